This is an optimization exercise on Yosys and OpenROAD, whose aim is small area and a short achievable clock period, not a production implementation. RTL that was checked went through simulation tests only; none was proved equivalent to the original. Order is by start time. A run may have started before the one above it ended, and the first run may already hold edits. Some runs may be left out. An edit can pass the tests and still lose a function that they never use. Function not checked in runs 2 and 3: the RTL went through the layout flow alone. No activity file was given, so power comes from the tool's default toggle rates.

==> flow/design.v <==
`timescale 1ns/1ps
`default_nettype none
package rvIsaPkg;
    localparam logic [6:0] opcodeOp    = 7'b0110011;  
    localparam logic [6:0] opcodeOpImm = 7'b0010011;  
    localparam logic [6:0] opcodeLui   = 7'b0110111;
    localparam logic [6:0] opcodeAuipc = 7'b0010111;
    localparam logic [2:0] f3AddSub = 3'b000;  
    localparam logic [2:0] f3Sll    = 3'b001;
    localparam logic [2:0] f3Slt    = 3'b010;
    localparam logic [2:0] f3Sltu   = 3'b011;
    localparam logic [2:0] f3Xor    = 3'b100;
    localparam logic [2:0] f3SrlSra = 3'b101;  
    localparam logic [2:0] f3Or     = 3'b110;
    localparam logic [2:0] f3And    = 3'b111;
    typedef union packed {
        struct packed {
            logic [6:0]               funct7;   
            logic [5-1:0] rs2;
            logic [5-1:0] rs1;
            logic [2:0]               funct3;
            logic [5-1:0] rd;
            logic [6:0]               opcode;
        } rType;
        struct packed {
            logic [11:0]              imm12;    
            logic [5-1:0] rs1;
            logic [2:0]               funct3;
            logic [5-1:0] rd;
            logic [6:0]               opcode;
        } iType;
        struct packed {
            logic [19:0]              imm20;    
            logic [5-1:0] rd;
            logic [6:0]               opcode;
        } uType;
    } instrWord;
endpackage
`default_nettype wire
`timescale 1ns/1ps
`default_nettype none
package rvPipePkg;
    localparam logic selRs1 = 1'b0;
    localparam logic selPc  = 1'b1;  
    localparam logic selRs2 = 1'b0;
    localparam logic selImm = 1'b1;
    localparam int aluOpW = 4;
    localparam int shamtW = $clog2(32);  
    localparam logic [aluOpW-1:0] aluAdd   = 4'b0000;
    localparam logic [aluOpW-1:0] aluSub   = 4'b1000;
    localparam logic [aluOpW-1:0] aluSll   = 4'b0001;
    localparam logic [aluOpW-1:0] aluSlt   = 4'b0010;
    localparam logic [aluOpW-1:0] aluSltu  = 4'b0011;
    localparam logic [aluOpW-1:0] aluXor   = 4'b0100;
    localparam logic [aluOpW-1:0] aluSrl   = 4'b0101;
    localparam logic [aluOpW-1:0] aluSra   = 4'b1101;
    localparam logic [aluOpW-1:0] aluOr    = 4'b0110;
    localparam logic [aluOpW-1:0] aluAnd   = 4'b0111;
    localparam logic [aluOpW-1:0] aluPassB = 4'b1111;  
endpackage
`default_nettype wire
`timescale 1ns/1ps
`default_nettype none
import rvIsaPkg::*;
module fetchStage (
    input  logic                clk,
    input  logic                rstN,
    input  logic [32-1:0] imemData,   
    output logic [32-1:0] imemAddr,
    output rvIsaPkg::instrWord            decInstr,   
    output logic [32-1:0] decPc       
);
    localparam logic [31:0] nopInstr = {12'd0, 5'd0, f3AddSub, 5'd0, opcodeOpImm};
    logic [32-1:0] pc;
    assign imemAddr = pc;   
    always_ff @(posedge clk) begin
        if (!rstN) begin
            pc <= 32'h0000_0000;
        end else begin
            pc <= pc + 32'd4;   
        end
    end
    always_ff @(posedge clk) begin
        if (!rstN) begin
            decInstr <= nopInstr;
        end else begin
            decInstr <= imemData;
        end
    end
    always_ff @(posedge clk) begin
        decPc <= pc;   
    end
endmodule
`default_nettype wire
`timescale 1ns/1ps
`default_nettype none
module regFile (
    input  logic                     clk,
    input  logic [5-1:0] rs1Idx,
    input  logic [5-1:0] rs2Idx,
    input  logic [5-1:0] wrIdx,
    input  logic                     wrEn,
    input  logic [32-1:0]      wrData,
    output logic [32-1:0]      rs1Data,
    output logic [32-1:0]      rs2Data
);
    logic [32-1:0] regs [1:32-1];   
    function automatic logic [32-1:0] readPort(input logic [5-1:0] idx);
        if (idx == '0) begin
            readPort = '0;
        end else if (wrEn && (idx == wrIdx)) begin
            readPort = wrData;   
        end else begin
            readPort = regs[idx];
        end
    endfunction
    always_ff @(posedge clk) begin
        if (wrEn && (wrIdx != '0)) begin
            regs[wrIdx] <= wrData;   
        end
    end
    always_comb begin
        rs1Data = readPort(rs1Idx);
        rs2Data = readPort(rs2Idx);
    end
endmodule
`default_nettype wire
`timescale 1ns/1ps
`default_nettype none
import rvIsaPkg::*;
import rvPipePkg::*;
module decodeStage (
    input  logic                     clk,
    input  logic                     rstN,
    input  rvIsaPkg::instrWord                 decInstr,
    input  logic [32-1:0]      decPc,
    input  logic [32-1:0]      rs1Data,
    input  logic [32-1:0]      rs2Data,
    output logic [5-1:0] rs1Idx,    
    output logic [5-1:0] rs2Idx,
    output logic [32-1:0]      exOpA,     
    output logic [32-1:0]      exOpB,     
    output logic [32-1:0]      exImm,
    output logic [32-1:0]      exPc,
    output logic                     exSelA,
    output logic                     exSelB,
    output logic [rvPipePkg::aluOpW-1:0]        exAluOp,
    output logic [5-1:0] exRd,
    output logic                     exWrEn     
);
    logic [32-1:0] iImm;
    logic [32-1:0] uImm;
    logic [32-1:0] imm;
    logic                selA;
    logic                selB;
    logic [aluOpW-1:0]   aluOp;
    logic                known;     
    logic                isShift;   
    logic                wrEn;
    assign rs1Idx = decInstr.rType.rs1;
    assign rs2Idx = decInstr.rType.rs2;
    assign iImm = {{(32-12){decInstr.iType.imm12[11]}}, decInstr.iType.imm12};
    assign uImm = {decInstr.uType.imm20, 12'd0};   
    assign isShift = (decInstr.rType.funct3 == f3SrlSra);
    always_comb begin
        selA  = selRs1;
        selB  = selRs2;
        imm   = iImm;
        aluOp = aluAdd;
        known = 1'b0;
        case (decInstr.rType.opcode)
            opcodeOp: begin
                known = 1'b1;
                aluOp = {decInstr.rType.funct7[5] &&
                         (isShift || (decInstr.rType.funct3 == f3AddSub)),
                         decInstr.rType.funct3};
            end
            opcodeOpImm: begin
                known = 1'b1;
                selB  = selImm;
                aluOp = {isShift && decInstr.iType.imm12[10], decInstr.iType.funct3};  
            end
            opcodeLui: begin
                known = 1'b1;
                selB  = selImm;
                imm   = uImm;
                aluOp = aluPassB;   
            end
            opcodeAuipc: begin
                known = 1'b1;
                selA  = selPc;
                selB  = selImm;
                imm   = uImm;
            end
            default: begin
                known = 1'b0;   
            end
        endcase
    end
    assign wrEn = known && (decInstr.rType.rd != '0);   
    always_ff @(posedge clk) begin
        if (!rstN) begin
            exWrEn <= 1'b0;
        end else begin
            exWrEn <= wrEn;
        end
    end
    always_ff @(posedge clk) begin
        exOpA   <= rs1Data;
        exOpB   <= rs2Data;
        exImm   <= imm;
        exPc    <= decPc;
        exSelA  <= selA;
        exSelB  <= selB;
        exAluOp <= aluOp;
        exRd    <= decInstr.rType.rd;
    end
endmodule
`default_nettype wire
`timescale 1ns/1ps
`default_nettype none
import rvPipePkg::*;
module aluUnit (
    input  logic [32-1:0] opA,
    input  logic [32-1:0] opB,
    input  logic [rvPipePkg::aluOpW-1:0]   aluOp,
    output logic [32-1:0] result
);
    logic [shamtW-1:0] shamt;
    logic              ltSigned;
    logic              ltUnsigned;
    assign shamt      = opB[shamtW-1:0];   
    assign ltSigned   = $signed(opA) < $signed(opB);
    assign ltUnsigned = opA < opB;
    always_comb begin
        case (aluOp)
            aluAdd: begin
                result = opA + opB;
            end
            aluSub: begin
                result = opA - opB;
            end
            aluSll: begin
                result = opA << shamt;
            end
            aluSlt: begin
                result = 32'(ltSigned);   
            end
            aluSltu: begin
                result = 32'(ltUnsigned);
            end
            aluXor: begin
                result = opA ^ opB;
            end
            aluSrl: begin
                result = opA >> shamt;
            end
            aluSra: begin
                result = $unsigned($signed(opA) >>> shamt);   
            end
            aluOr: begin
                result = opA | opB;
            end
            aluAnd: begin
                result = opA & opB;
            end
            aluPassB: begin
                result = opB;   
            end
            default: begin
                result = '0;
            end
        endcase
    end
endmodule
`default_nettype wire
`timescale 1ns/1ps
`default_nettype none
import rvPipePkg::*;
module executeStage (
    input  logic                     clk,
    input  logic                     rstN,
    input  logic [32-1:0]      exOpA,
    input  logic [32-1:0]      exOpB,
    input  logic [32-1:0]      exImm,
    input  logic [32-1:0]      exPc,
    input  logic                     exSelA,
    input  logic                     exSelB,
    input  logic [rvPipePkg::aluOpW-1:0]        exAluOp,
    input  logic [5-1:0] exRd,
    input  logic                     exWrEn,
    output logic                     wbValid,   
    output logic [5-1:0] wbRd,
    output logic [32-1:0]      wbData
);
    logic [32-1:0] aluA;
    logic [32-1:0] aluB;
    logic [32-1:0] aluResult;
    assign aluA = (exSelA == selPc)  ? exPc  : exOpA;   
    assign aluB = (exSelB == selImm) ? exImm : exOpB;
    aluUnit alu (
        .opA    (aluA),
        .opB    (aluB),
        .aluOp  (exAluOp),
        .result (aluResult)
    );
    always_ff @(posedge clk) begin
        if (!rstN) begin
            wbValid <= 1'b0;
        end else begin
            wbValid <= exWrEn;   
        end
    end
    always_ff @(posedge clk) begin
        wbRd   <= exRd;
        wbData <= aluResult;
    end
endmodule
`default_nettype wire
`timescale 1ns/1ps
`default_nettype none
import rvIsaPkg::*;
import rvPipePkg::*;
module rvPipe (
    input  logic                     clk,
    input  logic                     rstN,
    input  logic [32-1:0]      imemData,
    output logic [32-1:0]      imemAddr,
    output logic                     wbValid,
    output logic [5-1:0] wbRd,
    output logic [32-1:0]      wbData
);
    logic [32-1:0] decInstr;
    logic [32-1:0] decPc;
    logic [5-1:0] rs1Idx;
    logic [5-1:0] rs2Idx;
    logic [32-1:0]      rs1Data;
    logic [32-1:0]      rs2Data;
    logic [32-1:0]      exOpA;
    logic [32-1:0]      exOpB;
    logic [32-1:0]      exImm;
    logic [32-1:0]      exPc;
    logic                     exSelA;
    logic                     exSelB;
    logic [aluOpW-1:0]        exAluOp;
    logic [5-1:0] exRd;
    logic                     exWrEn;
    fetchStage fetch (
        .clk      (clk),
        .rstN     (rstN),
        .imemData (imemData),
        .imemAddr (imemAddr),
        .decInstr (decInstr),
        .decPc    (decPc)
    );
    decodeStage decode (
        .clk      (clk),
        .rstN     (rstN),
        .decInstr (decInstr),
        .decPc    (decPc),
        .rs1Data  (rs1Data),
        .rs2Data  (rs2Data),
        .rs1Idx   (rs1Idx),
        .rs2Idx   (rs2Idx),
        .exOpA    (exOpA),
        .exOpB    (exOpB),
        .exImm    (exImm),
        .exPc     (exPc),
        .exSelA   (exSelA),
        .exSelB   (exSelB),
        .exAluOp  (exAluOp),
        .exRd     (exRd),
        .exWrEn   (exWrEn)
    );
    regFile regs (
        .clk     (clk),
        .rs1Idx  (rs1Idx),
        .rs2Idx  (rs2Idx),
        .wrIdx   (wbRd),
        .wrEn    (wbValid),
        .wrData  (wbData),
        .rs1Data (rs1Data),
        .rs2Data (rs2Data)
    );
    executeStage execute (
        .clk     (clk),
        .rstN    (rstN),
        .exOpA   (exOpA),
        .exOpB   (exOpB),
        .exImm   (exImm),
        .exPc    (exPc),
        .exSelA  (exSelA),
        .exSelB  (exSelB),
        .exAluOp (exAluOp),
        .exRd    (exRd),
        .exWrEn  (exWrEn),
        .wbValid (wbValid),
        .wbRd    (wbRd),
        .wbData  (wbData)
    );
endmodule
`default_nettype wire
==> flow/run.sh <==
#!/bin/bash
# synth_recipe.tcl (not shown) runs the flow's synth.tcl, then flattens the netlist and writes it again
# the make line also repeats each setting of config.mk as NAME=value (left out here)
make -C /OpenROAD-flow-scripts/flow DESIGN_CONFIG=/design/flow/config.mk WORK_HOME=/design/flow/orfs CLKGATE_MAP_FILE= SYNTH_SCRIPT=/design/flow/synth_recipe.tcl finish
==> flow/config.mk <==
export PLATFORM = sky130hd
export DESIGN_NAME = rvPipe
export DESIGN_NICKNAME = rvPipe
export VERILOG_FILES = /design/flow/design.v
export SDC_FILE = /design/flow/constraint.sdc
export NUM_CORES = 4
export LEC_CHECK = 0
export CAP_MARGIN = 20
export CORE_MARGIN = 2
export CORE_UTILIZATION = 40
export SLEW_MARGIN = 20
==> flow/constraint.sdc <==
create_clock -name core_clock -period 6.0 [get_ports {clk}]
set_input_delay 1.2000 -clock core_clock [delete_from_list [all_inputs] [get_ports {clk}]]
set_output_delay 1.2000 -clock core_clock [all_outputs]
set_load 0.01 [all_outputs]
==> results of run 1 <==
## layout by cell type, fill, tap and decap left out, types with 86 or more instances in the layout
cell and instances:
a21oi_1 215, nand2_1 193, buf_4 128, a211oi_1 86, inv_1 86, clkbuf_16 140, ha_1 105, edfxtp_1 992
mux4_2 576, nor2_1 300, clkdlybuf4s50_1 100, o21ai_0 117, mux2i_1 187, dfxtp_1 254
## area by class of cell
cell class / instances / area (sq um)
fill: 13460 / 84710
sequential: 1260 / 35200
multi-input combinational: 2490 / 26030
clock buffer: 175 / 3699
tap: 2058 / 2575
timing repair buffer: 249 / 2376
clock inverter: 80 / 879.6
inverter: 96 / 365.4
antenna: 4 / 10.01
## registers in the layout, indices dropped and copies added (netlist names), 32 cells and up
signal and flops:
decode.exOpB 32, decode.exOpA 32, fetch.decInstr 32, execute.wbData 32, decode.exImm 32, regs.regs 992
## worst max-delay path, cell delays in order, from the launching register on
cell       delay, ns
dfxtp_2         0.81
buf_4           0.39
mux2_2          0.40
inv_1           0.09
ha_1            0.43
a21oi_1         0.35
o221ai_1        0.23
and2_1          0.20
a2111oi_0       0.90
buf_4           0.24
nor3_1          0.14
a21o_1          0.22
a21oi_1         0.17
xnor2_1         0.14
nor2_1          0.05
a211o_1         0.28
## cell usage after synthesis, drive strengths merged, types with 11 or more instances
| cell type | n | area share (%) |
|---|---|---|
| a211oi | 89 | 1.1 |
| a21boi | 11 | 0.13 |
| a21o | 37 | 0.44 |
| a21oi | 217 | 1.7 |
| a221oi | 24 | 0.35 |
| a31oi | 24 | 0.24 |
| and2 | 60 | 0.60 |
| buf | 125 | 1.1 |
| clkbuf | 181 | 1.1 |
| dfxtp | 268 | 8.6 |
| edfxtp | 992 | 48 |
| ha | 105 | 2.1 |
| inv | 95 | 0.58 |
| mux2 | 19 | 0.35 |
| mux2i | 217 | 3.8 |
| mux4 | 576 | 21 |
| nand2 | 193 | 1.2 |
| nand2b | 12 | 0.12 |
| nand3 | 38 | 0.30 |
| nand4 | 17 | 0.17 |
| nor2 | 339 | 2.0 |
| nor2b | 19 | 0.19 |
| nor3 | 40 | 0.32 |
| o211ai | 34 | 0.42 |
| o21ai | 144 | 1.2 |
| o221ai | 22 | 0.34 |
| o22ai | 21 | 0.21 |
| o31ai | 12 | 0.14 |
| or3 | 17 | 0.17 |
| xnor2 | 37 | 0.52 |
| xor2 | 14 | 0.20 |
## metal layers
layer  share of wire, %  track usage [%]  wire [microns]  vias up
met3                9.0            4.928           19110      373
met4                4.1            10.17            8792        8
li1                   -                -               -    16840
met5              0.023                0              49        -
met2                 47            41.46           99420     2188
met1                 40            36.94           86020    21050
## power by group
| part | internal [mW] | switching, mW | total (mW) | leakage, nW |
|---|---|---|---|---|
| registers | 10.6 | 0.339 | 10.9 | 11.2 |
| logic | 1.66 | 3.59 | 5.25 | 9.92 |
| clock network | 5.01 | 3.59 | 8.60 | 2.22 |
## path summary, 6_finish.rpt
kind                                from                         end  slack, ns  cells after the start
setup / recovery   decode.exSelB$_DFF_P_  execute.wbData[27]$_DFF_P_       0.88                     15
hold / removal    fetch.decPc[5]$_DFF_P_      decode.exPc[5]$_DFF_P_       0.32                      0
setup reg to reg   decode.exSelB$_DFF_P_  execute.wbData[27]$_DFF_P_       0.88                     15
hold reg to reg   fetch.decPc[5]$_DFF_P_      decode.exPc[5]$_DFF_P_       0.32                      0
## cells by family (layout without fill, tap and decap cells)
family                   Yosys count  after routing  share of synthesized area, %
multiplexers                     812            812                         24.91
buffers and inverters            402            600                         2.763
flip-flops                      1260           1260                         56.14
AND/OR/NAND/NOR                  781            781                         5.612
XOR/XNOR                          51             51                        0.7133
adder cells (fa/ha/maj)          107            107                         2.162
AO/OA/AOI/OAI                    737            737                         7.700
other                              1              6                      0.005988
==> summary.txt, run 1 <==
- Critical path peak fanout: 15
- DR pass1 iterations: 6
- Max_cap viols: 0
- Mapped cell area: 62620 sq um
- Post-placement setup slack: 0.9896 ns
- Hold WC Path Type: flop to flop
- HPWL after DPL: 137600 microns
- CP required: 6.65 ns
- Post-synth EDFFs: 992
- Pleak: 23.31 nW
- Final Core Density: 45.64%
- Cts hold-fix bufs: 0
- Min cycle time layout: 5.125 ns
- Synth unique cells: 95
- Clock Skews: 0.04562 ns
- Die area: 159700 sq um
- Actual slew at the worst max-slew pin: 1.171 ns
- CTS root buffer: clkbuf_16
- Post-Route WL: 213400 microns
- CP Class: flop to flop
- Ratio of cells with drive above 1 in the final layout: 24.48%
- CP arrival: 5.78 ns
- Area delta synth->final: 13.59%
- Overflow left after global routing: 0
- Final worst slack: 0.8754 ns
- Clock insertion delay at the later pin of the skew report: 0.79 ns
- Per-cell routed wire length: 33.28 microns
- # rows: 145
- Gpl congestion: 1.046
- Cells after Synth: 4151
- DIE WIDTH: 399.7 microns
- Num CTS Buffers: 138
- First-pass GRT wire length: 299600 microns
- Final hold viol count: 0
- Highest clock rate: 195.1 MHz
- Clock Path Buffers: 3
- Asr flop ratio synth: 0%
- Vias in the first global route: 39600
- H-tree levels: 4
- Slew HR: 21.09%
- Antenna violations before repair: 9
- TritonCTS clock tree: built
- Non-Filler Instances: 6412
- Synth warn: 5
- Initial Util: 40.18%
- Avg Cell Area, Syn: 15.09 sq um
- Fin crit share: 85.41%
- Status: finished clean
- Final Instance Area: 71130 sq um
- Peak supply drop: 0.2437 mV
- Placed insts: 6152
- Top FF cell, synth: edfxtp_1
- Sequential fraction of the synthesis area: 56.14%
- Final Setup Violations: 0
- Post-DRT Antenna Nets: 0
- Layout Nets: 4376
- Setup TNS: 0 ns
- Port bufs: 101
- WHS: 0.3217 ns
- Vias: 40460
- Unrepaired setup endpoints after global routing: false
- Die Y-Extent: 399.7 microns
- Area of the core: 155800 sq um
- Initial DRC count: 5414
- Largest net degree at the start of global routing: 136
- Worst-path clk slew: 0.06 ns
- PnR Total Power: 24.76 mW
- All-Layer GR Usage: 26.55%
- Post-CTS Resized: 0
- Area after DPL: 66520 sq um
- Vias per cell: 6.310
- PwrDens: 348.1 nW/um^2
- Pins Over Slew Limit: 0
- Setup crit end kind: flop
- Clock sink total: 1260
- DRC viols: 0
- Top-level port count: 104
- Synthesized flop and latch total: 1260
- Kind of start point of the critical path: flop
- Post-CTS Repair Setup Buffers: 0
==> run 2: changes to the inputs <==
==> flow/design.v (replaced) <==
`timescale 1ns/1ps
`default_nettype none
package rvIsaPkg;
    localparam logic [6:0] opcodeOp    = 7'b0110011;  
    localparam logic [6:0] opcodeOpImm = 7'b0010011;  
    localparam logic [6:0] opcodeLui   = 7'b0110111;
    localparam logic [6:0] opcodeAuipc = 7'b0010111;
    localparam logic [2:0] f3AddSub = 3'b000;  
    localparam logic [2:0] f3Sll    = 3'b001;
    localparam logic [2:0] f3Slt    = 3'b010;
    localparam logic [2:0] f3Sltu   = 3'b011;
    localparam logic [2:0] f3Xor    = 3'b100;
    localparam logic [2:0] f3SrlSra = 3'b101;  
    localparam logic [2:0] f3Or     = 3'b110;
    localparam logic [2:0] f3And    = 3'b111;
    typedef union packed {
        struct packed {
            logic [6:0]               funct7;   
            logic [5-1:0] rs2;
            logic [5-1:0] rs1;
            logic [2:0]               funct3;
            logic [5-1:0] rd;
            logic [6:0]               opcode;
        } rType;
        struct packed {
            logic [11:0]              imm12;    
            logic [5-1:0] rs1;
            logic [2:0]               funct3;
            logic [5-1:0] rd;
            logic [6:0]               opcode;
        } iType;
        struct packed {
            logic [19:0]              imm20;    
            logic [5-1:0] rd;
            logic [6:0]               opcode;
        } uType;
    } instrWord;
endpackage
`default_nettype wire
`timescale 1ns/1ps
`default_nettype none
package rvPipePkg;
    localparam logic selRs1 = 1'b0;
    localparam logic selPc  = 1'b1;  
    localparam logic selRs2 = 1'b0;
    localparam logic selImm = 1'b1;
    localparam int aluOpW = 4;
    localparam int shamtW = $clog2(32);  
    localparam logic [aluOpW-1:0] aluAdd   = 4'b0000;
    localparam logic [aluOpW-1:0] aluSub   = 4'b1000;
    localparam logic [aluOpW-1:0] aluSll   = 4'b0001;
    localparam logic [aluOpW-1:0] aluSlt   = 4'b0010;
    localparam logic [aluOpW-1:0] aluSltu  = 4'b0011;
    localparam logic [aluOpW-1:0] aluXor   = 4'b0100;
    localparam logic [aluOpW-1:0] aluSrl   = 4'b0101;
    localparam logic [aluOpW-1:0] aluSra   = 4'b1101;
    localparam logic [aluOpW-1:0] aluOr    = 4'b0110;
    localparam logic [aluOpW-1:0] aluAnd   = 4'b0111;
    localparam logic [aluOpW-1:0] aluPassB = 4'b1111;  
endpackage
`default_nettype wire
`timescale 1ns/1ps
`default_nettype none
module regFile (
    input  logic        clk,
    input  logic [4:0]  rs1Idx,
    input  logic [4:0]  rs2Idx,
    input  logic [4:0]  wrIdx,
    input  logic        wrEn,
    input  logic [31:0] wrData,
    output logic [31:0] rs1Data,    
    output logic [31:0] rs2Data
);
    logic [31:0] regs [1:31];
    for (genvar i = 1; i < 32; i++) begin : g_reg
        always_ff @(posedge clk) begin
            if (wrEn && (wrIdx == 5'(i))) regs[i] <= wrData;
        end
    end
    always_comb begin
        rs1Data = '0;
        rs2Data = '0;
        for (int i = 1; i < 32; i++) begin
            rs1Data = rs1Data | ({32{rs1Idx == 5'(i)}} & regs[i]);
            rs2Data = rs2Data | ({32{rs2Idx == 5'(i)}} & regs[i]);
        end
    end
endmodule
`default_nettype wire
`timescale 1ns/1ps
`default_nettype none
module aluUnit (
    input  logic [31:0] opA,
    input  logic [31:0] opB,
    input  logic [2:0]  f3,
    input  logic        sub,       
    input  logic        sra,       
    input  logic [4:0]  shamt,
    output logic [31:0] result
);
    logic [32:0] sum;
    logic        lt;
    logic        ltu;
    logic [31:0] shr;
    logic [31:0] shl;
    assign sum = {1'b0, opA} + {1'b0, opB} + {32'd0, sub};
    assign ltu = ~sum[32];
    assign lt  = (opA[31] == opB[31]) ? opA[31] : sum[31];
    assign shr = 32'($signed({sra & opA[31], opA}) >>> shamt);
    always_comb begin
        for (int i = 0; i < 32; i++) shl[i] = shr[31-i];
    end
    always_comb begin
        case (f3)
            3'b000: result = sum[31:0];
            3'b001: result = shl;
            3'b010: result = {31'd0, lt};
            3'b011: result = {31'd0, ltu};
            3'b100: result = opA ^ opB;
            3'b101: result = shr;
            3'b110: result = opA | opB;
            default: result = opA & opB;
        endcase
    end
endmodule
`default_nettype wire
`timescale 1ns/1ps
`default_nettype none
module rvPipe (
    input  logic        clk,
    input  logic        rstN,
    input  logic [31:0] imemData,
    output logic [31:0] imemAddr,
    output logic        wbValid,
    output logic [4:0]  wbRd,
    output logic [31:0] wbData
);
    localparam logic [1:0] clsOp    = 2'b00;
    localparam logic [1:0] clsOpImm = 2'b01;
    localparam logic [1:0] clsLui   = 2'b10;
    localparam logic [1:0] clsAuipc = 2'b11;
    logic [31:2] pc;
    assign imemAddr = {pc, 2'b00};
    always_ff @(posedge clk) begin
        if (!rstN) pc <= '0;
        else       pc <= pc + 30'd1;
    end
    logic [6:0] fOpc;
    logic       fKnown;
    logic [1:0] fCls;
    assign fOpc = imemData[6:0];
    always_comb begin
        fKnown = 1'b1;
        fCls   = clsOp;
        case (fOpc)
            7'b0110011: fCls = clsOp;
            7'b0010011: fCls = clsOpImm;
            7'b0110111: fCls = clsLui;
            7'b0010111: fCls = clsAuipc;
            default: begin
                fKnown = 1'b0;
                fCls   = 2'bxx;
            end
        endcase
    end
    logic        dWr;       
    logic [1:0]  dCls;
    logic [31:7] dIr;       
    always_ff @(posedge clk) begin
        if (!rstN) dWr <= 1'b0;
        else       dWr <= fKnown && (imemData[11:7] != 5'd0);
    end
    always_ff @(posedge clk) begin
        dCls <= fCls;
        dIr  <= imemData[31:7];
    end
    logic [4:0]  dRs1, dRs2, dRd;
    logic [2:0]  dF3;
    logic        dB30;
    assign dRd  = dIr[11:7];
    assign dF3  = dIr[14:12];
    assign dRs1 = dIr[19:15];
    assign dRs2 = dIr[24:20];
    assign dB30 = dIr[30];
    logic [31:0] rf1, rf2;
    logic [31:0] rs1Val, rs2Val;
    regFile regs (
        .clk     (clk),
        .rs1Idx  (dRs1),
        .rs2Idx  (dRs2),
        .wrIdx   (wbRd),
        .wrEn    (wbValid),
        .wrData  (wbData),
        .rs1Data (rf1),
        .rs2Data (rf2)
    );
    assign rs1Val = (wbValid && (wbRd == dRs1)) ? wbData : rf1;
    assign rs2Val = (wbValid && (wbRd == dRs2)) ? wbData : rf2;
    logic [31:0] iImm;
    logic [19:0] uHiM1;     
    assign iImm  = {{20{dIr[31]}}, dIr[31:20]};
    assign uHiM1 = dIr[31:12] - 20'd1;
    logic        dSub, dSra, dSll;
    always_comb begin
        dSub = 1'b0;
        dSra = 1'b0;
        if (dCls == clsOp) begin
            dSub = (dF3 == 3'b000) && dB30;
            dSra = (dF3 == 3'b101) && dB30;
        end else if (dCls == clsOpImm) begin
            dSra = (dF3 == 3'b101) && dB30;
        end
        if (dF3[2:1] == 2'b01) dSub = (dCls == clsOp) || (dCls == clsOpImm);
        dSll = (dF3 == 3'b001) && !dCls[1];
    end
    logic [31:0] rs1Rev;
    always_comb begin
        for (int i = 0; i < 32; i++) rs1Rev[i] = rs1Val[31-i];
    end
    logic [31:0] dA, dB, dBraw;
    always_comb begin
        case (dCls)
            clsLui:   dA = '0;
            clsAuipc: dA = {pc, 2'b00};   
            default:  dA = dSll ? rs1Rev : rs1Val;
        endcase
        case (dCls)
            clsOp:    dBraw = rs2Val;
            clsOpImm: dBraw = iImm;
            clsLui:   dBraw = {dIr[31:12], 12'd0};
            default:  dBraw = {uHiM1, 12'hffc};
        endcase
        dB = dBraw ^ {32{dSub}};
    end
    logic [31:0] eA, eB;
    logic [2:0]  eF3;
    logic        eSub, eSra;
    logic [4:0]  eRd;
    logic        eWr;
    always_ff @(posedge clk) begin
        if (!rstN) eWr <= 1'b0;
        else       eWr <= dWr;
    end
    always_ff @(posedge clk) begin
        eA     <= dA;
        eB     <= dB;
        eF3    <= dCls[1] ? 3'b000 : dF3;
        eSub   <= dSub;
        eSra   <= dSra;
        eRd    <= dRd;
    end
    logic [31:0] aluResult;
    aluUnit alu (
        .opA    (eA),
        .opB    (eB),
        .f3     (eF3),
        .sub    (eSub),
        .sra    (eSra),
        .shamt  (eB[4:0]),
        .result (aluResult)
    );
    always_ff @(posedge clk) begin
        if (!rstN) wbValid <= 1'b0;
        else       wbValid <= eWr;
    end
    always_ff @(posedge clk) begin
        wbRd   <= eRd;
        wbData <= aluResult;
    end
endmodule
`default_nettype wire
--- a/flow/config.mk
+++ b/flow/config.mk
@@ -8,4 +8,5 @@
 export CAP_MARGIN = 20
 export CORE_MARGIN = 2
-export CORE_UTILIZATION = 40
+export CORE_UTILIZATION = 65
+export SETUP_SLACK_MARGIN = 3.3
 export SLEW_MARGIN = 20
==> run 2 against run 1 <==
Compared with the run above:
- the run now fails in global routing
- synthesized area decreased by 14%
- synthesized cell count rose by 6.2%
==> summary.txt, run 2 <==
- Cells after Synth: 4410
- Num CTS Buffers: 111
- Synth cell count leaders: edfxtp_1 (992), a22oi_1 (893), nand2_1 (437), nor2_1 (217), clkbuf_1 (192)
- Most common cell in the netlist: edfxtp_1
- Initial Util: 65.62%
- Post-synth EDFFs: 992
- Top FF cell, synth: edfxtp_1
- Synth unique cells: 90
- Avg Cell Area, Syn: 12.22 sq um
- All-Layer GR Usage: 80.56%
- Synth area leader: edfxtp_1
- Synth warn: 4
- Sequential fraction of the synthesis area: 61.64%
- Synth top area cells: edfxtp_1 (55%), a22oi_1 (12%), dfxtp_1 (6.4%), nand2_1 (3.0%), ha_1 (1.6%)
- Adder-Cell Fraction of Synth Area: 1.653%
- Stop stage: global routing
- Gpl congestion: 1.139
- HPWL after DPL: 165200 microns
- Top-level port count: 104
- Status: stopped before the end
- Fraction of synthesized area in multiplexers: 2.524%
- CTS root buffer: clkbuf_16
- Post-placement setup slack: 1.474 ns
- H-tree levels: 3
- Mapped cell area: 53880 sq um
- Error: [ERROR GRT-0232] Routing congestion too high. Check the congestion heatmap in the GUI.
- DIE WIDTH: 291.9 microns
- Asr flop ratio synth: 0%
- Clock sink total: 1163
- Overflow left after global routing: 4
- Largest family of logic cells by synthesized area: compound AO/OA/AOI/OAI gates
- Complex-gate fraction of the synthesized area: 18.98%
- Largest net degree at the start of global routing: 46
- Synthesized flop and latch total: 1163
- Port bufs: 101
- Simple-Gate Fraction of Synth Area: 10.33%
- Cts hold-fix bufs: 0
- Post-synthesis xor/xnor area fraction: 1.625%
- Yosys top cell area share: 55.28%
- # rows: 105
- Clock Path Buffers: 3
- Die Y-Extent: 291.9 microns
[run 2: changes by cell type after synthesis, sizes merged, moves of 97 or more]
cell | before | now
a21oi | 217 | 105
a22oi | 10 | 893
dfxtp | 268 | 171
nor2 | 339 | 219
mux4 | 576 | 37
nand2 | 193 | 437
mux2i | 217 | 27
[run 2: how the worst max path moves through the flow]
stage / start / to / slack, ns / depth (start not counted)
2_1_floorplan: wbValid$_SDFF_PN0_ / regs.regs[12][0]$_DFFE_PP_ / 3.20 / 4
3_3_place_gp: dIr[21]$_DFF_P_ / eB[30]$_DFF_P_ / 1.47 / 10
3_5_place_dp: dIr[21]$_DFF_P_ / eB[30]$_DFF_P_ / 1.47 / 10
4_1_cts: wbData[24]$_DFF_P_ / wbData[24] / 2.67 / 1
[run 2: cells by family after synthesis]
family,count (synthesis)
AOI/OAI and AO/OA,1407
xor gates and xnor gates,100
adders and majority gates,70
buffers and inverters,413
DFF,1163
muxes,83
other,1
and+or+nand+nor,1173
[run 2: power groups by stage]
stage	Sequential, mW	Combinational, mW	Clock [mW]
after floorplan	10.0	1.74	0
after global placement	9.91	3.27	0
after detailed placement	9.91	3.29	0
after CTS	9.79	4.46	7.43
[run 2: layer usage]
layer  overflow  track usage [%]
met5          0            52.75
met2          0            90.30
met1          0            82.85
met3          0            72.39
met4          4            73.70
[run 2: timing repair]
item / in CTS
endpoints found under the setup margin: 600
pin swaps: 141
cloned: 44
setup buffers: 273
gates resized for setup: 674
[run 2: per-stage QoR]
step / std cells / cell area (sq um)
after CTS: 6004 / 66570
after detailed placement: 5475 / 57380
after global placement: 5466 / 57150
after floorplan: 4411 / 53990
==> run 3: changes to the inputs <==
==> flow/design.v (replaced) <==
`timescale 1ns/1ps
`default_nettype none
package rvIsaPkg;
    localparam logic [6:0] opcodeOp    = 7'b0110011;  
    localparam logic [6:0] opcodeOpImm = 7'b0010011;  
    localparam logic [6:0] opcodeLui   = 7'b0110111;
    localparam logic [6:0] opcodeAuipc = 7'b0010111;
    localparam logic [2:0] f3AddSub = 3'b000;  
    localparam logic [2:0] f3Sll    = 3'b001;
    localparam logic [2:0] f3Slt    = 3'b010;
    localparam logic [2:0] f3Sltu   = 3'b011;
    localparam logic [2:0] f3Xor    = 3'b100;
    localparam logic [2:0] f3SrlSra = 3'b101;  
    localparam logic [2:0] f3Or     = 3'b110;
    localparam logic [2:0] f3And    = 3'b111;
    typedef union packed {
        struct packed {
            logic [6:0]               funct7;   
            logic [5-1:0] rs2;
            logic [5-1:0] rs1;
            logic [2:0]               funct3;
            logic [5-1:0] rd;
            logic [6:0]               opcode;
        } rType;
        struct packed {
            logic [11:0]              imm12;    
            logic [5-1:0] rs1;
            logic [2:0]               funct3;
            logic [5-1:0] rd;
            logic [6:0]               opcode;
        } iType;
        struct packed {
            logic [19:0]              imm20;    
            logic [5-1:0] rd;
            logic [6:0]               opcode;
        } uType;
    } instrWord;
endpackage
`default_nettype wire
`timescale 1ns/1ps
`default_nettype none
package rvPipePkg;
    localparam logic selRs1 = 1'b0;
    localparam logic selPc  = 1'b1;  
    localparam logic selRs2 = 1'b0;
    localparam logic selImm = 1'b1;
    localparam int aluOpW = 4;
    localparam int shamtW = $clog2(32);  
    localparam logic [aluOpW-1:0] aluAdd   = 4'b0000;
    localparam logic [aluOpW-1:0] aluSub   = 4'b1000;
    localparam logic [aluOpW-1:0] aluSll   = 4'b0001;
    localparam logic [aluOpW-1:0] aluSlt   = 4'b0010;
    localparam logic [aluOpW-1:0] aluSltu  = 4'b0011;
    localparam logic [aluOpW-1:0] aluXor   = 4'b0100;
    localparam logic [aluOpW-1:0] aluSrl   = 4'b0101;
    localparam logic [aluOpW-1:0] aluSra   = 4'b1101;
    localparam logic [aluOpW-1:0] aluOr    = 4'b0110;
    localparam logic [aluOpW-1:0] aluAnd   = 4'b0111;
    localparam logic [aluOpW-1:0] aluPassB = 4'b1111;  
endpackage
`default_nettype wire
`timescale 1ns/1ps
`default_nettype none
module regFile (
    input  logic        clk,
    input  logic [31:1] rs1Sel,     
    input  logic [31:1] rs2Sel,
    input  logic        rs1Byp,     
    input  logic        rs2Byp,
    input  logic [4:0]  wrIdx,
    input  logic        wrEn,
    input  logic [31:0] wrData,
    output logic [31:0] rs1Data,
    output logic [31:0] rs2Data
);
    logic [31:0] regs [1:31];
    for (genvar i = 1; i < 32; i++) begin : g_reg
        always_ff @(posedge clk) begin
            if (wrEn && (wrIdx == 5'(i))) regs[i] <= wrData;
        end
    end
    always_comb begin
        rs1Data = {32{rs1Byp}} & wrData;
        rs2Data = {32{rs2Byp}} & wrData;
        for (int i = 1; i < 32; i++) begin
            rs1Data = rs1Data | ({32{rs1Sel[i]}} & regs[i]);
            rs2Data = rs2Data | ({32{rs2Sel[i]}} & regs[i]);
        end
    end
endmodule
`default_nettype wire
`timescale 1ns/1ps
`default_nettype none
module aluUnit (
    input  logic [31:0] x,
    input  logic [31:0] g,
    input  logic [4:0]  shamt,
    input  logic        cin,       
    input  logic        fill,      
    input  logic        selAdd,    
    input  logic        selP,      
    input  logic        selG,      
    input  logic        selSr,     
    input  logic        selSl,     
    input  logic        selLt,
    input  logic        selLtu,
    output logic [31:0] result
);
    logic [31:0] gp [0:5];   
    logic [31:0] pp [0:5];
    logic [32:0] c;
    logic [31:0] sum;
    logic        lt, ltu;
    logic [31:0] shr, shl;
    always_comb begin
        gp[0] = g;
        pp[0] = x;
        gp[0][0] = (g[0] | x[0]) & (g[0] | cin);
        for (int l = 0; l < 5; l++) begin
            gp[l+1] = gp[l];
            pp[l+1] = pp[l];
            for (int i = 0; i < 32; i++) begin
                if (i == (1 << l)) begin
                    gp[l+1][i] = (gp[l][i] | pp[l][i]) & (gp[l][i] | gp[l][i - 1]);
                    pp[l+1][i] = pp[l][i] & pp[l][i - 1];
                end else if (((i >> l) & 1) == 1) begin
                    gp[l+1][i] = gp[l][i] | (pp[l][i] & gp[l][((i >> l) << l) - 1]);
                    pp[l+1][i] = pp[l][i] & pp[l][((i >> l) << l) - 1];
                end
            end
        end
        c[0] = cin;
        for (int i = 0; i < 32; i++) c[i+1] = gp[5][i];
    end
    assign sum = x ^ c[31:0];
    assign ltu = ~c[32];
    assign lt  = x[31] ? sum[31] : g[31];
    assign shr = 32'($signed({fill, x}) >>> shamt);
    always_comb begin
        for (int i = 0; i < 32; i++) shl[i] = shr[31-i];
    end
    assign result = ({32{selAdd}} & sum)
                  | ({32{selP}}   & x)
                  | ({32{selG}}   & g)
                  | ({32{selSr}}  & shr)
                  | ({32{selSl}}  & shl)
                  | {31'd0, (selLt & lt) | (selLtu & ltu)};
endmodule
`default_nettype wire
`timescale 1ns/1ps
`default_nettype none
module rvPipe (
    input  logic        clk,
    input  logic        rstN,
    input  logic [31:0] imemData,
    output logic [31:0] imemAddr,
    output logic        wbValid,
    output logic [4:0]  wbRd,
    output logic [31:0] wbData
);
    localparam logic [1:0] clsOp    = 2'b00;
    localparam logic [1:0] clsOpImm = 2'b01;
    localparam logic [1:0] clsLui   = 2'b10;
    localparam logic [1:0] clsAuipc = 2'b11;
    logic [31:0] eX, eG;
    logic [4:0]  eSh;
    logic        eSub, eFill;
    logic        eSelAdd, eSelP, eSelG, eSelSr, eSelSl, eSelLt, eSelLtu;
    logic [4:0]  eRd;
    logic        eWr;
    logic [31:2] pc;
    assign imemAddr = {pc, 2'b00};
    always_ff @(posedge clk) begin
        if (!rstN) pc <= '0;
        else       pc <= pc + 30'd1;
    end
    logic       fKnown;
    logic [1:0] fCls;
    always_comb begin
        fKnown = 1'b1;
        fCls   = clsOp;
        case (imemData[6:0])
            7'b0110011: fCls = clsOp;
            7'b0010011: fCls = clsOpImm;
            7'b0110111: fCls = clsLui;
            7'b0010111: fCls = clsAuipc;
            default: begin
                fKnown = 1'b0;
                fCls   = 2'bxx;
            end
        endcase
    end
    logic [4:0] fRs1, fRs2;
    logic       fUse1, fUse2;
    assign fRs1  = imemData[19:15];
    assign fRs2  = imemData[24:20];
    assign fUse1 = !fCls[1];
    assign fUse2 = (fCls == clsOp);
    logic fByp1, fByp2;
    assign fByp1 = fUse1 && eWr && (eRd == fRs1);
    assign fByp2 = fUse2 && eWr && (eRd == fRs2);
    logic [31:1] fSel1, fSel2;
    always_comb begin
        for (int i = 1; i < 32; i++) begin
            fSel1[i] = fUse1 && !fByp1 && (fRs1 == 5'(i));
            fSel2[i] = fUse2 && !fByp2 && (fRs2 == 5'(i));
        end
    end
    logic        dWr;       
    logic [1:0]  dCls;
    logic [31:7] dIr;       
    logic [31:1] dSel1, dSel2;
    logic        dByp1, dByp2;
    always_ff @(posedge clk) begin
        if (!rstN) dWr <= 1'b0;
        else       dWr <= fKnown && (imemData[11:7] != 5'd0);
    end
    always_ff @(posedge clk) begin
        dCls  <= fCls;
        dIr   <= imemData[31:7];
        dSel1 <= fSel1;
        dSel2 <= fSel2;
        dByp1 <= fByp1;
        dByp2 <= fByp2;
    end
    logic [4:0]  dRd;
    logic [2:0]  dF3;
    logic        dB30;
    assign dRd  = dIr[11:7];
    assign dF3  = dIr[14:12];
    assign dB30 = dIr[30];
    logic [31:0] rs1Val, rs2Val;
    regFile regs (
        .clk     (clk),
        .rs1Sel  (dSel1),
        .rs2Sel  (dSel2),
        .rs1Byp  (dByp1),
        .rs2Byp  (dByp2),
        .wrIdx   (wbRd),
        .wrEn    (wbValid),
        .wrData  (wbData),
        .rs1Data (rs1Val),
        .rs2Data (rs2Val)
    );
    logic dAlu;             
    logic dSub, dSra, dShift;
    logic dSelAdd, dSelP, dSelG, dSelSr, dSelSl, dSelLt, dSelLtu;
    always_comb begin
        dAlu    = !dCls[1];
        dSra    = dAlu && (dF3 == 3'b101) && dB30;
        dSub    = dAlu && ((dF3[2:1] == 2'b01) ||
                           ((dF3 == 3'b000) && dB30 && (dCls == clsOp)));
        dSelAdd = !dAlu || (dF3 == 3'b000);
        dSelSl  = dAlu && (dF3 == 3'b001);
        dSelLt  = dAlu && (dF3 == 3'b010);
        dSelLtu = dAlu && (dF3 == 3'b011);
        dSelP   = dAlu && ((dF3 == 3'b100) || (dF3 == 3'b110));
        dSelSr  = dAlu && (dF3 == 3'b101);
        dSelG   = dAlu && (dF3[2:1] == 2'b11);
        dShift  = dAlu && (dF3[1:0] == 2'b01);
    end
    logic [31:0] dImm;
    logic [19:0] uHiM1;     
    assign uHiM1 = dIr[31:12] - 20'd1;
    always_comb begin
        case (dCls)
            clsOp:    dImm = '0;
            clsOpImm: dImm = {{20{dIr[31]}}, dIr[31:20]};
            clsLui:   dImm = {dIr[31:12], 12'd0};
            default:  dImm = {uHiM1, 12'hffc};
        endcase
    end
    logic [31:0] dA, dArev, dB, dBs;
    assign dA  = rs1Val | ((dCls == clsAuipc) ? {pc, 2'b00} : 32'd0);   
    assign dB  = rs2Val | dImm;
    assign dBs = dB ^ {32{dSub}};
    always_comb begin
        for (int i = 0; i < 32; i++) dArev[i] = dA[31-i];
    end
    always_ff @(posedge clk) begin
        if (!rstN) eWr <= 1'b0;
        else       eWr <= dWr;
    end
    always_ff @(posedge clk) begin
        eX      <= dShift ? (dSelSl ? dArev : dA) : (dA ^ dBs);
        eG      <= dA & dBs;
        eSh     <= dB[4:0];
        eSub    <= dSub;
        eFill   <= dSra && dA[31];
        eSelAdd <= dSelAdd;
        eSelP   <= dSelP;
        eSelG   <= dSelG;
        eSelSr  <= dSelSr;
        eSelSl  <= dSelSl;
        eSelLt  <= dSelLt;
        eSelLtu <= dSelLtu;
        eRd     <= dRd;
    end
    logic [31:0] aluResult;
    aluUnit alu (
        .x      (eX),
        .g      (eG),
        .shamt  (eSh),
        .cin    (eSub),
        .fill   (eFill),
        .selAdd (eSelAdd),
        .selP   (eSelP),
        .selG   (eSelG),
        .selSr  (eSelSr),
        .selSl  (eSelSl),
        .selLt  (eSelLt),
        .selLtu (eSelLtu),
        .result (aluResult)
    );
    always_ff @(posedge clk) begin
        if (!rstN) wbValid <= 1'b0;
        else       wbValid <= eWr;
    end
    always_ff @(posedge clk) begin
        wbRd   <= eRd;
        wbData <= aluResult;
    end
endmodule
`default_nettype wire
==> flow/flow/run.sh (new file) <==
#!/bin/bash
# Standard ORFS layout with three changes: ports buffered with buf_2 (which the
# resizer may upsize) instead of the delay-cell default, clock tree without
# dummy balancing loads, and a clock buffer list that includes smaller cells.
set -euo pipefail
export BUFFER_PORTS_ARGS="-buffer_cell sky130_fd_sc_hd__buf_2"
export CTS_ARGS="-sink_clustering_enable -repair_clock_nets -dont_use_dummy_load -root_buf sky130_fd_sc_hd__clkbuf_16 -buf_list {sky130_fd_sc_hd__clkbuf_4 sky130_fd_sc_hd__clkbuf_8 sky130_fd_sc_hd__clkbuf_16}"
bash standard.sh finish > flow_make.log 2>&1
==> flow/standard.sh (new file) <==
#!/bin/bash
# synth_recipe.tcl (not shown) runs the flow's synth.tcl, then flattens the netlist and writes it again
# the make line also repeats each setting of config.mk as NAME=value (left out here)
make -C /OpenROAD-flow-scripts/flow DESIGN_CONFIG=/design/flow/config.mk WORK_HOME=/design/flow/orfs CLKGATE_MAP_FILE= SYNTH_SCRIPT=/design/flow/synth_recipe.tcl "${@:-finish}"
--- a/flow/config.mk
+++ b/flow/config.mk
@@ -7,6 +7,10 @@
 export LEC_CHECK = 0
 export CAP_MARGIN = 20
+export CELL_PAD_IN_SITES_DETAIL_PLACEMENT = 1
+export CELL_PAD_IN_SITES_GLOBAL_PLACEMENT = 1
 export CORE_MARGIN = 2
-export CORE_UTILIZATION = 65
-export SETUP_SLACK_MARGIN = 3.3
+export CORE_UTILIZATION = 45
+export PLACE_DENSITY = 0.55
+export SETUP_SLACK_MARGIN = 3.4
 export SLEW_MARGIN = 20
+export TNS_END_PERCENT = 20
removed: flow/run.sh
==> run 3 against run 2 <==
Compared with the run above:
- now clean on timing, DRC and antenna
- synthesized area shrank 1.9%
- synthesized cell count shrank 11%
==> summary.txt, run 3 <==
- Status: finished clean
- # rows: 125
- Area of the core: 116400 sq um
- Mapped cell area: 52850 sq um
- CP required: 6.59 ns
- DIE WIDTH: 346.7 microns
- Post-Route WL: 317100 microns
- Setup TNS: 0 ns
- Pins Over Slew Limit: 0
- Initial DRC count: 11540
- Kind of start point of the critical path: flop
- Top FF cell, synth: edfxtp_1
- Clock Path Buffers: 3
- Ratio of cells with drive above 1 in the final layout: 23.28%
- Unrepaired setup endpoints after global routing: true
- Top reg by flops: regs.regs
- Hold path cells: 0
- Top-level port count: 104
- Psw: 6.347 mW
- Largest net degree at the start of global routing: 65
- Complex-gate fraction of the synthesized area: 18.93%
- Post-DRT Antenna Nets: 0
- CP Class: flop to flop
- Synth cell count leaders: edfxtp_1 (992), a22oi_1 (658), dfxtp_1 (244), clkbuf_1 (233), nand2_1 (203)
- Most common cell in the netlist: edfxtp_1
- Switching Fraction: 29.12%
- Max_cap viols: 0
- Actual slew at the worst max-slew pin: 1.297 ns
- Vias per cell: 8.345
- All-Layer GR Usage: 50.95%
- Area delta synth->final: 21.30%
- Number of flip-flops in the largest register: 992
- Clock insertion delay at the later pin of the skew report: 0.78 ns
- Internal power: 15.45 mW
- Peak supply drop: 0.3135 mV
- Fillers: 11140
- WHS: 0.3250 ns
- Highest clock rate: 323.2 MHz
- Die area: 120200 sq um
- Setup crit end kind: flop
- Clock sink total: 1236
- Die Y-Extent: 346.7 microns
- Worst-path clk slew: 0.06 ns
- Layout Nets: 4396
- H-tree levels: 4
- Placed insts: 5444
- Per-cell routed wire length: 54.09 microns
- Adder-Cell Fraction of Synth Area: 0.8996%
- HPWL after DPL: 183900 microns
- Area after DPL: 56110 sq um
- Post-synth EDFFs: 992
- Simple-Gate Fraction of Synth Area: 7.964%
- Synth warn: 6
- Avg Cell Area, Syn: 13.45 sq um
- DRC viols: 0
- Synth unique cells: 71
- Final worst slack: 2.906 ns
- Crit path from: dCls[0]$_DFF_P_
- Critical path peak fanout: 6
- Synth area leader: edfxtp_1
- DR pass1 iterations: 10
- Slew HR: 13.55%
- Sequential fraction of the synthesis area: 65.61%
- Cts hold-fix bufs: 0
- Min cycle time layout: 3.094 ns
- PwrDens: 340.0 nW/um^2
- Vias in the first global route: 45570
- Commonest non-fill, non-tap cells in the layout: edfxtp_1 (992), a22oi_1 (657), buf_4 (306)
- Post-synthesis xor/xnor area fraction: 1.641%
- First-pass GRT wire length: 411900 microns
- Num CTS Buffers: 136
- Clock Skews: 0.07511 ns
- Sequential Area: 34990 sq um
- Synth top area cells: edfxtp_1 (56%), a22oi_1 (9.3%), dfxtp_1 (9.2%), a221oi_1 (3.3%), a22o_1 (3.1%)
- Fraction of synthesized area in multiplexers: 2.623%
- Post-placement setup slack: 1.586 ns
- Reg2reg path depth: 13
- Final Setup Violations: 0
- Hold Path Origin: dIr[8]$_DFF_P_
- Antenna violations before repair: 22
- Largest family of logic cells by synthesized area: compound AO/OA/AOI/OAI gates
- Multi-input logic area: 18040 sq um
- Asr flop ratio synth: 0%
- Yosys top cell area share: 56.36%
- Most common cell after layout, fill and taps aside: edfxtp_1
- Flop pwr share: 48.9%
- Pleak: 21.71 nW
- Cells after Synth: 3930
- Vias: 48920
- Overflow left after global routing: 0
- CTS root buffer: clkbuf_16
- Final hold viol count: 0
- Synthesized flop and latch total: 1236
- Hold WC Path Type: flop to flop
- Combinational share of power: 17.9%
- Non-Filler Instances: 5862
- Initial Util: 45.42%
- CP arrival: 3.68 ns
- Origin of the critical flop-to-flop path: dCls[0]$_DFF_P_
- Port bufs: 101
- Final Instance Area: 64110 sq um
- TritonCTS clock tree: built
- Clock Power Share: 33.2%
- Fin crit share: 51.57%
- Gpl congestion: 1.034
## run 3: layout make-up
class / count / area share (%)
diodes: 16 / 0.06246
clock buffers: 136 / 5.309
inverters: 21 / 0.1405
multi-input cells: 2377 / 28.14
flip-flops and latches: 1236 / 54.58
well taps: 1524 / 2.975
repair buffers: 550 / 8.767
repair inverters: 2 / 0.02342
## run 3: kinds of logic (layout without fill, tap and decap cells)
kind of cell    Yosys count  count (layout)
mux                      94              94
fa+ha+maj                38              38
buf+inv                 319             709
compound gates         1308            1308
flops                  1236            1236
simple gates            835             836
xor+xnor                 99              99
other cells               1              18
## run 3: worst max-delay path, cell delays in order, from the launching register on
cell	delay, ns
dfxtp_2	0.33
buf_12	0.12
nor2b_4	0.14
and2_4	0.22
buf_4	0.16
buf_12	0.15
a21oi_1	0.16
nand3_1	0.14
nor4_4	0.53
o21ai_1	0.28
xnor2_1	0.27
ha_1	0.27
nand2_1	0.06
o21ai_0	0.10
## run 3: final timing paths
| check | to | slack [ns] |
|---|---|---|
| setup / recovery | eX[27]$_DFF_P_ | 2.91 |
| hold / removal | eRd[1]$_DFF_P_ | 0.32 |
| setup reg to reg | eX[27]$_DFF_P_ | 2.91 |
| hold reg to reg | eRd[1]$_DFF_P_ | 0.32 |
## run 3: power groups by stage
stage / Combinational (mW) / Clock (mW) / Sequential, mW
final: 3.91 / 7.23 / 10.7
after global routing: 4.00 / 7.47 / 10.6
after CTS: 3.38 / 7.18 / 10.6
after detailed placement: 2.84 / 0 / 10.9
after global placement: 2.79 / 0 / 10.8
after floorplan: 1.37 / 0 / 10.7
## run 3: timing repair
action	4_1_cts	5_1_grt
pin swaps	85	21
setup buffers	173	68
gates resized for setup	377	66
setup endpoints to repair	481	528
gates cloned	16	9
## run 3: through the flow
| step | power, mW | util (%) |
|---|---|---|
| 6_report | 21.80 | 55.09 |
| 5_1_grt | 22.11 | 55.06 |
| 4_1_cts | 21.17 | 54.13 |
| 3_5_place_dp | 13.70 | 48.22 |
| 3_3_place_gp | 13.64 | 48.07 |
| 2_1_floorplan | 12.09 | - |
## run 3: routing by layer
metal	part of all wire, %	up-vias	GRT usage, %
met5	0.081	-	0.3201
met1	34	24370	63.47
met3	18	1698	25.28
met4	8.7	20	35.90
li1	-	16930	-
met2	39	5902	68.31
==> run 4: changes to the inputs <==
--- a/flow/design.v
+++ b/flow/design.v
@@ -66,8 +66,7 @@
     input  logic [31:1] rs1Sel,     
     input  logic [31:1] rs2Sel,
-    input  logic        rs1Byp,     
-    input  logic        rs2Byp,
-    input  logic [4:0]  wrIdx,
-    input  logic        wrEn,
+    input  logic [31:0] rs1Extra,   
+    input  logic [31:0] rs2Extra,
+    input  logic [31:1] wrSel,      
     input  logic [31:0] wrData,
     output logic [31:0] rs1Data,
@@ -77,10 +76,10 @@
     for (genvar i = 1; i < 32; i++) begin : g_reg
         always_ff @(posedge clk) begin
-            if (wrEn && (wrIdx == 5'(i))) regs[i] <= wrData;
+            if (wrSel[i]) regs[i] <= wrData;
         end
     end
     always_comb begin
-        rs1Data = {32{rs1Byp}} & wrData;
-        rs2Data = {32{rs2Byp}} & wrData;
+        rs1Data = rs1Extra;
+        rs2Data = rs2Extra;
         for (int i = 1; i < 32; i++) begin
             rs1Data = rs1Data | ({32{rs1Sel[i]}} & regs[i]);
@@ -95,5 +94,7 @@
     input  logic [31:0] x,
     input  logic [31:0] g,
-    input  logic [4:0]  shamt,
+    input  logic [3:0]  shLo,      
+    input  logic [3:0]  shMid,     
+    input  logic        sh16,      
     input  logic        cin,       
     input  logic        fill,      
@@ -136,5 +137,22 @@
     assign ltu = ~c[32];
     assign lt  = x[31] ? sum[31] : g[31];
-    assign shr = 32'($signed({fill, x}) >>> shamt);
+    logic [31:0] s1, s2;
+    always_comb begin
+        for (int i = 0; i < 32; i++) begin
+            s1[i] = sh16 ? ((i + 16 < 32) ? x[(i + 16) % 32] : fill) : x[i];
+        end
+        for (int i = 0; i < 32; i++) begin
+            s2[i] = 1'b0;
+            for (int k = 0; k < 4; k++) begin
+                s2[i] = s2[i] | (shMid[k] & ((i + 4 * k < 32) ? s1[(i + 4 * k) % 32] : fill));
+            end
+        end
+        for (int i = 0; i < 32; i++) begin
+            shr[i] = 1'b0;
+            for (int k = 0; k < 4; k++) begin
+                shr[i] = shr[i] | (shLo[k] & ((i + k < 32) ? s2[(i + k) % 32] : fill));
+            end
+        end
+    end
     always_comb begin
         for (int i = 0; i < 32; i++) shl[i] = shr[31-i];
@@ -164,5 +182,6 @@
     localparam logic [1:0] clsAuipc = 2'b11;
     logic [31:0] eX, eG;
-    logic [4:0]  eSh;
+    logic [3:0]  eShLo, eShMid;
+    logic        eSh16;
     logic        eSub, eFill;
     logic        eSelAdd, eSelP, eSelG, eSelSr, eSelSl, eSelLt, eSelLtu;
@@ -212,4 +231,5 @@
     logic [31:1] dSel1, dSel2;
     logic        dByp1, dByp2;
+    logic [31:2] dPc;       
     always_ff @(posedge clk) begin
         if (!rstN) dWr <= 1'b0;
@@ -219,4 +239,5 @@
         dCls  <= fCls;
         dIr   <= imemData[31:7];
+        dPc   <= pc;
         dSel1 <= fSel1;
         dSel2 <= fSel2;
@@ -231,15 +252,27 @@
     assign dB30 = dIr[30];
     logic [31:0] rs1Val, rs2Val;
+    logic [31:1] wbWe;      
+    logic [31:0] wbDataW;
+    logic [31:0] dImm;
+    always_comb begin
+        case (dCls)
+            clsOp:    dImm = '0;
+            clsOpImm: dImm = {{20{dIr[31]}}, dIr[31:20]};
+            default:  dImm = {dIr[31:12], 12'd0};
+        endcase
+    end
+    logic [31:0] dExtra1, dExtra2;
+    assign dExtra1 = ({32{dByp1}} & wbDataW) | ((dCls == clsAuipc) ? {dPc, 2'b00} : 32'd0);
+    assign dExtra2 = ({32{dByp2}} & wbDataW) | dImm;
     regFile regs (
-        .clk     (clk),
-        .rs1Sel  (dSel1),
-        .rs2Sel  (dSel2),
-        .rs1Byp  (dByp1),
-        .rs2Byp  (dByp2),
-        .wrIdx   (wbRd),
-        .wrEn    (wbValid),
-        .wrData  (wbData),
-        .rs1Data (rs1Val),
-        .rs2Data (rs2Val)
+        .clk      (clk),
+        .rs1Sel   (dSel1),
+        .rs2Sel   (dSel2),
+        .rs1Extra (dExtra1),
+        .rs2Extra (dExtra2),
+        .wrSel    (wbWe),
+        .wrData   (wbDataW),
+        .rs1Data  (rs1Val),
+        .rs2Data  (rs2Val)
     );
     logic dAlu;             
@@ -260,18 +293,7 @@
         dShift  = dAlu && (dF3[1:0] == 2'b01);
     end
-    logic [31:0] dImm;
-    logic [19:0] uHiM1;     
-    assign uHiM1 = dIr[31:12] - 20'd1;
-    always_comb begin
-        case (dCls)
-            clsOp:    dImm = '0;
-            clsOpImm: dImm = {{20{dIr[31]}}, dIr[31:20]};
-            clsLui:   dImm = {dIr[31:12], 12'd0};
-            default:  dImm = {uHiM1, 12'hffc};
-        endcase
-    end
-    logic [31:0] dA, dArev, dB, dBs;
-    assign dA  = rs1Val | ((dCls == clsAuipc) ? {pc, 2'b00} : 32'd0);   
-    assign dB  = rs2Val | dImm;
+    logic [31:0] dA, dB, dBs, dArev;
+    assign dA  = rs1Val;
+    assign dB  = rs2Val;
     assign dBs = dB ^ {32{dSub}};
     always_comb begin
@@ -283,7 +305,11 @@
     end
     always_ff @(posedge clk) begin
-        eX      <= dShift ? (dSelSl ? dArev : dA) : (dA ^ dBs);
+        eX      <= ({32{dSelSl}} & dArev) | ({32{dSelSr}} & dA) | ({32{!dShift}} & (dA ^ dBs));
         eG      <= dA & dBs;
-        eSh     <= dB[4:0];
+        for (int k = 0; k < 4; k++) begin
+            eShLo[k]  <= dB[1:0] == 2'(k);
+            eShMid[k] <= dB[3:2] == 2'(k);
+        end
+        eSh16   <= dB[4];
         eSub    <= dSub;
         eFill   <= dSra && dA[31];
@@ -301,5 +327,7 @@
         .x      (eX),
         .g      (eG),
-        .shamt  (eSh),
+        .shLo   (eShLo),
+        .shMid  (eShMid),
+        .sh16   (eSh16),
         .cin    (eSub),
         .fill   (eFill),
@@ -318,6 +346,13 @@
     end
     always_ff @(posedge clk) begin
-        wbRd   <= eRd;
-        wbData <= aluResult;
+        for (int i = 1; i < 32; i++) begin
+            if (!rstN) wbWe[i] <= 1'b0;
+            else       wbWe[i] <= eWr && (eRd == 5'(i));
+        end
+    end
+    always_ff @(posedge clk) begin
+        wbRd    <= eRd;
+        wbData  <= aluResult & {32{eWr}};
+        wbDataW <= aluResult;
     end
 endmodule
==> flow/flow/run.sh (replaced) <==
#!/bin/bash
# Standard ORFS layout (standard.sh) with three changes: ports are buffered
# with buf_2, which the resizer may upsize, instead of the delay-cell default;
# the clock tree gets no dummy balancing loads; and its sink clusters are
# larger, for fewer leaf buffers. The make output goes to flow_make.log.
set -euo pipefail
export BUFFER_PORTS_ARGS="-buffer_cell sky130_fd_sc_hd__buf_2"
export CTS_ARGS="-sink_clustering_enable -repair_clock_nets -dont_use_dummy_load -sink_clustering_size 20 -sink_clustering_max_diameter 100"
bash standard.sh finish > flow_make.log 2>&1
--- a/flow/config.mk
+++ b/flow/config.mk
@@ -14,3 +14,3 @@
 export SETUP_SLACK_MARGIN = 3.4
 export SLEW_MARGIN = 20
-export TNS_END_PERCENT = 20
+export TNS_END_PERCENT = 25
==> run 4 against run 3 <==
Compared with the run above:
- register-to-register slack improved by 0.38 ns
- clock skew down 0.0064 ns
- still clean on timing, DRC and antenna
- total power decreased by 7.1%
- clock-buffer cell count decreased by 59
- synthesized area increased by 4.3%
- sequential cell count grew 97
- largest power group unchanged
- via count grew 0.79%
- final area down 0.28%
- highest routed layer unchanged
- sequential power grew 8%
- critical path type unchanged
- setup slack better by 0.38 ns
- combinational power down 16%
- core utilization down 2.6 points
==> summary.txt, run 4 <==
- Num CTS Buffers: 77
- Synth top area cells: edfxtp_1 (54%), dfxtp_1 (12%), a22oi_1 (8.0%), a221oi_1 (4.0%), a22o_1 (3.8%)
- Gpl congestion: 0.9863
- WHS: 0.3328 ns
- Final Setup Violations: 0
- Most common cell in the netlist: edfxtp_1
- Pins Over Slew Limit: 0
- Clock Path Buffers: 3
- Overflow left after global routing: 0
- Max_cap viols: 0
- H-tree levels: 3
- Number of flip-flops in the largest register: 992
- Highest clock rate: 368.4 MHz
- All-Layer GR Usage: 48.39%
- Area delta synth->final: 15.91%
- Status: finished clean
- Per-cell routed wire length: 52.42 microns
- Fin crit share: 45.24%
- Ratio of cells with drive above 1 in the final layout: 20.98%
- Avg Cell Area, Syn: 13.44 sq um
- Top Family by Delay on Critical Path: simple AND/OR/NAND/NOR gates
- Clock sink total: 1333
- CP max stage cell: dfxtp_4
- Port bufs: 101
- Pleak: 21.31 nW
- Layout Nets: 4440
- Top-level port count: 104
- Origin of the critical flop-to-flop path: dSel2[2]$_DFF_P_
- Top FF cell, synth: edfxtp_1
- Critical path peak fanout: 7
- Synth cell count leaders: edfxtp_1 (992), a22oi_1 (589), dfxtp_1 (341), a221oi_1 (253), clkbuf_1 (241)
- Asr flop ratio synth: 0%
- Largest net degree at the start of global routing: 43
- Worst-path clk slew: 0.09 ns
- Vias in the first global route: 46230
- Kind of start point of the critical path: flop
- # rows: 128
- Mapped cell area: 55150 sq um
- Post-DRT Antenna Nets: 0
- Initial DRC count: 11160
- Vias per cell: 8.190
- Slew HR: 14.97%
- First-pass GRT wire length: 410500 microns
- Commonest non-fill, non-tap cells in the layout: edfxtp_1 (992), a22oi_1 (578), buf_4 (281)
- DR pass1 iterations: 9
- Final hold viol count: 0
- Cells after Synth: 4104
- Clock insertion delay at the later pin of the skew report: 0.74 ns
- Buf/Inv on CP: 1
- Setup TNS: 0 ns
- Sequential fraction of the synthesis area: 66.40%
- Synthesized flop and latch total: 1333
- Final Instance Area: 63920 sq um
- Ordered cell list for the critical path: buf_4, a22o_1, a221oi_1, nand4_1, nor3_1, nand4_1, xnor2_1, ha_1, nand2_1, o21ai_0
- Sequential Area: 36950 sq um
- DRC viols: 0
- Top reg by flops: regs.regs
- Yosys top cell area share: 54.02%
- Min cycle time layout: 2.715 ns
- Synth area leader: edfxtp_1
- Cts hold-fix bufs: 0
- DIE WIDTH: 354.1 microns
- Die Y-Extent: 354.1 microns
- Synth unique cells: 81
- Post-synth EDFFs: 992
- Hold WC Path Type: flop to flop
- Clock Skews: 0.06873 ns
- Synth warn: 6
- Setup crit end kind: flop
- Die area: 125400 sq um
- Fillers: 11880
- Antenna violations before repair: 19
- Area of the core: 121700 sq um
- Multi-input logic area: 18160 sq um
- Unrepaired setup endpoints after global routing: true
- CTS root buffer: clkbuf_16
- CP required: 6.60 ns
- PwrDens: 316.9 nW/um^2
- Area after DPL: 58090 sq um
- CP Class: flop to flop
- Crit path from: dSel2[2]$_DFF_P_
- Hold Path Origin: dIr[11]$_DFF_P_
- Most common cell after layout, fill and taps aside: edfxtp_1
- Actual slew at the worst max-slew pin: 1.275 ns
- TritonCTS clock tree: built
- CP arrival: 3.32 ns
- Peak supply drop: 0.2678 mV
- Initial Util: 45.31%
- Post-Route WL: 315600 microns
- Slowest cell delay on critical path: 0.44 ns
- Most frequent cell on the critical path: nand4_1
- Vias: 49300
- HPWL after DPL: 179000 microns
[run 4: cell types whose count changed after synthesis, moves of 34 or more]
cell	change
nand2_1	-34
a22o_1	+50
a22oi_1	-69
dfxtp_1	+97
a221oi_1	+56
[run 4: cell families (layout without fill, tap and decap cells)]
logic type	Yosys count	in the layout	share of synthesized area (%)
AND/OR/NAND/NOR	823	823	7.669
buffers and inverters	339	605	2.400
other	1	26	0.006800
XOR/XNOR	70	70	1.112
AO/OA/AOI/OAI	1433	1433	20.26
multiplexers	72	72	1.411
adder cells (fa/ha/maj)	33	33	0.7487
flip-flops	1333	1333	66.40
[run 4: cell type report]
| type | count | area share [%] |
|---|---|---|
| timing repair buffer | 500 | 7.311 |
| antenna | 24 | 0.09395 |
| sequential | 1333 | 57.80 |
| inverter | 28 | 0.1801 |
| tap | 1625 | 3.181 |
| multi-input combinational | 2433 | 28.42 |
| clock buffer | 77 | 3.014 |
[run 4: per-layer routing]
metal  vias to the layer above  track usage [%]  routed length [microns]
met4                        16            33.46                    28960
met2                      5599            66.20                   124800
met5                         -                0                      136
met3                      1599            20.25                    54050
li1                      17450                -                        -
met1                     24650            61.91                   107700
[run 4: final timing paths]
path                                  endpoint  slack [ns]  cells after the start
worst max register to register   eX[9]$_DFF_P_        3.29                     10
worst min-delay path            eRd[4]$_DFF_P_        0.33                      0
worst min register to register  eRd[4]$_DFF_P_        0.33                      0
worst max-delay path             eX[9]$_DFF_P_        3.29                     10
[run 4: power by group]
group	total, mW	internal (mW)	switching, mW
clock	5.38	2.29	3.09
combinational	3.28	1.14	2.15
sequential	11.6	10.7	0.871
total	20.3	14.1	6.11
[run 4: repair_timing]
item                                    4_1_cts  5_1_grt
endpoints found under the setup margin      144      100
cloned                                        4        6
resized for setup                           254      180
pin swaps                                    60       90
setup buffers                               102      109
[run 4: through the flow]
stage | setup WS, ns | utilization, % | cells | total power, mW
after floorplan | 3.342 | - | 4105 | 12.82
after global placement | 2.131 | 47.70 | 5697 | 14.25
after detailed placement | 2.166 | 47.73 | 5698 | 14.35
after CTS | 3.272 | 50.99 | 5881 | 19.72
after global routing | 3.269 | 52.47 | 5997 | 20.58
final | 3.285 | 52.52 | 6020 | 20.26
==> run 5: changes to the inputs <==
--- a/flow/design.v
+++ b/flow/design.v
@@ -206,5 +206,5 @@
             default: begin
                 fKnown = 1'b0;
-                fCls   = 2'bxx;
+                fCls   = clsOp;   
             end
         endcase
--- a/flow/config.mk
+++ b/flow/config.mk
@@ -6,5 +6,5 @@
 export NUM_CORES = 4
 export LEC_CHECK = 0
-export CAP_MARGIN = 20
+export CAP_MARGIN = 10
 export CELL_PAD_IN_SITES_DETAIL_PLACEMENT = 1
 export CELL_PAD_IN_SITES_GLOBAL_PLACEMENT = 1
@@ -12,5 +12,5 @@
 export CORE_UTILIZATION = 45
 export PLACE_DENSITY = 0.55
-export SETUP_SLACK_MARGIN = 3.4
-export SLEW_MARGIN = 20
+export SETUP_SLACK_MARGIN = 3.3
+export SLEW_MARGIN = 10
 export TNS_END_PERCENT = 25
==> run 5 against run 4 <==
Compared with the run above:
- still clean
- fmax down 4.1%
- routed wire length down 0.59%
- synthesized cell count unchanged
- first-iteration DRC count down 1.3%
- sequential cell count unchanged
- sequential power about the same
- clock power about the same
- clock skew up 0.0053 ns
- combinational power down 7.6%
- synthesized area unchanged
- critical path type unchanged
- highest routed layer unchanged
==> summary.txt, run 5 <==
- Area after DPL: 58010 sq um
- Area of the core: 121700 sq um
- Per-cell routed wire length: 52.93 microns
- Ratio of cells with drive above 1 in the final layout: 18.67%
- Layout Nets: 4359
- All-Layer GR Usage: 48.35%
- Post-synth EDFFs: 992
- Synth warn: 6
- Switching Fraction: 30.21%
- Final worst slack: 3.169 ns
- Multi-input logic area: 18110 sq um
- Reg2Reg Setup Slack: 3.17 ns
- Pins Over Slew Limit: 0
- Fin crit share: 47.19%
- Die area: 125400 sq um
- Highest clock rate: 353.2 MHz
- Kind of start point of the critical path: flop
- Internal power: 14.04 mW
- H-tree levels: 3
- Synth unique cells: 81
- Final Setup Violations: 0
- Antenna violations before repair: 24
- Actual slew at the worst max-slew pin: 1.339 ns
- Asr flop ratio synth: 0%
- CTS root buffer: clkbuf_16
- Number of flip-flops in the largest register: 992
- Clock insertion delay at the later pin of the skew report: 0.73 ns
- Flop pwr share: 58.1%
- Synth top area cells: edfxtp_1 (54%), dfxtp_1 (12%), a22oi_1 (8.0%), a221oi_1 (4.0%), a22o_1 (3.8%)
- PwrDens: 319.4 nW/um^2
- Post-placement setup slack: 1.866 ns
- DRC viols: 0
- Cells after Synth: 4104
- CP required: 6.57 ns
- Slowest cell delay on critical path: 0.49 ns
- Largest net degree at the start of global routing: 38
- # rows: 128
- CP max stage cell: dfxtp_2
- Setup TNS: 0 ns
- Clock Skews: 0.07408 ns
- Most common cell in the netlist: edfxtp_1
- Sequential fraction of the synthesis area: 66.40%
- HPWL after DPL: 182300 microns
- Synthesized flop and latch total: 1333
- Port bufs: 101
- Fillers: 11910
- First-pass GRT wire length: 411000 microns
- Overflow left after global routing: 0
- Min cycle time layout: 2.831 ns
- Yosys top cell area share: 54.02%
- Critical path peak fanout: 13
- Mapped cell area: 55150 sq um
- Combinational share of power: 15.1%
- Status: finished clean
- Cts hold-fix bufs: 0
- Initial DRC count: 11010
- Placed insts: 5690
- Commonest non-fill, non-tap cells in the layout: edfxtp_1 (992), a22oi_1 (584), a22o_1 (239)
- Buf/Inv on CP: 1
- Initial Util: 45.31%
- Vias: 48700
- Setup crit end kind: flop
- Post-DRT Antenna Nets: 0
- Max_cap viols: 0
- Num CTS Buffers: 77
- Slew HR: 10.72%
- Unrepaired setup endpoints after global routing: true
- Hold WC Path Type: flop to flop
- Clock Power Share: 26.8%
- Most frequent cell on the critical path: nand4_1
- DIE WIDTH: 354.1 microns
- Top reg by flops: regs.regs
- Clock Path Buffers: 3
- Final Core Density: 51.76%
- Psw: 6.080 mW
- Post-Route WL: 313700 microns
- CP Class: flop to flop
- Worst-path clk slew: 0.08 ns
- Synth area leader: edfxtp_1
- TritonCTS clock tree: built
- Final Instance Area: 63010 sq um
- Top Family by Delay on Critical Path: simple AND/OR/NAND/NOR gates
- Clock sink total: 1333
- Avg Cell Area, Syn: 13.44 sq um
- DR pass1 iterations: 7
- Top-level port count: 104
- Top FF cell, synth: edfxtp_1
- Synth cell count leaders: edfxtp_1 (992), a22oi_1 (589), dfxtp_1 (341), a221oi_1 (253), clkbuf_1 (241)
- Pleak: 20.81 nW
- Peak supply drop: 0.2479 mV
- Sequential Area: 36920 sq um
- Gpl congestion: 1.015
- Non-Filler Instances: 5927
- Vias in the first global route: 46710
- Die Y-Extent: 354.1 microns
- Ordered cell list for the critical path: buf_4, a22o_1, a221oi_1, nand4_1, nor3_1, nand4_1, ha_1, nand2_1, o21ai_0
- Area delta synth->final: 14.25%
- Most common cell after layout, fill and taps aside: edfxtp_1
- CP arrival: 3.40 ns
- Vias per cell: 8.216
- Final hold viol count: 0
==> run 5: cell counts after synthesis <==
No cell type changed its count.
==> run 5: power by group through the flow <==
stage	clock network, mW	registers (mW)	logic (mW)
3_5_place_dp	0	11.9	2.47
3_3_place_gp	0	11.9	2.38
6_report	5.39	11.7	3.03
2_1_floorplan	0	11.4	1.44
4_1_cts	5.35	11.6	2.69
5_1_grt	5.63	11.7	3.12
==> run 5: metrics by stage <==
| stage | power [mW] | hold slack, ns |
|---|---|---|
| after floorplan | 12.82 | 0.3096 |
| after global placement | 14.26 | 0.3138 |
| after detailed placement | 14.35 | 0.3135 |
| after CTS | 19.69 | 0.3324 |
| after global routing | 20.44 | 0.3426 |
| final | 20.12 | 0.3321 |
==> run 5: worst paths after layout <==
path	end	start	cells after the start
setup / recovery	eX[22]$_DFF_P_	dSel1[20]$_DFF_P_	9
hold / removal	eRd[0]$_DFF_P_	dIr[7]$_DFF_P_	0
setup reg to reg	eX[22]$_DFF_P_	dSel1[20]$_DFF_P_	9
hold reg to reg	eRd[0]$_DFF_P_	dIr[7]$_DFF_P_	0
==> run 5: timing repair <==
action                                  CTS  global route
resized for setup                       219           155
pin swaps                                54            65
setup buffers                            78            61
cloned                                    4             4
endpoints found under the setup margin  134           102
==> run 5: layout make-up <==
cell class	instances	share of cell area, %
repair buffers	419	6.158
inverters	28	0.1728
diodes	12	0.04766
well taps	1625	3.227
flip-flops and latches	1333	58.60
multi-input cells	2433	28.74
clock buffers	77	3.058
==> run 5: metal layers <==
layer	GRT usage, %	vias up	share of wire (%)
li1	-	17250	-
met1	61.68	24320	34
met2	67.06	5553	40
met3	19.57	1551	17
met4	33.02	32	9.2
met5	0	-	0.099
==> run 5: cell families (layout without fill, tap and decap cells) <==
family,Yosys count,count (layout),share of synthesized area (%)
buffers and inverters,339,524,2.400
other,1,14,0.006800
AO/OA/AOI/OAI,1433,1433,20.26
flip-flops,1333,1333,66.40
AND/OR/NAND/NOR,823,823,7.669
XOR/XNOR,70,70,1.112
multiplexers,72,72,1.411
adder cells (fa/ha/maj),33,33,0.7487
==> run 6: changes to the inputs <==
--- a/flow/config.mk
+++ b/flow/config.mk
@@ -12,5 +12,5 @@
 export CORE_UTILIZATION = 45
 export PLACE_DENSITY = 0.55
-export SETUP_SLACK_MARGIN = 3.3
+export SETUP_SLACK_MARGIN = 3.4
 export SLEW_MARGIN = 10
 export TNS_END_PERCENT = 25
==> run 6 against run 5 <==
Compared with the run above:
- clock skew grew 0.0090 ns
- setup slack improved by 0.045 ns
- clock power about the same
- non-clock buffer count grew 45
- critical endpoint is now eX[9]$_DFF_P_
- largest power group unchanged
- synthesized cell count unchanged
- clock-buffer cell count unchanged
- highest routed layer unchanged
- hold slack got worse by 0.0011 ns
- sequential power about the same
==> summary.txt, run 6 <==
- First-pass GRT wire length: 408500 microns
- Overflow left after global routing: 0
- Mapped cell area: 55150 sq um
- Avg Cell Area, Syn: 13.44 sq um
- Placed insts: 5698
- DR pass1 iterations: 11
- Hold WC Path Type: flop to flop
- Synth unique cells: 81
- Commonest non-fill, non-tap cells in the layout: edfxtp_1 (992), a22oi_1 (580), buf_4 (253)
- Synth top area cells: edfxtp_1 (54%), dfxtp_1 (12%), a22oi_1 (8.0%), a221oi_1 (4.0%), a22o_1 (3.8%)
- Final Setup Violations: 0
- GRT met3 Usage: 20.12%
- Asr flop ratio synth: 0%
- Area of the core: 121700 sq um
- CP arrival: 3.36 ns
- Vias per cell: 8.208
- Synth area leader: edfxtp_1
- GR Util met2: 65.53%
- Synthesized flop and latch total: 1333
- Non-Filler Instances: 5982
- Peak supply drop: 0.2602 mV
- Port bufs: 101
- Post-synth EDFFs: 992
- Top FF cell, synth: edfxtp_1
- Number of flip-flops in the largest register: 992
- Critical path peak fanout: 9
- Max_cap viols: 0
- Synth cell count leaders: edfxtp_1 (992), a22oi_1 (589), dfxtp_1 (341), a221oi_1 (253), clkbuf_1 (241)
- Post-Route WL: 313500 microns
- Die Y-Extent: 354.1 microns
- Status: finished clean
- HPWL after DPL: 179000 microns
- Cts hold-fix bufs: 0
- Routing usage on met1: 61.10%
- CTS root buffer: clkbuf_16
- Clock Skews: 0.08304 ns
- CP Class: flop to flop
- Actual slew at the worst max-slew pin: 1.274 ns
- Initial DRC count: 11040
- Pins Over Slew Limit: 0
- DRC viols: 0
- Cells after Synth: 4104
- Gpl congestion: 0.9863
- Clock insertion delay at the later pin of the skew report: 0.74 ns
- Num CTS Buffers: 77
- Layout Nets: 4404
- Final hold viol count: 0
- All-Layer GR Usage: 48.12%
- Vias: 49100
- Area delta synth->final: 15.15%
- Internal power: 14.13 mW
- Top reg by flops: regs.regs
- Kind of start point of the critical path: flop
- Clock Path Buffers: 3
- Unrepaired setup endpoints after global routing: true
- Largest net degree at the start of global routing: 43
- H-tree levels: 3
- Clock sink total: 1333
- Yosys top cell area share: 54.02%
- Final Core Density: 52.17%
- Pleak: 21.08 nW
- Final worst slack: 3.214 ns
- Worst-path clk slew: 0.09 ns
- WHS: 0.3309 ns
- Sequential fraction of the synthesis area: 66.40%
- Combinational share of power: 16.1%
- CP required: 6.57 ns
- Switching Fraction: 30.17%
- Synth warn: 6
- GR peak layer: met2
- PwrDens: 318.6 nW/um^2
- TritonCTS clock tree: built
- Initial Util: 45.31%
- Ratio of cells with drive above 1 in the final layout: 19.68%
- Highest clock rate: 358.9 MHz
- Flop pwr share: 57.3%
- Top-level port count: 104
- Psw: 6.103 mW
- DIE WIDTH: 354.1 microns
- Die area: 125400 sq um
- Min cycle time layout: 2.786 ns
- Most common cell after layout, fill and taps aside: edfxtp_1
- Most common cell in the netlist: edfxtp_1
- Setup TNS: 0 ns
- Per-cell routed wire length: 52.41 microns
- Slew HR: 15.05%
- Antenna violations before repair: 22
- Clock Power Share: 26.6%
- # rows: 128
- Setup crit end kind: flop
- Vias in the first global route: 46160
- Post-DRT Antenna Nets: 0
- Fin crit share: 46.44%
- Post-placement setup slack: 2.132 ns
- Fillers: 11900
[run 6: cell count changes in the layout (fill, tap and decap cells not counted), sizes merged]
cell      change
clkinvlp      +1
diode        +10
clkbuf        +1
clkinv        -1
buf          +44
[run 6: area by class of cell]
class                           instances  area, sq um  share of cell area [%]
Clock buffer                           77         1927                   3.034
Antenna cell                           22        55.05                 0.08669
Sequential cell                      1333        36940                   58.17
Multi-Input combinational cell       2433        18050                   28.43
Timing Repair Buffer                  464         4380                   6.898
Inverter                               28        115.1                  0.1813
Tap cell                             1625         2033                   3.202
[run 6: logic make-up after synthesis]
group | synth area share [%]
other cells | 0.006800
mux | 1.411
xor+xnor | 1.112
fa+ha+maj | 0.7487
compound gates | 20.26
buf+inv | 2.400
simple gates | 7.669
flops | 66.40
[run 6: critical path, cell delays in order (launching register included)]
cell and delay (ns):
dfxtp_4 0.44, buf_4 0.21, a22o_1 0.21, a221oi_1 0.26, nand4_1 0.15, nor3_1 0.32
nand4_1 0.35, xnor2_1 0.23, ha_1 0.30, nand2_1 0.07, o21ai_0 0.09
[run 6: power by group through the flow]
stage,logic (mW),registers (mW),clock network (mW)
2_1_floorplan,1.44,11.4,0
3_3_place_gp,2.48,11.8,0
3_5_place_dp,2.59,11.8,0
4_1_cts,2.82,11.5,5.34
5_1_grt,3.34,11.6,5.61
6_report,3.27,11.6,5.38
[run 6: path summary, 6_finish.rpt]
path,startpoint,end,slack (ns),cells past startpoint
hold reg to reg,dIr[11]$_DFF_P_,eRd[4]$_DFF_P_,0.33,0
setup reg to reg,dSel2[2]$_DFF_P_,eX[9]$_DFF_P_,3.21,10
hold / removal,dIr[11]$_DFF_P_,eRd[4]$_DFF_P_,0.33,0
setup / recovery,dSel2[2]$_DFF_P_,eX[9]$_DFF_P_,3.21,10
[run 6: per-stage QoR]
step | cell area, sq um | total power [mW]
2_1_floorplan | 55150 | 12.82
3_3_place_gp | 58060 | 14.25
3_5_place_dp | 58090 | 14.35
4_1_cts | 61730 | 19.68
5_1_grt | 63450 | 20.53
6_report | 63500 | 20.23
[run 6: what timing repair did]
item,4_1_cts,5_1_grt
resized for setup,234,177
cloned,3,5
endpoints found under the setup margin,143,100
setup buffers,78,99
pin swaps,53,73
[run 6: routing by layer]
layer  routed length [microns]  part of all wire (%)
met5                       129                 0.041
met4                     30500                   9.7
met1                    106800                    34
met2                    123400                    39
met3                     52740                    17
==> run 7: changes to the inputs <==
--- a/flow/flow/run.sh
+++ b/flow/flow/run.sh
@@ -6,4 +6,4 @@
 set -euo pipefail
 export BUFFER_PORTS_ARGS="-buffer_cell sky130_fd_sc_hd__buf_2"
-export CTS_ARGS="-sink_clustering_enable -repair_clock_nets -dont_use_dummy_load -sink_clustering_size 20 -sink_clustering_max_diameter 100"
+export CTS_ARGS="-sink_clustering_enable -repair_clock_nets -dont_use_dummy_load -sink_clustering_size 24 -sink_clustering_max_diameter 100"
 bash standard.sh finish > flow_make.log 2>&1
--- a/flow/config.mk
+++ b/flow/config.mk
@@ -6,5 +6,5 @@
 export NUM_CORES = 4
 export LEC_CHECK = 0
-export CAP_MARGIN = 10
+export CAP_MARGIN = 15
 export CELL_PAD_IN_SITES_DETAIL_PLACEMENT = 1
 export CELL_PAD_IN_SITES_GLOBAL_PLACEMENT = 1
@@ -13,4 +13,4 @@
 export PLACE_DENSITY = 0.55
 export SETUP_SLACK_MARGIN = 3.4
-export SLEW_MARGIN = 10
+export SLEW_MARGIN = 15
 export TNS_END_PERCENT = 25
==> run 7 against run 6 <==
Compared with the run above:
- fmax rose by 0.91%
- final area rose by 0.27%
- cell count rose by 0.33%
- clock power fell by 6.7%
- largest cell class unchanged
- core utilization rose by 0.14 points
- non-clock buffer count rose by 35
- first-iteration DRC count rose by 3.4%
- critical path type unchanged
- clock skew rose by 0.0088 ns
- register-to-register slack improved by 0.03 ns
- sequential share of layout area fell by 0.14 points
- highest routed layer unchanged
==> summary.txt, run 7 <==
- Status: finished clean
- All-Layer GR Usage: 48.54%
- Largest net degree at the start of global routing: 43
- # rows: 128
- Clock Path Buffers: 3
- Sequential Area: 36950 sq um
- Final hold viol count: 0
- CTS root buffer: clkbuf_16
- Setup crit end kind: flop
- Synth warn: 6
- Slowest cell delay on critical path: 0.48 ns
- Most common cell after layout, fill and taps aside: edfxtp_1
- Pins Over Slew Limit: 0
- Port bufs: 101
- Placed insts: 5699
- Clock Skews: 0.09187 ns
- Overflow left after global routing: 0
- Initial DRC count: 11420
- Setup TNS: 0 ns
- Synth cell count leaders: edfxtp_1 (992), a22oi_1 (589), dfxtp_1 (341), a221oi_1 (253), clkbuf_1 (241)
- Combinational share of power: 16.5%
- Synth unique cells: 81
- Internal power: 13.85 mW
- Clock Power Share: 25.3%
- Synthesized flop and latch total: 1333
- Top reg by flops: regs.regs
- Pleak: 21.18 nW
- Area delta synth->final: 15.46%
- Peak supply drop: 0.2850 mV
- Antenna violations before repair: 28
- Hold WC Path Type: flop to flop
- Post-Route WL: 315900 microns
- Final Core Density: 52.31%
- Sequential fraction of the synthesis area: 66.40%
- DRC viols: 0
- Post-placement setup slack: 2.123 ns
- Max_cap viols: 0
- Initial Util: 45.31%
- Number of flip-flops in the largest register: 992
- Flop pwr share: 58.3%
- Clock sink total: 1333
- Slew HR: 15.04%
- Clock insertion delay at the later pin of the skew report: 0.73 ns
- Critical path peak fanout: 10
- TritonCTS clock tree: built
- Area of the core: 121700 sq um
- Fin crit share: 46.02%
- Final Setup Violations: 0
- Die area: 125400 sq um
- DR pass1 iterations: 12
- Per-cell routed wire length: 52.63 microns
- Most common cell in the netlist: edfxtp_1
- Layout Nets: 4430
- Cells after Synth: 4104
- Avg Cell Area, Syn: 13.44 sq um
- DIE WIDTH: 354.1 microns
- Mapped cell area: 55150 sq um
- Non-Filler Instances: 6002
- Synth top area cells: edfxtp_1 (54%), dfxtp_1 (12%), a22oi_1 (8.0%), a221oi_1 (4.0%), a22o_1 (3.8%)
- Vias in the first global route: 46350
- Post-synth EDFFs: 992
- Yosys top cell area share: 54.02%
- Ordered cell list for the critical path: buf_4, a22o_1, a221oi_1, nand4_1, nor3_4, xnor2_1, ha_1
- Actual slew at the worst max-slew pin: 1.274 ns
- PnR Total Power: 19.89 mW
- Fillers: 11860
- Commonest non-fill, non-tap cells in the layout: edfxtp_1 (992), a22oi_1 (577), buf_4 (277)
- Switching Fraction: 30.39%
- Multi-input logic area: 18170 sq um
- Unrepaired setup endpoints after global routing: true
- HPWL after DPL: 179100 microns
- Vias: 49400
- CP arrival: 3.34 ns
- Die Y-Extent: 354.1 microns
- Min cycle time layout: 2.761 ns
- Kind of start point of the critical path: flop
- H-tree levels: 3
- Worst-path clk slew: 0.09 ns
- Top FF cell, synth: edfxtp_1
- Vias per cell: 8.230
- Post-DRT Antenna Nets: 0
- CP max stage cell: nor3_4
- Synth area leader: edfxtp_1
- PwrDens: 312.4 nW/um^2
- CP required: 6.57 ns
- First-pass GRT wire length: 411300 microns
- CP Class: flop to flop
- Num CTS Buffers: 67
- Ratio of cells with drive above 1 in the final layout: 20.98%
- Asr flop ratio synth: 0%
- Highest clock rate: 362.2 MHz
- Top-level port count: 104
- Final worst slack: 3.239 ns
- Gpl congestion: 0.9863
- Psw: 6.046 mW
-- run 7: area by class of cell --
class,instances,share of cell area (%)
well taps,1625,3.193
clock buffers,67,2.633
flip-flops and latches,1333,58.03
diodes,16,0.06288
repair buffers,499,7.355
inverters,28,0.1788
multi-input cells,2434,28.54
-- run 7: timing repair --
action	CTS	global route
resized for setup	255	189
pin swaps	60	71
gates cloned	3	6
endpoints found under the setup margin	143	103
setup buffers	108	103
hold buffers	0	0
-- run 7: cells by family (layout without fill, tap and decap cells) --
family	after synthesis	count (layout)	share of synthesized area, %
fa+ha+maj	33	33	0.7487
xor+xnor	70	70	1.112
simple gates	823	823	7.669
mux	72	72	1.411
flops	1333	1333	66.40
other cells	1	18	0.006800
compound gates	1433	1434	20.26
buf+inv	339	594	2.400
-- run 7: power by group through the flow --
stage               sequential, mW  combinational (mW)  clock, mW
finish                        11.6                3.28       5.02
global route                  11.6                3.36       5.27
CTS                           11.5                2.88       4.98
detailed placement            11.7                2.61          0
global placement              11.8                2.48          0
floorplan                     11.4                1.44          0
-- run 7: worst max-delay path, delay by kind of cell, from the launching register on --
kind | cells | cell delay, ns
adder cells (fa/ha/maj) | 1 | 0.42
buffers and inverters | 1 | 0.27
AO/OA/AOI/OAI | 2 | 0.55
flip-flops | 1 | 0.43
XOR/XNOR | 1 | 0.20
AND/OR/NAND/NOR | 2 | 0.72
-- run 7: per-stage QoR --
step                      hold WS [ns]  area, sq um
final                           0.3316        63670
after global routing            0.3451        63640
after CTS                       0.3341        61830
after detailed placement        0.3132        58110
after global placement          0.3118        58060
after floorplan                 0.3096        55150
-- run 7: worst paths after layout --
| kind | startpoint | end | slack [ns] | cells after the start |
|---|---|---|---|---|
| worst min register to register | dIr[11]$_DFF_P_ | eRd[4]$_DFF_P_ | 0.33 | 0 |
| worst max register to register | dSel2[4]$_DFF_P_ | eG[20]$_DFF_P_ | 3.24 | 7 |
| worst min-delay path | dIr[11]$_DFF_P_ | eRd[4]$_DFF_P_ | 0.33 | 0 |
| worst max-delay path | dSel2[4]$_DFF_P_ | eG[20]$_DFF_P_ | 3.24 | 7 |
-- run 7: layer usage --
layer | track usage (%) | up-vias | share of wire (%)
met5 | 0 | - | 0.13
met4 | 35.32 | 44 | 9.5
met3 | 21.59 | 1736 | 17
met2 | 65.65 | 5626 | 39
met1 | 61.21 | 24580 | 34
li1 | - | 17410 | -

[port drivers added, routing unchanged]
No port has a modelled driver above. Below, the same layouts with a new extraction and two added sets of constraints.
Step 1: set_driving_cell puts a clkbuf_16 on clk and a buf_2 on each other input, an assumption about the parent block.
Step 2 times the ports against the registers' clock, not the clock port: input delays grow and output delays shrink by t, the midpoint of the rising clock arrivals with the driver on.
a / b / c = no drivers / after step 1 / after step 2; a / b = the first two.
| run | t, ns | setup slack, ns | latest minus earliest clock arrival (ns) | slew at the worst register clock pin (ns) | cell pins on the clock port's net |
|---|---|---|---|---|---|
| run 1 | 0.847 | 0.875 / 0.875 / 0.875 | 0.046 / 0.045 | 0.08 / 0.08 | 1 |
| run 3 | 0.816 | 2.906 / 2.906 / 2.906 | 0.083 / 0.083 | 0.07 / 0.07 | 1 |
| run 4 | 0.787 | 3.285 / 3.221 / 2.884 | 0.074 / 0.074 | 0.09 / 0.09 | 1 |
| run 5 | 0.772 | 3.169 / 3.169 / 2.783 | 0.076 / 0.077 | 0.10 / 0.10 | 1 |
| run 6 | 0.771 | 3.214 / 3.214 / 2.839 | 0.087 / 0.087 | 0.09 / 0.09 | 1 |
| run 7 | 0.767 | 3.239 / 3.239 / 2.837 | 0.095 / 0.095 | 0.11 / 0.11 | 1 |
After both steps every run listed still meets setup and hold. For run 7, which loses most, drivers alone change the setup slack by 0.000 ns; drivers and shift together by -0.402 ns.
